Background: an optimization exercise with open tools, aiming at small area and a short achievable clock period. Do not read the settings as production practice.
At most, simulation tests tie the RTL to the original design; equivalence was not proved.
The runs stand in the order in which they began. Some may have run side by side, so a run need not build on the results above it, and the first need not be the original design.
Some runs may be left out. An edit can pass the tests and still lose a function that they never use.
The RTL of runs 1 and 12 was laid out without a check of its function.
The flow treats the clock pin as an ideal source, which a real chip does not have.

`flow/config.mk`:
```
export PLATFORM = sky130hd
export DESIGN_NAME = grad_top
export DESIGN_NICKNAME = grad_top
export VERILOG_FILES = /design/flow/design.v
export SDC_FILE = /design/flow/constraint.sdc
export NUM_CORES = 4
export LEC_CHECK = 0
export CAP_MARGIN = 20
export CORE_MARGIN = 2
export CORE_UTILIZATION = 40
export SLEW_MARGIN = 20
```
`flow/constraint.sdc`:
```
create_clock -name core_clock -period 55.0 [get_ports {clk}]
set_input_delay 11.0000 -clock core_clock [delete_from_list [all_inputs] [get_ports {clk}]]
set_output_delay 11.0000 -clock core_clock [all_outputs]
set_load 0.01 [all_outputs]
```
`flow/design.v`:
```
`default_nettype none
module sum_sq_diff (
    input  wire               clk,
    input  wire        [31:0] pix,        
    output logic signed [8:0] ver_diff,   
    output logic signed [8:0] hor_diff,   
    output logic       [16:0] result
);
    wire [7:0] top   = pix[31:24];
    wire [7:0] bot   = pix[23:16];
    wire [7:0] left  = pix[15:8];
    wire [7:0] right = pix[7:0];
    logic [15:0] sq_ver;   
    logic [15:0] sq_hor;
    always_ff @(posedge clk) begin
        ver_diff <= $signed({1'b0, bot}) - $signed({1'b0, top});
        hor_diff <= $signed({1'b0, right}) - $signed({1'b0, left});
    end
    always_ff @(posedge clk) begin
        sq_ver <= ver_diff * ver_diff;
        sq_hor <= hor_diff * hor_diff;
    end
    always_ff @(posedge clk) begin
        result <= {1'b0, sq_ver} + {1'b0, sq_hor};
    end
endmodule
`default_nettype wire
`default_nettype none
module isqrt (
    input  wire         clk,
    input  wire  [16:0] radicand,
    output logic [12:0] root
);
    localparam int mag_f = 4;    
    localparam int mag_w = 13;   
    logic [2*mag_w-1:0] rad_q  [0:mag_w-2];   
    logic [mag_w+2:0]   rem_q  [0:mag_w-2];
    logic [mag_w-1:0]   root_q [0:mag_w-1];
    for (genvar i = 0; i < mag_w; i++) begin : g_stage
        logic [2*mag_w-1:0] rad_in;
        logic [mag_w+2:0]   rem_in;
        logic [mag_w-1:0]   root_in;
        logic [mag_w+2:0]   cand;
        logic [mag_w+1:0]   trial;
        if (i == 0) begin : g_first
            assign rad_in  = {1'b0, radicand, {(2*mag_f){1'b0}}};
            assign rem_in  = '0;
            assign root_in = '0;
        end else begin : g_next
            assign rad_in  = rad_q[i-1];
            assign rem_in  = rem_q[i-1];
            assign root_in = root_q[i-1];
        end
        assign cand  = {rem_in[mag_w:0], rad_in[2*mag_w-1 -: 2]};
        assign trial = {root_in, 2'b01};
        always_ff @(posedge clk) begin
            if (cand >= {1'b0, trial}) begin
                root_q[i] <= {root_in[mag_w-2:0], 1'b1};
            end else begin
                root_q[i] <= {root_in[mag_w-2:0], 1'b0};
            end
        end
        if (i < mag_w - 1) begin : g_carry
            always_ff @(posedge clk) begin
                rad_q[i] <= rad_in << 2;
                if (cand >= {1'b0, trial}) begin
                    rem_q[i] <= cand - {1'b0, trial};   
                end else begin
                    rem_q[i] <= cand;
                end
            end
        end
    end
    assign root = root_q[mag_w-1];
endmodule
`default_nettype wire
`default_nettype none
module tan_div (
    input  wire         [8:0]  num,
    input  wire         [8:0]  den,
    input  wire                clk,
    output logic signed [19:0] quot
);
    localparam int tan_f = 16;   
    localparam int tan_w = 20;   
    logic [8:0]        num_abs;
    logic [8:0]        den_abs;
    logic              neg_s1;
    logic [8+tan_f:0]  quo_abs;   
    logic              neg_s2;
    always_ff @(posedge clk) begin
        num_abs <= num[8] ? -num : num;
        den_abs <= den[8] ? -den : den;
        neg_s1  <= num[8] ^ den[8];   
    end
    always_ff @(posedge clk) begin
        neg_s2 <= neg_s1;
        if (den_abs == '0) begin
            quo_abs <= (num_abs == '0) ? '0 : '1;   
        end else begin
            quo_abs <= {num_abs, {tan_f{1'b0}}} / den_abs;
        end
    end
    always_ff @(posedge clk) begin
        if (neg_s2) begin
            if (quo_abs >= (25'd1 << (tan_w - 1))) begin
                quot <= {1'b1, {(tan_w-1){1'b0}}};
            end else begin
                quot <= -quo_abs[tan_w-1:0];
            end
        end else begin
            if (quo_abs > {(tan_w-1){1'b1}}) begin
                quot <= {1'b0, {(tan_w-1){1'b1}}};
            end else begin
                quot <= quo_abs[tan_w-1:0];
            end
        end
    end
endmodule
`default_nettype wire
`default_nettype none
module mag_cal (
    input  wire         clk,
    input  wire         rst,
    input  wire         in_valid,
    input  wire  [31:0] pix,
    output logic        res_valid,
    output logic [32:0] res         
);
    logic signed [8:0]  ver_diff;
    logic signed [8:0]  hor_diff;
    logic        [16:0] sum_sq;
    logic        [12:0] mag;
    logic signed [19:0] tan_raw;
    logic        [19:0] tan_dly [0:11];   
    logic        [15:0] valid_sr;         
    sum_sq_diff u_sum_sq_diff (
        .clk      (clk),
        .pix      (pix),
        .ver_diff (ver_diff),
        .hor_diff (hor_diff),
        .result   (sum_sq)
    );
    isqrt u_isqrt (
        .clk      (clk),
        .radicand (sum_sq),
        .root     (mag)
    );
    tan_div u_tan_div (
        .clk  (clk),
        .num  (ver_diff),
        .den  (hor_diff),
        .quot (tan_raw)
    );
    always_ff @(posedge clk) begin
        tan_dly[0] <= tan_raw;
        for (int i = 1; i < 12; i++) begin
            tan_dly[i] <= tan_dly[i-1];
        end
    end
    always_ff @(posedge clk) begin
        if (!rst) begin
            valid_sr <= '0;
        end else begin
            valid_sr <= {valid_sr[14:0], in_valid};
        end
    end
    assign res_valid = valid_sr[15];
    assign res       = {mag, tan_dly[11]};
endmodule
`default_nettype wire
`default_nettype none
module result_fifo (
    input  wire         clk,
    input  wire         rst,
    input  wire         push,
    input  wire  [32:0] din,
    input  wire         pop,
    input  wire         clear_ovf,
    output logic [32:0] head,
    output logic [4:0]  level,      
    output logic        overflow,   
    output logic        kept,
    output logic        dropped
);
    localparam int fifo_depth = 16;
    logic [32:0] mem [0:fifo_depth-1];
    logic [3:0]  wr_ptr;
    logic [3:0]  rd_ptr;
    logic        full;
    logic        do_push;
    logic        do_pop;
    assign full    = (level == 5'd16);
    assign do_push = push && !full;      
    assign do_pop  = pop && (level != '0);
    assign head    = mem[rd_ptr];
    always_ff @(posedge clk) begin
        if (do_push) begin
            mem[wr_ptr] <= din;
        end
    end
    always_ff @(posedge clk) begin
        if (!rst) begin
            wr_ptr   <= '0;
            rd_ptr   <= '0;
            level    <= '0;
            overflow <= 1'b0;
            kept     <= 1'b0;
            dropped  <= 1'b0;
        end else begin
            if (do_push) wr_ptr <= wr_ptr + 1'b1;   
            if (do_pop) rd_ptr <= rd_ptr + 1'b1;
            level   <= level + {4'd0, do_push} - {4'd0, do_pop};
            kept    <= do_push;
            dropped <= push && full;
            if (push && full) begin
                overflow <= 1'b1;
            end else if (clear_ovf) begin
                overflow <= 1'b0;
            end
        end
    end
endmodule
`default_nettype wire
`default_nettype none
module event_counter (
    input  wire         clk,
    input  wire         rst,
    input  wire         kept,
    input  wire         dropped,
    input  wire         clear,
    output logic [15:0] kept_cnt,
    output logic [15:0] dropped_cnt
);
    always_ff @(posedge clk) begin
        if (!rst || clear) begin
            kept_cnt    <= '0;
            dropped_cnt <= '0;
        end else begin
            if (kept && kept_cnt != '1) kept_cnt <= kept_cnt + 1'b1;   
            if (dropped && dropped_cnt != '1) dropped_cnt <= dropped_cnt + 1'b1;
        end
    end
endmodule
`default_nettype wire
`default_nettype none
module wb_regs_ctrl (
    input  wire         clk,
    input  wire         rst,
    input  wire         cyc,
    input  wire         stb,
    input  wire         we,
    input  wire  [1:0]  adr,
    input  wire  [31:0] dat_i,
    output logic [31:0] dat_o,
    output logic        ack,
    input  wire  [32:0] head,         
    input  wire  [4:0]  level,
    input  wire         overflow,
    input  wire  [15:0] kept_cnt,
    input  wire  [15:0] dropped_cnt,
    output logic        pop,
    output logic        clear
);
    localparam logic [1:0] reg_status = 2'd0;
    localparam logic [1:0] reg_mag    = 2'd1;
    localparam logic [1:0] reg_tan    = 2'd2;
    localparam logic [1:0] reg_counts = 2'd3;
    localparam logic bus_idle = 1'b0;
    localparam logic bus_ack  = 1'b1;
    logic        state;
    logic        req;
    logic        empty;
    logic [31:0] rd_data;
    assign req   = (state == bus_idle) && cyc && stb;
    assign empty = (level == '0);
    assign ack   = (state == bus_ack);   
    always_comb begin
        case (adr)
            reg_status: rd_data = {23'd0, overflow, 3'd0, level};
            reg_mag:    rd_data = empty ? '0 : {19'd0, head[32:20]};
            reg_tan:    rd_data = empty ? '0 : {{12{head[19]}}, head[19:0]};
            default:    rd_data = {dropped_cnt, kept_cnt};
        endcase
    end
    always_ff @(posedge clk) begin
        if (!rst) begin
            state <= bus_idle;
            pop   <= 1'b0;
            clear <= 1'b0;
        end else begin
            pop   <= 1'b0;
            clear <= 1'b0;
            case (state)
                bus_idle: begin
                    if (cyc && stb) begin
                        state <= bus_ack;
                        if (we) begin
                            clear <= (adr == reg_status);   
                        end else begin
                            pop <= (adr == reg_tan) && !empty;
                        end
                    end
                end
                default: state <= bus_idle;
            endcase
        end
    end
    always_ff @(posedge clk) begin
        if (req) begin
            dat_o <= we ? dat_i : rd_data;   
        end
    end
endmodule
`default_nettype wire
`default_nettype none
module grad_top (
    input  wire         clk,
    input  wire         rst,        
    input  wire         in_valid,
    input  wire  [31:0] in_pix,     
    input  wire         cyc,
    input  wire         stb,
    input  wire         we,
    input  wire  [1:0]  adr,
    input  wire  [31:0] dat_i,
    output logic [31:0] dat_o,
    output logic        ack
);
    logic        res_valid;
    logic [32:0] res;
    logic [32:0] head;
    logic [4:0]  level;
    logic        overflow;
    logic        kept;
    logic        dropped;
    logic [15:0] kept_cnt;
    logic [15:0] dropped_cnt;
    logic        pop;
    logic        clear;
    mag_cal u_mag_cal (
        .clk       (clk),
        .rst       (rst),
        .in_valid  (in_valid),
        .pix       (in_pix),
        .res_valid (res_valid),
        .res       (res)
    );
    result_fifo u_result_fifo (
        .clk       (clk),
        .rst       (rst),
        .push      (res_valid),
        .din       (res),
        .pop       (pop),
        .clear_ovf (clear),
        .head      (head),
        .level     (level),
        .overflow  (overflow),
        .kept      (kept),
        .dropped   (dropped)
    );
    event_counter u_event_counter (
        .clk         (clk),
        .rst         (rst),
        .kept        (kept),
        .dropped     (dropped),
        .clear       (clear),
        .kept_cnt    (kept_cnt),
        .dropped_cnt (dropped_cnt)
    );
    wb_regs_ctrl u_wb_regs_ctrl (
        .clk         (clk),
        .rst         (rst),
        .cyc         (cyc),
        .stb         (stb),
        .we          (we),
        .adr         (adr),
        .dat_i       (dat_i),
        .dat_o       (dat_o),
        .ack         (ack),
        .head        (head),
        .level       (level),
        .overflow    (overflow),
        .kept_cnt    (kept_cnt),
        .dropped_cnt (dropped_cnt),
        .pop         (pop),
        .clear       (clear)
    );
endmodule
`default_nettype wire
```
`flow/run.sh`:
```
#!/bin/bash
# synth_recipe.tcl (not shown) runs the flow's synth.tcl, then flattens the netlist and writes it again
# the make line also repeats each setting of config.mk as NAME=value (left out here)
make -C /OpenROAD-flow-scripts/flow DESIGN_CONFIG=/design/flow/config.mk WORK_HOME=/design/flow/orfs CLKGATE_MAP_FILE= SYNTH_SCRIPT=/design/flow/synth_recipe.tcl finish
```
==> key figures, run 1 <==
Synth
  • Synthesis-stage register bit count: 1310
  • Post-synth cell types: 123
  • Asr flop ratio synth: 0
  • Post-synth EDFFs: 560
  • Mapped cell area: 63900 µm²
  • Post-synthesis cell count: 5566
  • Synth Warn #: 11
  • Average size of a mapped cell: 11.5 µm²
  • Sequential area share after synthesis: 0.498
  • Post-synth top flop: dfxtp_1

Clock network
  • Clock root cell: clkbuf_16
  • # H-tree levels: 4
  • Clock Sinks: 1310
  • Clock-pin transition on the worst setup and hold timing paths: 0.06 ns
  • Cts bufs inserted: 132
  • CTS max path bufs: 3
  • Clk latency of the worst-skew pair: 0.75 ns
  • CTS tree: built

Critical path
  • Crit path capture type: register
  • CP peak stage delay: 0.57 ns
  • Flop2flop setup slack: 2.98 ns
  • CP Launch Type: register
  • R2R depth: 274
  • Crit-path most repeated cell: a21o_1
  • Crit-path slowest cell: or4_4
  • Worst Path Arrival: 52.62 ns
  • Critical path data required time: 55.59 ns
  • Worst r2r src: u_mag_cal.u_tan_div.den_abs[4]
  • Critical setup path kind: reg2reg
  • FF-to-FF End: u_mag_cal.u_tan_div.quo_abs[0]
  • Crit Path Max Fanout: 11

Floorplanning
  • Full die area: 163000 µm²
  • Die H: 404 µm
  • I/O pin cnt: 105
  • Starting Density: 0.403
  • Core Box Area: 159000 µm²
  • Chip width: 404 µm
  • Rows: 146

Global routing
  • GRT overflow: 0
  • Largest net degree at the start of global routing: 58
  • All-Layer GR Usage: 0.172
  • Antenna violations before repair: 1
  • Vias in the first global route: 41400
  • First-pass GRT wire length: 225 mm

STA
  • Final Critical Period: 52.02 ns
  • Slew headroom: 0.255
  • Actual slew at the worst max-slew pin: 1.11 ns
  • Skew final: 0.0375 ns
  • Setup WS post-layout: 2.98 ns
  • Final setup viols: 0
  • Setup TNS Final: 0 ns
  • Fmax: 19.2 MHz
  • Hold Vio Cnt, Final: 0
  • Final Max Slew Viols: 0
  • Period utilization: 0.946

Finish
  • Area of the multi-input gates: 31000 µm²
  • Most frequent cells in the layout: dfxtp_1 (745), edfxtp_1 (560), ha_1 (381)
  • Design area: 73800 µm²
  • Register area: 31800 µm²
  • Synthesis-to-finish area growth: 15.4%
  • Ratio of cells with drive above 1 in the final layout: 0.143
  • Non-Filler Instances: 8012
  • # diodes: 0
  • Fillers: 14300
  • Final layout net count: 6411
  • Commonest non-fill, non-tap cell in the layout: dfxtp_1

Drt
  • Post-DRT Antenna Nets: 0
  • Residual DRC count: 0
  • Post-DR wirelength/cell: 17.9 µm
  • DR iter-0 viols: 2563
  • DR vias/cell: 5.31
  • WL final: 144 mm
  • DR vias: 42600
  • Drt first pass iters: 6

Min path
  • Hold depth: 0
  • Critical hold path startpoint: u_mag_cal.tan_dly[5][7]
  • Worst Hold Path EP: u_mag_cal.tan_dly[6][7]
  • Hold Crit Class: reg2reg

Placement
  • PortBufs: 104
  • DP Worst Slack: -0.217 ns
  • Placed cells: 7694
  • DP Area: 67900 µm²
  • Final RePlAce weighted congestion: 0.833
  • DPL Wire Length: 96.5 mm

Flow run
  • Max_cap viols: 0

Run status
  • Outcome: finished clean
[how the worst max path moves through the flow]
stage | from | to | slack (ns) | cells past startpoint
finish | u_mag_cal.u_tan_div.den_abs[4] | u_mag_cal.u_tan_div.quo_abs[0] | 2.98 | 274
CTS | u_mag_cal.u_tan_div.den_abs[8] | u_mag_cal.u_tan_div.quo_abs[0] | 0.02 | 274
global route | u_mag_cal.u_tan_div.den_abs[4] | u_mag_cal.u_tan_div.quo_abs[0] | -0.47 | 280
floorplan | u_mag_cal.u_sum_sq_diff.sq_hor[0] | u_mag_cal.u_tan_div.quo_abs[0] | 0.10 | 293
detailed placement | u_mag_cal.u_tan_div.den_abs[8] | u_mag_cal.u_tan_div.quo_abs[0] | -0.22 | 270
global placement | u_mag_cal.u_tan_div.den_abs[8] | u_mag_cal.u_tan_div.quo_abs[0] | 0.85 | 271
[critical path, delay by kind of cell (launching register included)]
family	cells	cell delay, ns
and+or+nand+nor	94	15.86
buffers and inverters	12	1.83
muxes	3	1.03
adders and majority gates	24	7.39
AOI/OAI and AO/OA	141	25.29
DFF	1	0.37
[metal layers]
metal	vias up	GRT usage	part of all wire	routed length (µm)
li1	20700	-	-	-
met1	20700	0.230	0.46	65400
met2	870	0.291	0.48	68900
met3	220	0.0245	0.042	6030
met4	0	0.0510	0.023	3250
met5	-	0	0	0
[kinds of logic after synthesis]
group,share of synthesized area
AO/OA/AOI/OAI,0.123
XOR/XNOR,0.0455
adder cells (fa/ha/maj),0.112
buffers and inverters,0.0308
flip-flops,0.498
multiplexers,0.0712
other,0.0000587
AND/OR/NAND/NOR,0.119
[cell usage after synthesis (all sizes together), types with 12 or more instances]
| library cell | number | share of area |
|---|---|---|
| a2111oi | 16 | 0.0038 |
| a211oi | 31 | 0.0039 |
| a21o | 127 | 0.015 |
| a21oi | 299 | 0.024 |
| a221oi | 16 | 0.0023 |
| a22oi | 17 | 0.0020 |
| a311oi | 13 | 0.0020 |
| a31oi | 24 | 0.0024 |
| and2 | 96 | 0.0094 |
| and3 | 28 | 0.0027 |
| buf | 44 | 0.0032 |
| clkbuf | 115 | 0.0068 |
| dfxtp | 750 | 0.23 |
| edfxtp | 560 | 0.26 |
| fa | 111 | 0.035 |
| ha | 395 | 0.077 |
| inv | 351 | 0.021 |
| mux2 | 49 | 0.0087 |
| mux2i | 27 | 0.0043 |
| mux4 | 165 | 0.058 |
| nand2 | 347 | 0.020 |
| nand2b | 83 | 0.0081 |
| nand3 | 93 | 0.0074 |
| nand4 | 35 | 0.0041 |
| nor2 | 397 | 0.023 |
| nor2b | 77 | 0.0075 |
| nor3 | 125 | 0.011 |
| nor3b | 12 | 0.0014 |
| nor4 | 45 | 0.0061 |
| o211ai | 32 | 0.0041 |
| o21a | 98 | 0.012 |
| o21ai | 258 | 0.020 |
| o21bai | 40 | 0.0048 |
| o22ai | 13 | 0.0017 |
| o31ai | 58 | 0.0075 |
| or2 | 39 | 0.0038 |
| or3 | 64 | 0.0063 |
| or4 | 14 | 0.0017 |
| xnor2 | 205 | 0.028 |
| xor2 | 123 | 0.017 |
[registers in the layout, indices dropped and copies added (netlist names), 15 cells and up, named ones only]
| signal | count |
|---|---|
| u_event_counter.dropped_cnt | 16 |
| u_event_counter.kept_cnt | 16 |
| u_mag_cal.tan_dly | 240 |
| u_mag_cal.u_isqrt.rad_q | 72 |
| u_mag_cal.u_isqrt.rem_q | 148 |
| u_mag_cal.u_isqrt.root_q | 91 |
| u_mag_cal.u_sum_sq_diff.result | 17 |
| u_mag_cal.u_sum_sq_diff.sq_hor | 15 |
| u_mag_cal.u_sum_sq_diff.sq_ver | 15 |
| u_mag_cal.u_tan_div.quo_abs | 25 |
| u_mag_cal.u_tan_div.quot | 20 |
| u_mag_cal.valid_sr | 16 |
| u_result_fifo.mem | 528 |
| u_wb_regs_ctrl.dat_o | 32 |
[through the flow]
step | hold slack [ns] | util
2_1_floorplan | 0.310 | -
3_3_place_gp | 0.310 | 0.428
3_5_place_dp | 0.312 | 0.428
4_1_cts | 0.283 | 0.457
5_1_grt | 0.294 | 0.465
6_report | 0.293 | 0.465
[cell type report]
class	count	area share
Clock buffer	184	0.0510
Clock inverter	57	0.0104
Inverter	354	0.0180
Multi-Input combinational cell	3744	0.420
Sequential cell	1310	0.432
Tap cell	2072	0.0351
Timing Repair Buffer	291	0.0334
[timing repair]
item / in CTS / in global routing
gates resized for setup: 6 / 156
pin swaps: 0 / 53
setup buffers: 0 / 73
setup endpoints to repair: 1 / 3
cloned: 0 / 4
hold buffers: 0 / 0
Power of run 1 is not shown: default switching activity piles up to over one toggle a cycle in this logic, so the estimate is an artifact.
==> run 2: changes to the inputs <==
==> flow/design.v (replaced) <==
`default_nettype none
module sum_sq_diff (
    input  wire  [31:0] pix,    
    output logic [7:0]  av,     
    output logic [7:0]  ah,     
    output logic        neg     
);
    wire [7:0] top   = pix[31:24];
    wire [7:0] bot   = pix[23:16];
    wire [7:0] left  = pix[15:8];
    wire [7:0] right = pix[7:0];
    logic [8:0] dv, dh;
    always_comb begin
        dv  = {1'b0, bot} - {1'b0, top};
        dh  = {1'b0, right} - {1'b0, left};
        av  = dv[8] ? -dv[7:0] : dv[7:0];
        ah  = dh[8] ? -dh[7:0] : dh[7:0];
        neg = dv[8] ^ dh[8];
    end
endmodule
`default_nettype wire
`default_nettype none
module isqrt_step #(
    parameter int K = 0
) (
    input  wire  [12:0] root_i,
    input  wire  [13:0] rem_i,
    input  wire  [1:0]  pair,
    output logic [12:0] root_o,
    output logic [13:0] rem_o
);
    logic [15:0] cand;
    logic [15:0] trial;
    logic [16:0] diff;
    always_comb begin
        cand  = {rem_i, pair};
        trial = {1'b0, root_i, 2'b01};
        diff  = {1'b0, cand} - {1'b0, trial};
        if (!diff[16]) begin
            root_o = {root_i[11:0], 1'b1};
            rem_o  = diff[13:0];
        end else begin
            root_o = {root_i[11:0], 1'b0};
            rem_o  = cand[13:0];
        end
        rem_o = rem_o & ((14'd1 << (K + 2)) - 14'd1);
    end
endmodule
`default_nettype wire
`default_nettype none
module tan_div_step (
    input  wire  [7:0] rem_i,
    input  wire        bit_i,
    input  wire  [7:0] den,
    output logic       q,
    output logic [7:0] rem_o
);
    logic [9:0] diff;
    always_comb begin
        diff  = {1'b0, rem_i, bit_i} - {2'b0, den};
        q     = !diff[9];
        rem_o = diff[9] ? {rem_i[6:0], bit_i} : diff[7:0];
    end
endmodule
`default_nettype wire
`default_nettype none
module mag_cal (
    input  wire         clk,
    input  wire         rst,
    input  wire         in_valid,
    input  wire  [31:0] pix,
    output logic        res_valid,
    output logic [32:0] res         
);
    localparam int SQ_SEG   = 10;   
    localparam int DINIT_SEG = 9;   
    localparam logic [16*5-1:0] DIV_END = {5'd19, 5'd18, 5'd15, 5'd12, 5'd9, 5'd6, 5'd3,
                                           5'd0, 5'd0, 5'd0, 5'd0, 5'd0, 5'd0, 5'd0, 5'd0, 5'd0};
    localparam logic [16*4-1:0] SQ_END  = {4'd13, 4'd12, 4'd9, 4'd6, 4'd3,
                                           4'd0, 4'd0, 4'd0, 4'd0, 4'd0, 4'd0, 4'd0, 4'd0, 4'd0, 4'd0, 4'd0};
    logic [15:0]        valid_sr;
    logic [31:0]        pix_q;
    logic [15:1][7:0]   a_q, b_q;
    logic [15:1]        neg_q, sat_q;
    logic [15:1][7:0]   r_q;
    logic [15:1][18:0]  q_q;
    logic [15:1][25:0]  rad_q;
    logic [15:1][13:0]  rem_q;
    logic [15:1][12:0]  root_q;
    logic [7:0]  dr  [0:18];
    logic        dq  [0:18];
    logic [12:0] sro [0:12];
    logic [13:0] sre [0:12];
    always_ff @(posedge clk) begin
        if (!rst) valid_sr <= '0;
        else      valid_sr <= {valid_sr[14:0], in_valid};
    end
    assign res_valid = valid_sr[15];
    always_ff @(posedge clk) pix_q <= pix;
    logic [7:0] av0, ah0;
    logic       neg0;
    sum_sq_diff u_diff (.pix(pix_q), .av(av0), .ah(ah0), .neg(neg0));
    always_ff @(posedge clk) begin
        a_q[1]    <= av0;
        b_q[1]    <= ah0;
        neg_q[1]  <= neg0;
        sat_q[1]  <= 1'b0;
        r_q[1]    <= '0;
        q_q[1]    <= '0;
        rad_q[1]  <= '0;
        rem_q[1]  <= '0;
        root_q[1] <= '0;
    end
    for (genvar j = 1; j < 16; j++) begin : g_seg
        localparam int D0 = DIV_END[5*(j-1) +: 5];
        localparam int D1 = DIV_END[5*j +: 5];
        localparam int S0 = SQ_END[4*(j-1) +: 4];
        localparam int S1 = SQ_END[4*j +: 4];
        logic [7:0]  a, b, beff, r0;
        logic        sat;
        logic [25:0] rad;
        logic [18:0] q_in, q_out;
        logic [7:0]  r_out;
        logic [12:0] root_out;
        logic [13:0] rem_out;
        assign a = a_q[j];
        assign b = b_q[j];
        assign beff = {b[7:1], b[0] | ~|b};
        if (j == SQ_SEG) begin : g_sq
            logic [16:0] s;
            assign s   = {9'd0, a} * {9'd0, a} + {9'd0, b} * {9'd0, b};
            assign rad = {1'b0, s, 8'd0};
        end else begin : g_nsq
            assign rad = rad_q[j];
        end
        if (j == DINIT_SEG) begin : g_dinit
            assign sat  = ({3'd0, a[7:3]} >= b) && (a != 8'd0);
            assign r0   = {3'd0, a[7:3]};
            assign q_in = '0;
        end else begin : g_ndinit
            assign sat  = sat_q[j];
            assign r0   = r_q[j];
            assign q_in = q_q[j];
        end
        for (genvar k = D0; k < D1; k++) begin : g_div
            logic [7:0] rin;
            logic [18:0] aext;
            assign aext = {a[2:0], 16'd0};
            if (k == D0) begin : g_f
                assign rin = r0;
            end else begin : g_n
                assign rin = dr[k-1];
            end
            tan_div_step u_step (
                .rem_i (rin),
                .bit_i (aext[18-k]),
                .den   (beff),
                .q     (dq[k]),
                .rem_o (dr[k])
            );
        end
        for (genvar k = S0; k < S1; k++) begin : g_sqrt
            logic [12:0] root_in;
            logic [13:0] rem_in;
            if (k == S0) begin : g_f
                assign root_in = root_q[j];
                assign rem_in  = rem_q[j];
            end else begin : g_n
                assign root_in = sro[k-1];
                assign rem_in  = sre[k-1];
            end
            isqrt_step #(.K(k)) u_step (
                .root_i (root_in),
                .rem_i  (rem_in),
                .pair   (rad[25-2*k -: 2]),
                .root_o (sro[k]),
                .rem_o  (sre[k])
            );
        end
        always_comb begin
            q_out = q_in;
            for (int k = D0; k < D1; k++) q_out[18-k] = dq[k];
        end
        if (D1 > D0) begin : g_dr
            assign r_out = dr[D1-1];
        end else begin : g_ndr
            assign r_out = r0;
        end
        if (S1 > S0) begin : g_sr
            assign root_out = sro[S1-1];
            assign rem_out  = sre[S1-1];
        end else begin : g_nsr
            assign root_out = root_q[j];
            assign rem_out  = rem_q[j];
        end
        if (j < 15) begin : g_reg
            always_ff @(posedge clk) begin
                a_q[j+1]    <= a;
                b_q[j+1]    <= b;
                neg_q[j+1]  <= neg_q[j];
                sat_q[j+1]  <= sat;
                r_q[j+1]    <= r_out;
                q_q[j+1]    <= q_out;
                rad_q[j+1]  <= rad;
                rem_q[j+1]  <= rem_out;
                root_q[j+1] <= root_out;
            end
        end else begin : g_out
            logic [19:0] tan;
            always_comb begin
                if (sat)              tan = neg_q[j] ? 20'h80000 : 20'h7ffff;
                else if (neg_q[j])    tan = -{1'b0, q_out};
                else                  tan = {1'b0, q_out};
            end
            assign res = {root_out, tan};
        end
    end
endmodule
`default_nettype wire
`default_nettype none
module result_fifo (
    input  wire         clk,
    input  wire         rst,
    input  wire         push,
    input  wire  [32:0] din,
    input  wire         pop,
    input  wire         clear_ovf,
    output logic [32:0] head,
    output logic [4:0]  level,      
    output logic        overflow,   
    output logic        kept,
    output logic        dropped
);
    localparam int fifo_depth = 16;
    logic [32:0] mem [0:fifo_depth-1];
    logic [3:0]  wr_ptr;
    logic [3:0]  rd_ptr;
    logic        full;
    logic        do_push;
    logic        do_pop;
    assign full    = (level == 5'd16);
    assign do_push = push && !full;      
    assign do_pop  = pop && (level != '0);
    assign head    = mem[rd_ptr];
    always_ff @(posedge clk) begin
        if (do_push) begin
            mem[wr_ptr] <= din;
        end
    end
    always_ff @(posedge clk) begin
        if (!rst) begin
            wr_ptr   <= '0;
            rd_ptr   <= '0;
            level    <= '0;
            overflow <= 1'b0;
            kept     <= 1'b0;
            dropped  <= 1'b0;
        end else begin
            if (do_push) wr_ptr <= wr_ptr + 1'b1;   
            if (do_pop) rd_ptr <= rd_ptr + 1'b1;
            level   <= level + {4'd0, do_push} - {4'd0, do_pop};
            kept    <= do_push;
            dropped <= push && full;
            if (push && full) begin
                overflow <= 1'b1;
            end else if (clear_ovf) begin
                overflow <= 1'b0;
            end
        end
    end
endmodule
`default_nettype wire
`default_nettype none
module event_counter (
    input  wire         clk,
    input  wire         rst,
    input  wire         kept,
    input  wire         dropped,
    input  wire         clear,
    output logic [15:0] kept_cnt,
    output logic [15:0] dropped_cnt
);
    always_ff @(posedge clk) begin
        if (!rst || clear) begin
            kept_cnt    <= '0;
            dropped_cnt <= '0;
        end else begin
            if (kept && kept_cnt != '1) kept_cnt <= kept_cnt + 1'b1;   
            if (dropped && dropped_cnt != '1) dropped_cnt <= dropped_cnt + 1'b1;
        end
    end
endmodule
`default_nettype wire
`default_nettype none
module wb_regs_ctrl (
    input  wire         clk,
    input  wire         rst,
    input  wire         cyc,
    input  wire         stb,
    input  wire         we,
    input  wire  [1:0]  adr,
    input  wire  [31:0] dat_i,
    output logic [31:0] dat_o,
    output logic        ack,
    input  wire  [32:0] head,         
    input  wire  [4:0]  level,
    input  wire         overflow,
    input  wire  [15:0] kept_cnt,
    input  wire  [15:0] dropped_cnt,
    output logic        pop,
    output logic        clear
);
    localparam logic [1:0] reg_status = 2'd0;
    localparam logic [1:0] reg_mag    = 2'd1;
    localparam logic [1:0] reg_tan    = 2'd2;
    localparam logic [1:0] reg_counts = 2'd3;
    logic        empty;
    logic [31:0] rd_data;
    assign empty = (level == '0);
    always_comb begin
        case (adr)
            reg_status: rd_data = {23'd0, overflow, 3'd0, level};
            reg_mag:    rd_data = empty ? '0 : {19'd0, head[32:20]};
            reg_tan:    rd_data = empty ? '0 : {{12{head[19]}}, head[19:0]};
            default:    rd_data = {dropped_cnt, kept_cnt};
        endcase
    end
    always_ff @(posedge clk) begin
        if (!rst) begin
            ack   <= 1'b0;
            pop   <= 1'b0;
            clear <= 1'b0;
        end else begin
            ack   <= !ack && cyc && stb;
            pop   <= !ack && cyc && stb && !we && (adr == reg_tan) && !empty;
            clear <= !ack && cyc && stb && we && (adr == reg_status);
        end
    end
    always_ff @(posedge clk) begin
        dat_o <= we ? dat_i : rd_data;
    end
endmodule
`default_nettype wire
`default_nettype none
module grad_top (
    input  wire         clk,
    input  wire         rst,        
    input  wire         in_valid,
    input  wire  [31:0] in_pix,     
    input  wire         cyc,
    input  wire         stb,
    input  wire         we,
    input  wire  [1:0]  adr,
    input  wire  [31:0] dat_i,
    output logic [31:0] dat_o,
    output logic        ack
);
    logic        res_valid;
    logic [32:0] res;
    logic [32:0] head;
    logic [4:0]  level;
    logic        overflow;
    logic        kept;
    logic        dropped;
    logic [15:0] kept_cnt;
    logic [15:0] dropped_cnt;
    logic        pop;
    logic        clear;
    mag_cal u_mag_cal (
        .clk       (clk),
        .rst       (rst),
        .in_valid  (in_valid),
        .pix       (in_pix),
        .res_valid (res_valid),
        .res       (res)
    );
    result_fifo u_result_fifo (
        .clk       (clk),
        .rst       (rst),
        .push      (res_valid),
        .din       (res),
        .pop       (pop),
        .clear_ovf (clear),
        .head      (head),
        .level     (level),
        .overflow  (overflow),
        .kept      (kept),
        .dropped   (dropped)
    );
    event_counter u_event_counter (
        .clk         (clk),
        .rst         (rst),
        .kept        (kept),
        .dropped     (dropped),
        .clear       (clear),
        .kept_cnt    (kept_cnt),
        .dropped_cnt (dropped_cnt)
    );
    wb_regs_ctrl u_wb_regs_ctrl (
        .clk         (clk),
        .rst         (rst),
        .cyc         (cyc),
        .stb         (stb),
        .we          (we),
        .adr         (adr),
        .dat_i       (dat_i),
        .dat_o       (dat_o),
        .ack         (ack),
        .head        (head),
        .level       (level),
        .overflow    (overflow),
        .kept_cnt    (kept_cnt),
        .dropped_cnt (dropped_cnt),
        .pop         (pop),
        .clear       (clear)
    );
endmodule
`default_nettype wire
==> key figures, run 2 <==
Floorplanning
  • Starting Density: 0.404
  • Rows: 129
  • Die H: 358 µm
  • I/O pin cnt: 105
  • Chip width: 358 µm
  • Core Box Area: 124000 µm²
  • Full die area: 128000 µm²

Global routing
  • GRT overflow: 0
  • All-Layer GR Usage: 0.164
  • Vias in the first global route: 30500
  • Largest net degree at the start of global routing: 57
  • Antenna violations before repair: 4
  • First-pass GRT wire length: 166 mm

Critical path
  • Crit path capture type: register
  • Crit-path slowest cell: nor3b_1
  • CP Buf/Inv Count: 1
  • CP Cell Sequence: clkdlybuf4s50_1, nor3b_1, a21oi_1, a21oi_1
  • Crit Path Max Fanout: 18
  • CP peak stage delay: 0.88 ns
  • Worst Path Arrival: 13.60 ns
  • CP Launch Type: input pin
  • Critical path data required time: 55.64 ns
  • Top delay family on crit path: simple AND/OR/NAND/NOR gates
  • Critical setup path kind: in2reg
  • Crit-path most repeated cell: a21oi_1

Synth
  • Largest area contributor in the netlist: edfxtp_1
  • Post-synth cell types: 86
  • Post-synth top flop: dfxtp_1
  • Post-synth EDFFs: 528
  • Sequential area share after synthesis: 0.543
  • Leading post-synthesis cells by cell area: edfxtp_1 (32%), dfxtp_1 (23%), ha_1 (8.2%)
  • Post-synthesis cell count: 4001
  • Count leader, synth: dfxtp_1
  • Area share of the largest cell type after synthesis: 0.317
  • Asr flop ratio synth: 0
  • Mapped cell area: 50000 µm²
  • Synth Warn #: 23
  • Top post-synthesis cells by count: dfxtp_1 (565), edfxtp_1 (528), ha_1 (329), inv_1 (329), nor2_1 (278)
  • Synthesis-stage register bit count: 1093
  • Average size of a mapped cell: 12.5 µm²

Finish
  • Final layout net count: 4615
  • Biggest regs: u_result_fifo.mem: 528 flops, u_mag_cal.b_q: 120 flops, u_mag_cal.a_q: 80 flops
  • Ratio of cells with drive above 1 in the final layout: 0.128
  • # diodes: 0
  • Max reg flops: 528
  • Commonest non-fill, non-tap cell in the layout: dfxtp_1
  • Biggest register: u_result_fifo.mem
  • Most frequent cells in the layout: dfxtp_1 (560), edfxtp_1 (528), inv_1 (329), ha_1 (329), nor2_1 (266)
  • Synthesis-to-finish area growth: 13.8%

STA
  • Setup TNS Final: 0 ns
  • Final setup viols: 0
  • RSZ-0062 raised after global routing: no
  • Fmax: 77.1 MHz
  • Hold Vio Cnt, Final: 0
  • Final Critical Period: 12.97 ns
  • Actual slew at the worst max-slew pin: 1.12 ns
  • Slew headroom: 0.254
  • Final Max Slew Viols: 0
  • Skew final: 0.0232 ns
  • Period utilization: 0.236

Drt
  • Post-DRT Antenna Nets: 0
  • DR vias: 30200
  • WL final: 104 mm
  • DR vias/cell: 5.14
  • DR iter-0 viols: 1984
  • Residual DRC count: 0
  • Post-DR wirelength/cell: 17.8 µm
  • Drt first pass iters: 6

Min path
  • Hold Crit Class: reg2reg

Run status
  • Outcome: finished clean

Clock network
  • CTS max path bufs: 3
  • Post-cts sizing count: 0
  • Hold Buf Count CTS: 0
  • Post CTS Setup Buffer Count: 0
  • CTS tree: built
  • Clock root cell: clkbuf_16
  • # H-tree levels: 3
  • Cts bufs inserted: 110
  • Clock Sinks: 1093
  • Clock-pin transition on the worst setup and hold timing paths: 0.06 ns
  • Clk latency of the worst-skew pair: 0.71 ns

Placement
  • DPL Wire Length: 67.6 mm
  • Final RePlAce weighted congestion: 0.818
  • PortBufs: 104

Flow run
  • Max_cap viols: 0
==> run 2: worst reg2reg max path, delay by kind of cell, from the launching register on <==
kind            cells  cell delay (ns)
fa+ha+maj           4             1.21
simple gates        6             1.43
compound gates     16             3.58
flops               1             0.34
buf+inv             2             0.26
mux                 3             1.17
==> run 2: area by class of cell <==
cell class	instances	area (µm²)
clock buffers	143	3010
well taps	1637	2050
repair buffers	136	1280
fillers	11100	67000
clock inverters	67	782
flip-flops and latches	1093	27200
multi-input cells	2474	21400
inverters	335	1260
==> run 2: routing by layer <==
metal | track usage | vias to the layer above | part of all wire | wire length (µm)
li1 | - | 14700 | - | -
met1 | 0.212 | 14600 | 0.44 | 46300
met2 | 0.280 | 635 | 0.48 | 49800
met3 | 0.0329 | 193 | 0.052 | 5450
met4 | 0.0482 | 4 | 0.028 | 2900
met5 | 0 | - | 0.00020 | 21
==> run 2: through the flow <==
stage                     hold slack (ns)  cell area (µm²)  utilization  setup WS [ns]  cells
after floorplan                     0.310            50000            -          42.63   4002
after global placement              0.310            53100        0.428          41.32   5675
after detailed placement            0.312            53100        0.428          41.26   5675
after CTS                           0.305            56900        0.459          42.03   5885
after global routing                0.309            57000        0.459          41.78   5885
final                               0.311            57000        0.459          42.03   5885
==> run 2: kinds of logic (layout without fill, tap and decap cells) <==
family | count (synthesis) | after routing | share of synthesized area
flops | 1093 | 1093 | 0.543
other cells | 2 | 3 | 0.000150
buf+inv | 435 | 681 | 0.0335
fa+ha+maj | 393 | 393 | 0.108
xor+xnor | 232 | 232 | 0.0406
simple gates | 867 | 867 | 0.0841
mux | 287 | 287 | 0.102
compound gates | 692 | 692 | 0.0891
==> run 2: final timing paths <==
check | startpoint | end | slack [ns] | depth (start not counted)
worst max-delay path | adr[1] | u_wb_regs_ctrl.dat_o[28] | 42.03 | 4
worst min-delay path | u_mag_cal.b_q[15] | u_mag_cal.b_q[23] | 0.31 | 0
worst max register to register | u_mag_cal.b_q[70] | u_mag_cal.r_q[73] | 46.89 | 31
worst min register to register | u_mag_cal.b_q[15] | u_mag_cal.b_q[23] | 0.31 | 0
Power of run 2 is left out for the same reason.
==> run 3: changes to the inputs <==
--- a/flow/config.mk
+++ b/flow/config.mk
@@ -7,5 +7,6 @@
 export LEC_CHECK = 0
 export CAP_MARGIN = 20
 export CORE_MARGIN = 2
-export CORE_UTILIZATION = 40
+export CORE_UTILIZATION = 70
+export CTS_BUF_LIST = sky130_fd_sc_hd__clkbuf_4 sky130_fd_sc_hd__clkbuf_8
 export SLEW_MARGIN = 20
==> key figures, run 3 <==
Critical path
  • Critical path data required time: 44.00 ns
  • CP Launch Type: register
  • Crit-path slowest cell: clkdlybuf4s50_1
  • CP Cell Sequence: clkdlybuf4s50_1
  • Critical setup path kind: reg2out
  • CP Buf/Inv Count: 1
  • CP peak stage delay: 0.54 ns
  • Crit Path Max Fanout: 1
  • Crit. path cell count: 1
  • Top delay family on crit path: buffers and inverters
  • R2R depth: 31
  • Worst Path Arrival: 1.67 ns
  • Crit path capture type: output port

Global routing
  • Vias in the first global route: 31600
  • Largest net degree at the start of global routing: 110
  • First-pass GRT wire length: 164 mm
  • Antenna violations before repair: 4
  • All-Layer GR Usage: 0.284
  • GRT overflow: 0

Min path
  • Hold Crit Class: reg2reg
  • Hold depth: 0

Floorplanning
  • Rows: 98
  • I/O pin cnt: 105
  • Full die area: 73600 µm²
  • Die H: 271 µm
  • Core Box Area: 71100 µm²
  • Starting Density: 0.704
  • Chip width: 271 µm

STA
  • Final Max Slew Viols: 0
  • Actual slew at the worst max-slew pin: 1.21 ns
  • RSZ-0062 raised after global routing: no
  • Fmax: 78.9 MHz
  • Slew headroom: 0.193
  • Hold Vio Cnt, Final: 0
  • Setup TNS Final: 0 ns
  • Period utilization: 0.230
  • Final setup viols: 0
  • Skew final: 0.0479 ns
  • Final Critical Period: 12.67 ns

Finish
  • Register area: 27200 µm²
  • Biggest regs: u_result_fifo.mem: 528 flops, u_mag_cal.b_q: 120 flops, u_mag_cal.a_q: 80 flops
  • Commonest non-fill, non-tap cell in the layout: dfxtp_1
  • Fillers: 4320
  • Ratio of cells with drive above 1 in the final layout: 0.153
  • Synthesis-to-finish area growth: 12.0%
  • Final layout net count: 4672
  • Biggest register: u_result_fifo.mem
  • Max reg flops: 528
  • Area of the multi-input gates: 21400 µm²
  • Most frequent cells in the layout: dfxtp_1 (561), edfxtp_1 (528), inv_1 (329), ha_1 (329), nor2_1 (266)

Synth
  • Sequential area share after synthesis: 0.543
  • Post-synthesis adder-cell area fraction: 0.108
  • Synthesis-stage register bit count: 1093
  • Largest area contributor in the netlist: edfxtp_1
  • Mapped cell area: 50000 µm²
  • Leading post-synthesis cells by cell area: edfxtp_1 (32%), dfxtp_1 (23%), ha_1 (8.2%)
  • Average size of a mapped cell: 12.5 µm²
  • Xor/xnor share of the synthesized area: 0.0406
  • Post-synthesis simple-gate area fraction: 0.0841
  • Area share of the largest cell type after synthesis: 0.317
  • Post-synth top flop: dfxtp_1
  • Synth Warn #: 23
  • Largest family of logic cells by synthesized area: adder cells
  • Count leader, synth: dfxtp_1
  • Asr flop ratio synth: 0
  • Top post-synthesis cells by count: dfxtp_1 (565), edfxtp_1 (528), ha_1 (329), inv_1 (329), nor2_1 (278)
  • Post-synthesis mux area share: 0.102
  • Compound-gate portion of the synthesized area: 0.0891
  • Post-synth EDFFs: 528
  • Post-synth cell types: 86
  • Post-synthesis cell count: 4001

Drt
  • DR iter-0 viols: 2250
  • Post-DRT Antenna Nets: 0
  • DR vias/cell: 5.85
  • Post-DR wirelength/cell: 19.4 µm
  • Drt first pass iters: 5
  • WL final: 103 mm
  • DR vias: 31000
  • Residual DRC count: 0

Placement
  • Final RePlAce weighted congestion: 0.852
  • PortBufs: 104
  • DPL Wire Length: 68.4 mm

Run status
  • Outcome: finished clean

Clock network
  • Post CTS Setup Buffer Count: 0
  • Hold Buf Count CTS: 0
  • Clk latency of the worst-skew pair: 0.82 ns
  • Clock root cell: clkbuf_8
  • CTS tree: built
  • CTS max path bufs: 3
  • Clock Sinks: 1093
  • # H-tree levels: 4
  • Clock-pin transition on the worst setup and hold timing paths: 0.06 ns
  • Post-cts sizing count: 0
  • Cts bufs inserted: 167

Flow run
  • Max_cap viols: 0
run 3: changes by cell type in the layout (fill, tap and decap cells not counted), moves of 4 or more:
cell,previous run,this run
clkinv_1,15,9
clkbuf_16,111,0
inv_6,6,2
clkbuf_1,20,0
clkinvlp_4,8,4
clkbuf_8,11,197
clkbuf_4,0,63
run 3: metal layers:
metal / up-vias / track usage / wire length, µm
li1: 14900 / - / -
met1: 15100 / 0.353 / 41900
met2: 885 / 0.495 / 52000
met3: 189 / 0.0528 / 6050
met4: 4 / 0.109 / 3060
met5: - / 0 / 20
run 3: kinds of logic after synthesis:
kind of cell             Yosys count
other                              2
buffers and inverters            435
AO/OA/AOI/OAI                    692
multiplexers                     287
XOR/XNOR                         232
AND/OR/NAND/NOR                  867
flip-flops                      1093
adder cells (fa/ha/maj)          393
run 3: final timing paths:
kind / start / slack (ns) / to
worst max-delay path: u_wb_regs_ctrl.dat_o[30] / 42.33 / dat_o[30]
worst min-delay path: u_mag_cal.rad_q[297] / 0.30 / u_mag_cal.rad_q[323]
worst max register to register: u_mag_cal.b_q[70] / 46.97 / u_mag_cal.r_q[77]
worst min register to register: u_mag_cal.rad_q[297] / 0.30 / u_mag_cal.rad_q[323]
run 3: final cells by class:
class                           count  area share
Antenna cell                        1   0.0000447
Timing Repair Buffer              136      0.0230
Sequential cell                  1093       0.485
Clock buffer                      260      0.0568
Clock inverter                     48     0.00983
Tap cell                          950      0.0212
Multi-Input combinational cell   2474       0.382
Inverter                          335      0.0225
run 3: through the flow:
step / std cells / hold WS [ns] / setup slack (ns) / util / cell area [µm²]
2_1_floorplan: 4002 / 0.310 / 42.63 / - / 50000
3_3_place_gp: 4988 / 0.310 / 41.76 / 0.734 / 52200
3_5_place_dp: 4988 / 0.312 / 41.74 / 0.734 / 52200
4_1_cts: 5296 / 0.296 / 42.25 / 0.787 / 56000
5_1_grt: 5297 / 0.312 / 42.25 / 0.788 / 56000
6_report: 5297 / 0.299 / 42.33 / 0.788 / 56000
Power of run 3 is left out for the same reason.
==> run 4: changes to the inputs <==
--- a/flow/design.v
+++ b/flow/design.v
@@ -72,12 +72,12 @@
     output logic        res_valid,
     output logic [32:0] res         
 );
-    localparam int SQ_SEG   = 10;   
-    localparam int DINIT_SEG = 9;   
-    localparam logic [16*5-1:0] DIV_END = {5'd19, 5'd18, 5'd15, 5'd12, 5'd9, 5'd6, 5'd3,
-                                           5'd0, 5'd0, 5'd0, 5'd0, 5'd0, 5'd0, 5'd0, 5'd0, 5'd0};
-    localparam logic [16*4-1:0] SQ_END  = {4'd13, 4'd12, 4'd9, 4'd6, 4'd3,
-                                           4'd0, 4'd0, 4'd0, 4'd0, 4'd0, 4'd0, 4'd0, 4'd0, 4'd0, 4'd0, 4'd0};
+    localparam int SQ_SEG   = 12;   
+    localparam int DINIT_SEG = 11;  
+    localparam logic [16*5-1:0] DIV_END = {5'd19, 5'd16, 5'd12, 5'd8, 5'd4,
+                                           5'd0, 5'd0, 5'd0, 5'd0, 5'd0, 5'd0, 5'd0, 5'd0, 5'd0, 5'd0, 5'd0};
+    localparam logic [16*4-1:0] SQ_END  = {4'd13, 4'd11, 4'd8, 4'd4,
+                                           4'd0, 4'd0, 4'd0, 4'd0, 4'd0, 4'd0, 4'd0, 4'd0, 4'd0, 4'd0, 4'd0, 4'd0};
     logic [15:0]        valid_sr;
     logic [31:0]        pix_q;
     logic [15:1][7:0]   a_q, b_q;
@@ -128,7 +128,13 @@
         assign beff = {b[7:1], b[0] | ~|b};
         if (j == SQ_SEG) begin : g_sq
             logic [16:0] s;
-            assign s   = {9'd0, a} * {9'd0, a} + {9'd0, b} * {9'd0, b};
+            always_comb begin
+                s = '0;
+                for (int i = 0; i < 8; i++) begin
+                    s = s + ((a[i] ? ({9'd0, a} >> (i + 1) << 2 | 17'd1) : 17'd0) << (2 * i));
+                    s = s + ((b[i] ? ({9'd0, b} >> (i + 1) << 2 | 17'd1) : 17'd0) << (2 * i));
+                end
+            end
             assign rad = {1'b0, s, 8'd0};
         end else begin : g_nsq
             assign rad = rad_q[j];
--- a/flow/config.mk
+++ b/flow/config.mk
@@ -8,5 +8,4 @@
 export CAP_MARGIN = 20
 export CORE_MARGIN = 2
 export CORE_UTILIZATION = 70
-export CTS_BUF_LIST = sky130_fd_sc_hd__clkbuf_4 sky130_fd_sc_hd__clkbuf_8
 export SLEW_MARGIN = 20
==> key figures, run 4 <==
Run status
  • Outcome: finished clean

Critical path
  • Critical path data required time: 55.57 ns
  • Critical setup path kind: in2reg
  • Crit-path most repeated cell: a21oi_1
  • Worst Path Arrival: 13.39 ns
  • Crit-path slowest cell: nor3b_1
  • CP Launch Type: input pin
  • Crit path capture type: register
  • CP Launch Point: adr[0]
  • CP Cell Sequence: clkdlybuf4s50_1, nor3b_1, a21oi_1, a21oi_1
  • CP peak stage delay: 0.83 ns
  • Crit Path Max Fanout: 20
  • CP Buf/Inv Count: 1
  • Worst r2r src: u_mag_cal.b_q[81]
  • Top delay family on crit path: simple AND/OR/NAND/NOR gates

Clock network
  • Post CTS Setup Buffer Count: 0
  • Cts bufs inserted: 99
  • Clock root cell: clkbuf_16
  • Clk latency of the worst-skew pair: 0.66 ns
  • Clock Sinks: 1030
  • CTS tree: built
  • Hold Buf Count CTS: 0
  • Clock-pin transition on the worst setup and hold timing paths: 0.06 ns
  • CTS max path bufs: 3
  • Post-cts sizing count: 0
  • # H-tree levels: 3

Drt
  • DR vias: 30300
  • Post-DR wirelength/cell: 23.4 µm
  • Drt first pass iters: 6
  • DR iter-0 viols: 2886
  • Post-DRT Antenna Nets: 0
  • Residual DRC count: 0
  • DR vias/cell: 6.40
  • WL final: 111 mm

Synth
  • Synthesis-stage register bit count: 1030
  • Post-synth cell types: 88
  • Average size of a mapped cell: 12.9 µm²
  • Count leader, synth: edfxtp_1
  • Area share of the largest cell type after synthesis: 0.338
  • Top post-synthesis cells by count: edfxtp_1 (528), dfxtp_1 (502), ha_1 (296)
  • Sequential area share after synthesis: 0.553
  • Synth Warn #: 23
  • Post-synthesis cell count: 3639
  • Largest area contributor in the netlist: edfxtp_1
  • Post-synth EDFFs: 528
  • Post-synth top flop: edfxtp_1
  • Asr flop ratio synth: 0
  • Mapped cell area: 46800 µm²
  • Leading post-synthesis cells by cell area: edfxtp_1 (34%), dfxtp_1 (21%), mux4_2 (7.9%)

STA
  • Setup TNS Final: 0 ns
  • Final setup viols: 0
  • Actual slew at the worst max-slew pin: 1.08 ns
  • RSZ-0062 raised after global routing: no
  • Final Critical Period: 12.81 ns
  • Final Max Slew Viols: 0
  • Skew final: 0.0320 ns
  • Fmax: 78.0 MHz
  • Period utilization: 0.233
  • Slew headroom: 0.282
  • Hold Vio Cnt, Final: 0

Placement
  • PortBufs: 104
  • Final RePlAce weighted congestion: 0.909
  • DPL Wire Length: 68.0 mm

Finish
  • Final layout net count: 4216
  • Ratio of cells with drive above 1 in the final layout: 0.131
  • Commonest non-fill, non-tap cell in the layout: edfxtp_1
  • Most frequent cells in the layout: edfxtp_1 (528), dfxtp_1 (497), ha_1 (296)
  • Biggest regs: u_result_fifo.mem: 528 flops, u_mag_cal.b_q: 120 flops, u_mag_cal.a_q: 96 flops
  • Max reg flops: 528
  • Biggest register: u_result_fifo.mem
  • Synthesis-to-finish area growth: 11.8%
  • Fillers: 3585

Floorplanning
  • Rows: 94
  • Full die area: 69000 µm²
  • Starting Density: 0.710
  • Core Box Area: 66000 µm²
  • I/O pin cnt: 105
  • Chip width: 263 µm
  • Die H: 263 µm

Min path
  • Hold Crit Class: reg2reg
  • Critical hold path startpoint: u_mag_cal.sat_q[14]

Global routing
  • GRT overflow: 0
  • Antenna violations before repair: 2
  • Largest net degree at the start of global routing: 65
  • All-Layer GR Usage: 0.323
  • First-pass GRT wire length: 173 mm
  • Vias in the first global route: 30800

Flow run
  • Max_cap viols: 0
==> run 4: worst paths after layout <==
path / to / slack (ns) / cells after the start
worst max-delay path: u_wb_regs_ctrl.dat_o[23] / 42.19 / 4
worst max register to register: u_mag_cal.r_q[91] / 43.88 / 48
worst min-delay path: u_mag_cal.sat_q[15] / 0.32 / 0
worst min register to register: u_mag_cal.sat_q[15] / 0.32 / 0
==> run 4: through the flow <==
step	cells	area [µm²]	hold slack (ns)	worst slack (ns)	util
after detailed placement	4547	49000	0.312	41.59	0.742
final	4737	52400	0.322	42.19	0.794
after global routing	4736	52400	0.321	42.03	0.794
after global placement	4547	49000	0.310	41.64	0.742
after CTS	4731	52300	0.321	42.26	0.792
after floorplan	3639	46800	0.310	42.63	-
==> run 4: kinds of logic (layout without fill, tap and decap cells) <==
logic type / after synthesis / count (layout) / share of synthesized area
buffers and inverters: 375 / 608 / 0.0303
muxes: 266 / 266 / 0.103
DFF: 1030 / 1030 / 0.553
other: 1 / 2 / 0.0000801
adders and majority gates: 355 / 355 / 0.104
and+or+nand+nor: 743 / 743 / 0.0790
xor gates and xnor gates: 197 / 197 / 0.0368
AOI/OAI and AO/OA: 672 / 672 / 0.0935
==> run 4: per-layer routing <==
metal	vias up	wire length [µm]	track usage
li1	13600	-	-
met1	15000	42000	0.405
met2	1464	56600	0.566
met3	300	7960	0.0492
met4	2	4310	0.125
met5	-	17	0
==> run 4: layout make-up <==
class / instances / area (µm²) / share of cell area
Antenna cell: 1 / 2.50 / 0.0000478
Clock buffer: 124 / 2700 / 0.0516
Clock inverter: 60 / 617 / 0.0118
Inverter: 287 / 1080 / 0.0206
Multi-Input combinational cell: 2234 / 19700 / 0.376
Sequential cell: 1030 / 25900 / 0.495
Tap cell: 864 / 1080 / 0.0206
Timing Repair Buffer: 137 / 1280 / 0.0245
Power of run 4 is left out for the same reason.
==> run 5: changes to the inputs <==
==> flow/flow/run.sh (new file) <==
#!/bin/bash
# Own layout flow: the standard ORFS flow, step by step, with
#  - the I/O port buffers as buf_4 cells instead of ORFS's default pick,
#  - no dummy loads in the clock tree.
# Each step's full output goes to a log file of its own in this folder.
set -uo pipefail
cd "$(dirname "$0")/.."
MARGIN=${MARGIN:-$(cat flow/margin.txt 2>/dev/null || echo 0)}
export BUFFER_PORTS_ARGS="-buffer_cell sky130_fd_sc_hd__buf_4"
export SETUP_SLACK_MARGIN=$MARGIN
bash standard.sh synth > flow_synth.log 2>&1 || { tail -50 flow_synth.log; exit 1; }
bash standard.sh floorplan > flow_floorplan.log 2>&1 || { tail -50 flow_floorplan.log; exit 1; }
bash standard.sh place > flow_place.log 2>&1 || { tail -50 flow_place.log; exit 1; }
bash standard.sh cts > flow_cts.log 2>&1 || { tail -50 flow_cts.log; exit 1; }
bash standard.sh route > flow_route.log 2>&1 || { tail -50 flow_route.log; exit 1; }
bash standard.sh finish > flow_finish.log 2>&1 || { tail -50 flow_finish.log; exit 1; }
ls -la out/
==> flow/flow/margin.txt (new file) <==
42
==> flow/standard.sh (new file) <==
#!/bin/bash
# synth_recipe.tcl (not shown) runs the flow's synth.tcl, then flattens the netlist and writes it again
# the make line also repeats each setting of config.mk as NAME=value (left out here)
make -C /OpenROAD-flow-scripts/flow DESIGN_CONFIG=/design/flow/config.mk WORK_HOME=/design/flow/orfs CLKGATE_MAP_FILE= SYNTH_SCRIPT=/design/flow/synth_recipe.tcl "${@:-finish}"
removed: flow/run.sh
==> key figures, run 5 <==
Finish
  • Biggest regs: u_result_fifo.mem: 528 flops, u_mag_cal.b_q: 120 flops, u_mag_cal.a_q: 96 flops
  • Most frequent cells in the layout: edfxtp_1 (528), dfxtp_1 (498), ha_1 (296)
  • Commonest non-fill, non-tap cell in the layout: edfxtp_1
  • Biggest register: u_result_fifo.mem
  • Ratio of cells with drive above 1 in the final layout: 0.157
  • Max reg flops: 528
  • # diodes: 0
  • Final layout net count: 4217
  • Synthesis-to-finish area growth: 11.5%

STA
  • Fmax: 82.5 MHz
  • Hold Vio Cnt, Final: 0
  • Skew final: 0.0308 ns
  • Slew headroom: 0.226
  • Actual slew at the worst max-slew pin: 1.16 ns
  • Hold Slack: 0.321 ns
  • Final Critical Period: 12.11 ns
  • Final setup viols: 0
  • Final Max Slew Viols: 0
  • RSZ-0062 raised after global routing: no
  • Period utilization: 0.220
  • Setup TNS Final: 0 ns

Floorplanning
  • Chip width: 263 µm
  • I/O pin cnt: 105
  • Starting Density: 0.710
  • Die H: 263 µm
  • Full die area: 69000 µm²
  • Core Box Area: 66000 µm²
  • Rows: 94

Drt
  • Residual DRC count: 0
  • DR vias: 30000
  • Post-DRT Antenna Nets: 0
  • WL final: 109 mm
  • Post-DR wirelength/cell: 23.0 µm
  • DR iter-0 viols: 2718
  • DR vias/cell: 6.33
  • Drt first pass iters: 12

Synth
  • Synth Warn #: 23
  • Top post-synthesis cells by count: edfxtp_1 (528), dfxtp_1 (502), ha_1 (296)
  • Count leader, synth: edfxtp_1
  • Largest area contributor in the netlist: edfxtp_1
  • Post-synth cell types: 88
  • Synthesis-stage register bit count: 1030
  • Post-synthesis cell count: 3639
  • Post-synth top flop: edfxtp_1
  • Asr flop ratio synth: 0
  • Average size of a mapped cell: 12.9 µm²
  • Area share of the largest cell type after synthesis: 0.338
  • Leading post-synthesis cells by cell area: edfxtp_1 (34%), dfxtp_1 (21%), mux4_2 (7.9%)
  • Post-synth EDFFs: 528
  • Sequential area share after synthesis: 0.553
  • Mapped cell area: 46800 µm²

Clock network
  • Cts bufs inserted: 100
  • # H-tree levels: 3
  • Post CTS Setup Buffer Count: 0
  • Clock-pin transition on the worst setup and hold timing paths: 0.06 ns
  • Post-cts sizing count: 0
  • CTS tree: built
  • Clock root cell: clkbuf_16
  • Hold Buf Count CTS: 0
  • CTS max path bufs: 3
  • Clk latency of the worst-skew pair: 0.67 ns
  • Clock Sinks: 1030

Critical path
  • Crit path capture type: output port
  • CP Launch Type: register
  • Top delay family on crit path: flip-flops
  • CP peak stage delay: 0.31 ns
  • Critical setup path kind: reg2out
  • Crit Path Max Fanout: 1
  • Crit-path slowest cell: dfxtp_1
  • CP Cell Sequence: buf_4
  • Worst Path Arrival: 1.11 ns
  • CP Buf/Inv Count: 1
  • Critical path data required time: 44.00 ns

Global routing
  • Largest net degree at the start of global routing: 61
  • First-pass GRT wire length: 172 mm
  • Vias in the first global route: 31000
  • GRT overflow: 0
  • Antenna violations before repair: 1
  • All-Layer GR Usage: 0.319

Placement
  • Final RePlAce weighted congestion: 0.916
  • PortBufs: 104
  • DPL Wire Length: 67.1 mm

Min path
  • Hold Crit Class: reg2reg

Run status
  • Outcome: finished clean

Flow run
  • Max_cap viols: 0
## run 5: cell counts after synthesis
No cell type changed its count.
## run 5: cell type report
class                      count  area (µm²)
clock buffer                 124        2700
timing repair buffer         137        1030
sequential                  1030       25900
fill                        3672       13700
multi-input combinational   2234       19700
clock inverter                60         762
tap                          864        1080
inverter                     287        1080
## run 5: logic make-up (layout without fill, tap and decap cells)
family,after synthesis,in the layout,synth area share
multiplexers,266,266,0.103
flip-flops,1030,1030,0.553
AO/OA/AOI/OAI,672,672,0.0935
adder cells (fa/ha/maj),355,355,0.104
other,1,1,0.0000801
buffers and inverters,375,608,0.0303
AND/OR/NAND/NOR,743,743,0.0790
XOR/XNOR,197,197,0.0368
## run 5: layer usage
layer	GRT usage	vias up	part of all wire
met3	0.0493	283	0.072
met5	0	-	0.00011
met4	0.116	2	0.037
met2	0.567	1298	0.51
li1	-	13600	-
met1	0.397	14800	0.38
## run 5: worst paths after layout
check / slack [ns] / start / cells after the start / end
setup / recovery: 42.89 / u_wb_regs_ctrl.dat_o[7] / 1 / dat_o[7]
setup reg to reg: 43.46 / u_mag_cal.b_q[86] / 49 / u_mag_cal.r_q[94]
hold reg to reg: 0.32 / u_mag_cal.b_q[5] / 0 / u_mag_cal.b_q[13]
hold / removal: 0.32 / u_mag_cal.b_q[5] / 0 / u_mag_cal.b_q[13]
## run 5: through the flow
step                cells  setup WS [ns]  utilization  area [µm²]
global route         4736          42.53        0.792       52200
CTS                  4733          42.85        0.791       52200
detailed placement   4549          42.43        0.738       48700
floorplan            3639          42.63            -       46800
finish               4736          42.89        0.792       52200
global placement     4548          42.49        0.738       48700
Power of run 5 is left out for the same reason.
==> run 6: changes to the inputs <==
--- a/flow/design.v
+++ b/flow/design.v
@@ -247,7 +247,10 @@
     assign full    = (level == 5'd16);
     assign do_push = push && !full;      
     assign do_pop  = pop && (level != '0);
-    assign head    = mem[rd_ptr];
+    always_comb begin
+        head = '0;
+        for (int i = 0; i < fifo_depth; i++) head = head | (mem[i] & {33{rd_ptr == 4'(i)}});
+    end
     always_ff @(posedge clk) begin
         if (do_push) begin
             mem[wr_ptr] <= din;
==> flow/flow/margin.txt (replaced) <==
43
--- a/flow/config.mk
+++ b/flow/config.mk
@@ -8,4 +8,6 @@
 export CAP_MARGIN = 20
 export CORE_MARGIN = 2
 export CORE_UTILIZATION = 70
+export CTS_CLUSTER_DIAMETER = 80
+export CTS_CLUSTER_SIZE = 30
 export SLEW_MARGIN = 20
==> key figures, run 6 <==
Run status
  • Outcome: finished clean

STA
  • Period utilization: 0.220
  • Final setup viols: 0
  • Fmax: 82.7 MHz
  • Actual slew at the worst max-slew pin: 1.06 ns
  • Final Critical Period: 12.09 ns
  • Setup TNS Final: 0 ns
  • Skew final: 0.0490 ns
  • Hold Vio Cnt, Final: 0
  • Slew headroom: 0.271
  • Final Max Slew Viols: 0
  • RSZ-0062 raised after global routing: yes

Synth
  • Synthesis-stage register bit count: 1026
  • Area share of the largest cell type after synthesis: 0.346
  • Post-synth top flop: edfxtp_1
  • Asr flop ratio synth: 0
  • Top post-synthesis cells by count: edfxtp_1 (528), dfxtp_1 (498), ha_1 (299)
  • Post-synth cell types: 104
  • Average size of a mapped cell: 11.9 µm²
  • Largest area contributor in the netlist: edfxtp_1
  • Post-synth EDFFs: 528
  • Sequential area share after synthesis: 0.564
  • Mapped cell area: 45800 µm²
  • Post-synthesis cell count: 3844
  • Count leader, synth: edfxtp_1
  • Leading post-synthesis cells by cell area: edfxtp_1 (35%), dfxtp_1 (22%), ha_1 (8.2%)
  • Synth Warn #: 23

Critical path
  • Critical setup path kind: reg2out
  • CP Buf/Inv Count: 1
  • Crit Path Max Fanout: 1
  • Crit path capture type: output port
  • CP peak stage delay: 0.34 ns
  • CP Cell Sequence: buf_6
  • Crit-path slowest cell: dfxtp_2
  • CP Launch Type: register
  • Critical path data required time: 44.00 ns
  • Worst Path Arrival: 1.09 ns
  • Top delay family on crit path: flip-flops

Clock network
  • CTS tree: built
  • Clk latency of the worst-skew pair: 0.64 ns
  • Cts bufs inserted: 45
  • Clock root cell: clkbuf_16
  • Post CTS Setup Buffer Count: 0
  • Hold Buf Count CTS: 0
  • # H-tree levels: 2
  • Clock Sinks: 1026
  • CTS max path bufs: 3
  • Clock-pin transition on the worst setup and hold timing paths: 0.11 ns

Floorplanning
  • I/O pin cnt: 105
  • Die H: 260 µm
  • Rows: 93
  • Core Box Area: 64600 µm²
  • Full die area: 67500 µm²
  • Chip width: 260 µm
  • Starting Density: 0.709

Drt
  • DR vias: 30500
  • Post-DR wirelength/cell: 22.3 µm
  • Drt first pass iters: 6
  • Post-DRT Antenna Nets: 0
  • DR vias/cell: 6.35
  • DR iter-0 viols: 2955
  • Residual DRC count: 0
  • WL final: 107 mm

Global routing
  • GRT overflow: 0
  • Largest net degree at the start of global routing: 52
  • Vias in the first global route: 30400
  • All-Layer GR Usage: 0.317
  • GRT busiest layer: met2
  • Met3 Use GR: 0.0551
  • Antenna violations before repair: 5
  • M2 GR Usage: 0.554
  • GRT met1 Usage: 0.403
  • First-pass GRT wire length: 166 mm

Finish
  • Biggest regs: u_result_fifo.mem: 528 flops, u_mag_cal.b_q: 120 flops, u_mag_cal.a_q: 96 flops
  • Fillers: 4055
  • Final layout net count: 4342
  • Most frequent cells in the layout: edfxtp_1 (528), dfxtp_1 (466), ha_1 (299)
  • Max reg flops: 528
  • Area of the multi-input gates: 18600 µm²
  • Commonest non-fill, non-tap cell in the layout: edfxtp_1
  • Synthesis-to-finish area growth: 7.69%
  • Ratio of cells with drive above 1 in the final layout: 0.103
  • Register area: 25900 µm²
  • Biggest register: u_result_fifo.mem

Placement
  • Final RePlAce weighted congestion: 0.921
  • DPL Wire Length: 69.1 mm
  • PortBufs: 104

Flow run
  • Max_cap viols: 0

Min path
  • Hold Crit Class: reg2reg
run 6: cell count changes in the layout (fill, tap and decap cells not counted), moves of 22 or more:
cell | previous run | this run
nor2_1 | 194 | 228
a22oi_1 | 8 | 84
mux4_2 | 165 | 3
buf_4 | 134 | 108
dfxtp_1 | 498 | 466
dfxtp_2 | 2 | 32
clkbuf_16 | 102 | 48
buf_6 | 0 | 33
a221oi_1 | 10 | 95
a21oi_1 | 203 | 181
nand4_1 | 13 | 42
a22o_1 | 8 | 90
run 6: cells by family after synthesis:
logic type,count (synthesis),share of synthesized area
other,1,0.0000819
XOR/XNOR,190,0.0363
adder cells (fa/ha/maj),358,0.107
buffers and inverters,416,0.0349
AND/OR/NAND/NOR,828,0.0891
AO/OA/AOI/OAI,909,0.139
flip-flops,1026,0.564
multiplexers,116,0.0294
run 6: through the flow:
| stage | util | setup WS [ns] | instance area, µm² | cells | hold slack, ns |
|---|---|---|---|---|---|
| global route | 0.764 | 42.87 | 49300 | 4801 | 0.326 |
| floorplan | - | 43.02 | 45800 | 3844 | 0.310 |
| finish | 0.764 | 42.91 | 49300 | 4802 | 0.315 |
| global placement | 0.737 | 42.46 | 47600 | 4719 | 0.310 |
| CTS | 0.762 | 42.89 | 49200 | 4800 | 0.308 |
| detailed placement | 0.737 | 42.40 | 47600 | 4719 | 0.312 |
run 6: path summary, 6_finish.rpt:
check / startpoint / endpoint / slack (ns) / cells past startpoint
hold reg to reg: u_mag_cal.a_q[60] / u_mag_cal.a_q[68] / 0.31 / 0
setup / recovery: u_wb_regs_ctrl.dat_o[8] / dat_o[8] / 42.91 / 1
hold / removal: u_mag_cal.a_q[60] / u_mag_cal.a_q[68] / 0.31 / 0
setup reg to reg: u_mag_cal.b_q[86] / u_mag_cal.r_q[91] / 44.23 / 46
run 6: per-layer routing:
metal  vias up  part of all wire
met4         8             0.032
met2      1411              0.50
met1     14700              0.39
met5         -           0.00046
li1      14100                 -
met3       270             0.087
run 6: timing repair:
action	CTS	global route
cloned	0	0
resized for setup	54	12
setup endpoints to repair	33	46
run 6: cell type report:
type,instances,area share
clock buffers,67,0.0258
inverters,295,0.0224
repair buffers,142,0.0241
flip-flops and latches,1026,0.524
multi-input cells,2402,0.377
clock inverters,14,0.00441
well taps,855,0.0217
diodes,1,0.0000507
Power of run 6 is left out for the same reason.
==> run 7: changes to the inputs <==
--- a/flow/design.v
+++ b/flow/design.v
@@ -55,11 +55,18 @@
     output logic       q,
     output logic [7:0] rem_o
 );
-    logic [9:0] diff;
+    logic [8:0] x;
+    logic [8:0] d;
+    logic [9:0] c;    
     always_comb begin
-        diff  = {1'b0, rem_i, bit_i} - {2'b0, den};
-        q     = !diff[9];
-        rem_o = diff[9] ? {rem_i[6:0], bit_i} : diff[7:0];
+        x    = {rem_i, bit_i};
+        c[0] = 1'b1;
+        for (int i = 0; i < 9; i++) begin
+            d[i]   = x[i] ^ (i < 8 ? ~den[i] : 1'b1) ^ c[i];
+            c[i+1] = (x[i] & (i < 8 ? ~den[i] : 1'b1)) | (c[i] & (x[i] ^ (i < 8 ? ~den[i] : 1'b1)));
+        end
+        q     = c[9];
+        rem_o = c[9] ? d[7:0] : x[7:0];
     end
 endmodule
 `default_nettype wire
@@ -73,9 +80,9 @@
     output logic [32:0] res         
 );
     localparam int SQ_SEG   = 12;   
-    localparam int DINIT_SEG = 11;  
-    localparam logic [16*5-1:0] DIV_END = {5'd19, 5'd16, 5'd12, 5'd8, 5'd4,
-                                           5'd0, 5'd0, 5'd0, 5'd0, 5'd0, 5'd0, 5'd0, 5'd0, 5'd0, 5'd0, 5'd0};
+    localparam int DINIT_SEG = 9;   
+    localparam logic [16*5-1:0] DIV_END = {5'd19, 5'd17, 5'd15, 5'd12, 5'd9, 5'd6, 5'd3,
+                                           5'd0, 5'd0, 5'd0, 5'd0, 5'd0, 5'd0, 5'd0, 5'd0, 5'd0};
     localparam logic [16*4-1:0] SQ_END  = {4'd13, 4'd11, 4'd8, 4'd4,
                                            4'd0, 4'd0, 4'd0, 4'd0, 4'd0, 4'd0, 4'd0, 4'd0, 4'd0, 4'd0, 4'd0, 4'd0};
     logic [15:0]        valid_sr;
==> key figures, run 7 <==
Run status
  • Outcome: finished clean

Clock network
  • Clk latency of the worst-skew pair: 0.64 ns
  • Clock root cell: clkbuf_16
  • Cts bufs inserted: 45
  • Clock Sinks: 1066
  • Hold Buf Count CTS: 0
  • Clock-pin transition on the worst setup and hold timing paths: 0.11 ns
  • CTS tree: built
  • CTS max path bufs: 3
  • # H-tree levels: 2

Critical path
  • Crit Path Max Fanout: 1
  • Top delay family on crit path: flip-flops
  • CP Cell Sequence: buf_6
  • R2R depth: 32
  • Critical path data required time: 44.00 ns
  • CP Buf/Inv Count: 1
  • Worst Path Arrival: 1.09 ns
  • Crit. path cell count: 1
  • Crit-path slowest cell: dfxtp_2
  • CP peak stage delay: 0.34 ns
  • CP Launch Type: register
  • Critical setup path kind: reg2out
  • Crit path capture type: output port
  • Flop2flop setup slack: 43.65 ns

Global routing
  • Largest net degree at the start of global routing: 53
  • First-pass GRT wire length: 151 mm
  • All-Layer GR Usage: 0.297
  • Antenna violations before repair: 0
  • Vias in the first global route: 27100
  • GRT overflow: 0

STA
  • Final Critical Period: 12.09 ns
  • Final Max Slew Viols: 0
  • Period utilization: 0.220
  • RSZ-0062 raised after global routing: yes
  • Actual slew at the worst max-slew pin: 1.10 ns
  • Setup TNS Final: 0 ns
  • Fmax: 82.7 MHz
  • Skew final: 0.0363 ns
  • Slew headroom: 0.265
  • Hold Vio Cnt, Final: 0
  • Final setup viols: 0
  • Hold Slack: 0.309 ns

Synth
  • Synth Warn #: 23
  • Average size of a mapped cell: 13.2 µm²
  • Top post-synthesis cells by count: dfxtp_1 (538), edfxtp_1 (528), inv_1 (256)
  • Post-synth EDFFs: 528
  • Count leader, synth: dfxtp_1
  • Asr flop ratio synth: 0
  • Leading post-synthesis cells by cell area: edfxtp_1 (36%), dfxtp_1 (24%), fa_1 (7.5%)
  • Area share of the largest cell type after synthesis: 0.358
  • Largest area contributor in the netlist: edfxtp_1
  • Mapped cell area: 44200 µm²
  • Synthesis-stage register bit count: 1066
  • Post-synth top flop: dfxtp_1
  • Post-synthesis cell count: 3341
  • Sequential area share after synthesis: 0.602
  • Post-synth cell types: 83

Flow run
  • Max_cap viols: 0

Finish
  • Synthesis-to-finish area growth: 8.04%
  • Biggest regs: u_result_fifo.mem: 528 flops, u_mag_cal.b_q: 120 flops, u_mag_cal.a_q: 96 flops
  • Ratio of cells with drive above 1 in the final layout: 0.108
  • Final layout net count: 3841
  • Commonest non-fill, non-tap cell in the layout: edfxtp_1
  • Max reg flops: 528
  • Fillers: 3896
  • Design area: 47800 µm²
  • Most frequent cells in the layout: edfxtp_1 (528), dfxtp_1 (505), inv_1 (256)
  • Biggest register: u_result_fifo.mem
  • # diodes: 0

Placement
  • PortBufs: 104
  • Final RePlAce weighted congestion: 0.860
  • DP Area: 46100 µm²
  • DPL Wire Length: 61.6 mm

Drt
  • Drt first pass iters: 7
  • Residual DRC count: 0
  • Post-DRT Antenna Nets: 0
  • WL final: 97.0 mm
  • DR vias: 26800
  • Post-DR wirelength/cell: 22.6 µm
  • DR iter-0 viols: 2567
  • DR vias/cell: 6.25

Floorplanning
  • Die H: 255 µm
  • Core Box Area: 62700 µm²
  • Chip width: 255 µm
  • Full die area: 65200 µm²
  • Rows: 92
  • I/O pin cnt: 105
  • Starting Density: 0.705

Min path
  • Hold depth: 0
  • Hold Crit Class: reg2reg
## run 7: cell count changes after synthesis, moves of 35 or more
cell     before  now
dfxtp_1     498  538
a21oi_1     182  113
o21ai_0     141   78
mux2i_1      28   78
nor2_1      242  172
fa_1         59  165
ha_1        299  186
nor3_1       68   29
o21a_1       44    9
nand2_1     189  145
## run 7: kinds of logic after synthesis
family | count (synthesis) | synth area share
adder cells (fa/ha/maj) | 351 | 0.127
AND/OR/NAND/NOR | 616 | 0.0685
buffers and inverters | 376 | 0.0320
XOR/XNOR | 132 | 0.0261
multiplexers | 153 | 0.0377
AO/OA/AOI/OAI | 647 | 0.107
flip-flops | 1066 | 0.602
## run 7: repair_timing
| item | CTS | global route |
|---|---|---|
| setup buffers | 0 | 0 |
| endpoints found under the hold margin | 0 | 0 |
| cloned | 0 | 0 |
| resized for setup | 51 | 16 |
| setup endpoints to repair | 33 | 46 |
## run 7: cell type report
class	count	area [µm²]	area share
clock buffers	61	1250	0.0261
clock inverters	13	219	0.00458
inverters	261	980	0.0205
multi-input cells	1899	16400	0.343
flip-flops and latches	1066	26700	0.558
well taps	846	1060	0.0221
repair buffers	145	1210	0.0253
## run 7: metrics by stage
step,setup slack [ns],utilization,cells
after floorplan,43.02,-,3341
after global placement,42.49,0.734,4216
after detailed placement,42.44,0.734,4216
after CTS,42.89,0.760,4290
after global routing,42.88,0.762,4291
final,42.91,0.762,4291
## run 7: final timing paths
path | endpoint | from
worst max-delay path | dat_o[3] | u_wb_regs_ctrl.dat_o[3]
worst min-delay path | u_mag_cal.b_q[39] | u_mag_cal.b_q[31]
worst max register to register | u_mag_cal.r_q[100] | u_mag_cal.b_q[90]
worst min register to register | u_mag_cal.b_q[39] | u_mag_cal.b_q[31]
## run 7: per-layer routing
metal / up-vias / track usage / routed length [µm]
met1: 13100 / 0.381 / 36600
li1: 12200 / - / -
met5: - / 0 / 0
met4: 0 / 0.107 / 3530
met2: 1290 / 0.517 / 48600
met3: 232 / 0.0452 / 8200
Power of run 7 is left out for the same reason.
==> run 8: changes to the inputs <==
==> flow/flow/run.sh (replaced) <==
#!/bin/bash
set -uo pipefail
cd "$(dirname "$0")/.."
MARGIN=43
PORT_BUF=sky130_fd_sc_hd__buf_4
CTS_EXTRA=""
[ -f flow/settings.sh ] && source flow/settings.sh
export BUFFER_PORTS_ARGS="-buffer_cell $PORT_BUF"
export SETUP_SLACK_MARGIN=$MARGIN
if [ -n "$CTS_EXTRA" ]; then
  export CTS_ARGS="-sink_clustering_enable -repair_clock_nets $CTS_EXTRA"
fi
for step in synth floorplan place cts route finish; do
  bash standard.sh $step > flow_$step.log 2>&1 || { tail -50 flow_$step.log; exit 1; }
done
ls -la out/
==> flow/flow/settings.sh (new file) <==
MARGIN=43
PORT_BUF=sky130_fd_sc_hd__buf_2
CTS_EXTRA="-sink_clustering_size 30 -sink_clustering_max_diameter 80 -dont_use_dummy_load"
removed: flow/flow/margin.txt
==> key figures, run 8 <==
Critical path
  • CP Launch Type: register
  • CP Cell Sequence: buf_6
  • Worst r2r src: u_mag_cal.b_q[69]
  • Top delay family on crit path: flip-flops
  • Crit path capture type: output port
  • CP peak stage delay: 0.34 ns
  • Worst Path Arrival: 1.09 ns
  • CP Buf/Inv Count: 1
  • Critical path data required time: 44.00 ns
  • Crit Path Max Fanout: 2
  • Flop2flop setup slack: 43.64 ns
  • FF-to-FF End: u_mag_cal.r_q[74]
  • Crit-path slowest cell: dfxtp_2
  • R2R depth: 39
  • CP Launch Point: u_wb_regs_ctrl.ack
  • Critical setup path kind: reg2out

Clock network
  • # H-tree levels: 2
  • Clk latency of the worst-skew pair: 0.63 ns
  • CTS max path bufs: 3
  • Clock-pin transition on the worst setup and hold timing paths: 0.11 ns
  • Clock root cell: clkbuf_16
  • Cts bufs inserted: 46
  • Clock Sinks: 1066
  • CTS tree: built

Drt
  • Drt first pass iters: 7
  • WL final: 96.7 mm
  • Post-DRT Antenna Nets: 0
  • Post-DR wirelength/cell: 22.6 µm
  • DR iter-0 viols: 2454
  • DR vias/cell: 6.24
  • Residual DRC count: 0
  • DR vias: 26600

Finish
  • Synthesis-to-finish area growth: 6.55%
  • Commonest non-fill, non-tap cell in the layout: dfxtp_1
  • Most frequent cells in the layout: dfxtp_1 (532), edfxtp_1 (528), inv_1 (256)
  • Biggest register: u_result_fifo.mem
  • Final layout net count: 3846
  • Max reg flops: 528
  • Ratio of cells with drive above 1 in the final layout: 0.0979
  • Biggest regs: u_result_fifo.mem: 528 flops, u_mag_cal.b_q: 120 flops, u_mag_cal.a_q: 96 flops
  • Fillers: 3962

Floorplanning
  • Chip width: 255 µm
  • Rows: 92
  • I/O pin cnt: 105
  • Die H: 255 µm
  • Starting Density: 0.705
  • Full die area: 65200 µm²
  • Core Box Area: 62700 µm²

Global routing
  • First-pass GRT wire length: 150 mm
  • Antenna violations before repair: 2
  • Met3 Use GR: 0.0424
  • Vias in the first global route: 27000
  • GRT met1 Usage: 0.379
  • All-Layer GR Usage: 0.295
  • M2 GR Usage: 0.523
  • GRT overflow: 0
  • GRT busiest layer: met2
  • Largest net degree at the start of global routing: 53

STA
  • Slew headroom: 0.244
  • Hold Vio Cnt, Final: 0
  • Setup TNS Final: 0 ns
  • Period utilization: 0.220
  • Final setup viols: 0
  • Skew final: 0.0850 ns
  • RSZ-0062 raised after global routing: yes
  • Final Critical Period: 12.09 ns
  • Final Max Slew Viols: 0
  • Actual slew at the worst max-slew pin: 1.13 ns
  • Fmax: 82.7 MHz

Min path
  • Hold depth: 0
  • Worst Hold Path EP: u_mag_cal.b_q[47]
  • Critical hold path startpoint: u_mag_cal.b_q[39]
  • Hold Crit Class: reg2reg

Synth
  • Sequential area share after synthesis: 0.602
  • Largest area contributor in the netlist: edfxtp_1
  • Top post-synthesis cells by count: dfxtp_1 (538), edfxtp_1 (528), inv_1 (256)
  • Average size of a mapped cell: 13.2 µm²
  • Post-synth cell types: 83
  • Post-synth top flop: dfxtp_1
  • Post-synthesis cell count: 3341
  • Synthesis-stage register bit count: 1066
  • Asr flop ratio synth: 0
  • Leading post-synthesis cells by cell area: edfxtp_1 (36%), dfxtp_1 (24%), fa_1 (7.5%)
  • Mapped cell area: 44200 µm²
  • Synth Warn #: 23
  • Area share of the largest cell type after synthesis: 0.358
  • Post-synth EDFFs: 528
  • Count leader, synth: dfxtp_1

Run status
  • Outcome: finished clean

Flow run
  • Max_cap viols: 0

Placement
  • Final RePlAce weighted congestion: 0.883
  • DPL Wire Length: 62.0 mm
  • PortBufs: 104
-- run 8: cell counts after synthesis --
No cell type changed its count.
-- run 8: per-stage QoR --
step	setup WS (ns)	cells	hold WS, ns	util	instance area, µm²
final	42.91	4269	0.266	0.751	47100
after global routing	42.88	4268	0.260	0.751	47100
after CTS	42.88	4266	0.268	0.749	47000
after detailed placement	42.31	4220	0.312	0.731	45800
after global placement	42.40	4220	0.309	0.731	45800
after floorplan	43.02	3341	0.310	-	44300
-- run 8: worst register-to-register path: cells and delay by family (launching register included) --
kind / cells / cell delay, ns
simple gates: 3 / 0.83
compound gates: 3 / 0.59
fa+ha+maj: 22 / 7.76
flops: 1 / 0.41
buf+inv: 9 / 0.91
mux: 2 / 0.76
-- run 8: logic make-up after synthesis --
logic type | count (synthesis) | share of synthesized area
DFF | 1066 | 0.602
muxes | 153 | 0.0377
AOI/OAI and AO/OA | 647 | 0.107
buffers and inverters | 376 | 0.0320
adders and majority gates | 351 | 0.127
and+or+nand+nor | 616 | 0.0685
xor gates and xnor gates | 132 | 0.0261
-- run 8: worst max-delay path by stage --
stage | cells past startpoint | to
after global routing | 1 | ack
after global placement | 5 | u_wb_regs_ctrl.dat_o[24]
after floorplan | 3 | u_wb_regs_ctrl.dat_o[1]
after CTS | 1 | ack
final | 1 | ack
after detailed placement | 5 | u_wb_regs_ctrl.dat_o[27]
-- run 8: final cells by class --
cell class	instances	area, µm²	area share
antenna	2	5.00	0.000106
clock buffer	46	1150	0.0244
inverter	261	980	0.0208
multi-input combinational	1899	16400	0.348
sequential	1066	26600	0.565
tap	846	1060	0.0225
timing repair buffer	149	896	0.0190
-- run 8: repair_timing --
item	4_1_cts	5_1_grt
gates cloned	0	0
setup endpoints to repair	37	37
hold buffers	0	0
setup buffers	0	0
resized for setup	5	9
-- run 8: per-layer routing --
layer | routed length, µm | part of all wire
met5 | 27 | 0.00028
met4 | 2740 | 0.028
met3 | 8010 | 0.083
met2 | 49100 | 0.51
met1 | 36800 | 0.38
Power of run 8 is left out for the same reason.
==> run 9: changes to the inputs <==
--- a/flow/config.mk
+++ b/flow/config.mk
@@ -7,7 +7,7 @@
 export LEC_CHECK = 0
 export CAP_MARGIN = 20
 export CORE_MARGIN = 2
-export CORE_UTILIZATION = 70
+export CORE_UTILIZATION = 80
 export CTS_CLUSTER_DIAMETER = 80
 export CTS_CLUSTER_SIZE = 30
 export SLEW_MARGIN = 20
==> key figures, run 9 <==
Run status
  • Outcome: finished clean

Synth
  • Post-synth EDFFs: 528
  • Post-synthesis adder-cell area fraction: 0.127
  • Top post-synthesis cells by count: dfxtp_1 (538), edfxtp_1 (528), inv_1 (256)
  • Post-synthesis mux area share: 0.0377
  • Largest area contributor in the netlist: edfxtp_1
  • Leading post-synthesis cells by cell area: edfxtp_1 (36%), dfxtp_1 (24%), fa_1 (7.5%)
  • Synthesis-stage register bit count: 1066
  • Mapped cell area: 44200 µm²
  • Sequential area share after synthesis: 0.602
  • Post-synth cell types: 83
  • Post-synthesis simple-gate area fraction: 0.0685
  • Area share of the largest cell type after synthesis: 0.358
  • Average size of a mapped cell: 13.2 µm²
  • Largest family of logic cells by synthesized area: adder cells
  • Post-synthesis cell count: 3341
  • Compound-gate portion of the synthesized area: 0.107
  • Synth Warn #: 23
  • Asr flop ratio synth: 0
  • Count leader, synth: dfxtp_1
  • Xor/xnor share of the synthesized area: 0.0261
  • Post-synth top flop: dfxtp_1

STA
  • Period utilization: 0.220
  • Hold Vio Cnt, Final: 0
  • RSZ-0062 raised after global routing: yes
  • Actual slew at the worst max-slew pin: 1.22 ns
  • Setup TNS Final: 0 ns
  • Final Max Slew Viols: 0
  • Skew final: 0.0749 ns
  • Slew headroom: 0.182
  • Fmax: 82.7 MHz
  • Final setup viols: 0
  • Final Critical Period: 12.09 ns

Clock network
  • # H-tree levels: 2
  • Cts bufs inserted: 43
  • Clk latency of the worst-skew pair: 0.63 ns
  • CTS tree: built
  • Post CTS Setup Buffer Count: 0
  • CTS max path bufs: 3
  • Clock root cell: clkbuf_16
  • Clock Sinks: 1066
  • Clock-pin transition on the worst setup and hold timing paths: 0.11 ns

Critical path
  • CP Cell Sequence: buf_6
  • Worst r2r src: u_mag_cal.b_q[69]
  • R2R depth: 39
  • FF-to-FF End: u_mag_cal.r_q[78]
  • CP Launch Type: register
  • Crit Path Max Fanout: 1
  • Flop2flop setup slack: 43.41 ns
  • Critical setup path kind: reg2out
  • Critical path data required time: 44.00 ns
  • Worst Path Arrival: 1.09 ns
  • Crit path capture type: output port
  • CP peak stage delay: 0.35 ns
  • Crit-path slowest cell: dfxtp_2
  • Top delay family on crit path: flip-flops
  • CP Buf/Inv Count: 1

Floorplanning
  • Die H: 239 µm
  • Starting Density: 0.806
  • Full die area: 57200 µm²
  • I/O pin cnt: 105
  • Core Box Area: 54900 µm²
  • Rows: 86
  • Chip width: 239 µm

Finish
  • Biggest regs: u_result_fifo.mem: 528 flops, u_mag_cal.b_q: 120 flops, u_mag_cal.a_q: 96 flops
  • Final layout net count: 3839
  • Biggest register: u_result_fifo.mem
  • Fillers: 2563
  • Ratio of cells with drive above 1 in the final layout: 0.0978
  • Design area: 46900 µm²
  • Most frequent cells in the layout: edfxtp_1 (528), dfxtp_1 (523), inv_1 (256)
  • Max reg flops: 528
  • Commonest non-fill, non-tap cell in the layout: edfxtp_1
  • Synthesis-to-finish area growth: 6.00%

Min path
  • Critical hold path startpoint: u_mag_cal.b_q[47]
  • Hold depth: 0
  • Hold Crit Class: reg2reg
  • Worst Hold Path EP: u_mag_cal.b_q[55]

Drt
  • DR vias: 27600
  • DR vias/cell: 6.69
  • Post-DR wirelength/cell: 24.5 µm
  • Residual DRC count: 0
  • WL final: 101 mm
  • DR iter-0 viols: 3032
  • Post-DRT Antenna Nets: 0
  • Drt first pass iters: 6

Placement
  • DP Area: 45600 µm²
  • Final RePlAce weighted congestion: 0.880
  • DPL Wire Length: 63.1 mm
  • PortBufs: 104

Global routing
  • Largest net degree at the start of global routing: 53
  • All-Layer GR Usage: 0.358
  • Vias in the first global route: 28300
  • First-pass GRT wire length: 155 mm
  • Antenna violations before repair: 3
  • GRT overflow: 0

Flow run
  • Max_cap viols: 0
## run 9: cell types whose count changed in the layout (fill, tap and decap cells not counted), moves of 2 or more
cell / previous run / this run
buf_2: 98 / 89
buf_6: 6 / 15
dfxtp_1: 532 / 523
dfxtp_2: 6 / 15
buf_4: 45 / 39
clkbuf_16: 46 / 43
o22ai_1: 5 / 7
o22ai_2: 2 / 0
## run 9: repair_timing
item	CTS	global route
endpoints found under the setup margin	42	45
hold buffers	0	0
pin swaps	0	0
resized for setup	9	24
## run 9: cell families after synthesis
logic type	Yosys count
xor+xnor	132
simple gates	616
flops	1066
compound gates	647
mux	153
fa+ha+maj	351
buf+inv	376
## run 9: cell type report
| cell class | instances | area (µm²) | share of cell area |
|---|---|---|---|
| inverters | 261 | 980 | 0.0209 |
| diodes | 2 | 5.00 | 0.000107 |
| repair buffers | 145 | 920 | 0.0196 |
| clock buffers | 43 | 1080 | 0.0229 |
| multi-input cells | 1899 | 16400 | 0.350 |
| well taps | 704 | 881 | 0.0188 |
| flip-flops and latches | 1066 | 26600 | 0.568 |
## run 9: through the flow
stage          setup WS [ns]  cells  hold slack [ns]   util
2_1_floorplan          43.02   3341            0.310      -
3_3_place_gp           42.42   4073            0.310  0.831
3_5_place_dp           42.27   4073            0.312  0.831
4_1_cts                42.90   4116            0.295  0.852
5_1_grt                42.88   4118            0.305  0.854
6_report               42.91   4120            0.303  0.855
## run 9: per-layer routing
metal / GRT usage / share of wire / up-vias
li1: - / - / 12100
met1: 0.425 / 0.34 / 13300
met2: 0.636 / 0.51 / 1733
met3: 0.0668 / 0.099 / 400
met4: 0.166 / 0.052 / 4
met5: 0 / 0.00033 / -
## run 9: worst max path at each step
stage / start / slack, ns / endpoint / cells after the start
floorplan: adr[1] / 43.02 / u_wb_regs_ctrl.dat_o[1] / 3
global placement: adr[0] / 42.42 / u_wb_regs_ctrl.dat_o[23] / 5
detailed placement: adr[0] / 42.27 / u_wb_regs_ctrl.dat_o[24] / 5
CTS: u_wb_regs_ctrl.dat_o[24] / 42.90 / dat_o[24] / 1
global route: u_wb_regs_ctrl.dat_o[27] / 42.88 / dat_o[27] / 1
finish: u_wb_regs_ctrl.dat_o[30] / 42.91 / dat_o[30] / 1
## run 9: worst register-to-register path, delay by kind of cell, from the launching register on
| kind | cells | cell delay [ns] |
|---|---|---|
| multiplexers | 2 | 0.77 |
| AND/OR/NAND/NOR | 3 | 0.74 |
| AO/OA/AOI/OAI | 3 | 0.63 |
| flip-flops | 1 | 0.41 |
| adder cells (fa/ha/maj) | 22 | 7.99 |
| buffers and inverters | 9 | 0.95 |
Power of run 9 is left out for the same reason.
==> run 10: changes to the inputs <==
--- a/flow/design.v
+++ b/flow/design.v
@@ -21,7 +21,8 @@
 `default_nettype wire
 `default_nettype none
 module isqrt_step #(
-    parameter int K = 0
+    parameter int K = 0,
+    parameter bit RIPPLE = 1'b0
 ) (
     input  wire  [12:0] root_i,
     input  wire  [13:0] rem_i,
@@ -29,14 +30,29 @@
     output logic [12:0] root_o,
     output logic [13:0] rem_o
 );
+    localparam int W = K + 3;   
     logic [15:0] cand;
     logic [15:0] trial;
     logic [16:0] diff;
+    logic [16:0] c;       
+    logic        ge;
     always_comb begin
         cand  = {rem_i, pair};
         trial = {1'b0, root_i, 2'b01};
-        diff  = {1'b0, cand} - {1'b0, trial};
-        if (!diff[16]) begin
+        c     = '0;
+        diff  = '0;
+        if (RIPPLE) begin
+            c[0] = 1'b1;
+            for (int i = 0; i < W; i++) begin
+                diff[i] = cand[i] ^ ~trial[i] ^ c[i];
+                c[i+1]  = (cand[i] & ~trial[i]) | (c[i] & (cand[i] ^ ~trial[i]));
+            end
+            ge = c[W];
+        end else begin
+            diff = {1'b0, cand} - {1'b0, trial};
+            ge   = !diff[16];
+        end
+        if (ge) begin
             root_o = {root_i[11:0], 1'b1};
             rem_o  = diff[13:0];
         end else begin
@@ -85,6 +101,7 @@
                                            5'd0, 5'd0, 5'd0, 5'd0, 5'd0, 5'd0, 5'd0, 5'd0, 5'd0};
     localparam logic [16*4-1:0] SQ_END  = {4'd13, 4'd11, 4'd8, 4'd4,
                                            4'd0, 4'd0, 4'd0, 4'd0, 4'd0, 4'd0, 4'd0, 4'd0, 4'd0, 4'd0, 4'd0, 4'd0};
+    localparam logic [12:0] RIPPLE_SQ = 13'b0_0100_0011_1111;
     logic [15:0]        valid_sr;
     logic [31:0]        pix_q;
     logic [15:1][7:0]   a_q, b_q;
@@ -182,7 +199,7 @@
                 assign root_in = sro[k-1];
                 assign rem_in  = sre[k-1];
             end
-            isqrt_step #(.K(k)) u_step (
+            isqrt_step #(.K(k), .RIPPLE(RIPPLE_SQ[k])) u_step (
                 .root_i (root_in),
                 .rem_i  (rem_in),
                 .pair   (rad[25-2*k -: 2]),
==> key figures, run 10 <==
Synth
  • Synth Warn #: 23
  • Top post-synthesis cells by count: dfxtp_1 (537), edfxtp_1 (528), inv_1 (255)
  • Synthesis-stage register bit count: 1065
  • Post-synthesis mux area share: 0.0378
  • Leading post-synthesis cells by cell area: edfxtp_1 (36%), dfxtp_1 (25%), fa_1 (8.4%)
  • Asr flop ratio synth: 0
  • Largest family of logic cells by synthesized area: adder cells
  • Area share of the largest cell type after synthesis: 0.362
  • Largest area contributor in the netlist: edfxtp_1
  • Compound-gate portion of the synthesized area: 0.102
  • Post-synthesis adder-cell area fraction: 0.130
  • Count leader, synth: dfxtp_1
  • Post-synth top flop: dfxtp_1
  • Average size of a mapped cell: 13.5 µm²
  • Post-synth EDFFs: 528
  • Mapped cell area: 43800 µm²
  • Xor/xnor share of the synthesized area: 0.0226
  • Sequential area share after synthesis: 0.607
  • Post-synthesis simple-gate area fraction: 0.0680
  • Post-synthesis cell count: 3257
  • Post-synth cell types: 86

Clock network
  • # H-tree levels: 2
  • CTS tree: built
  • Cts bufs inserted: 42
  • CTS max path bufs: 3
  • Clock root cell: clkbuf_16
  • Clock-pin transition on the worst setup and hold timing paths: 0.11 ns
  • Clock Sinks: 1065
  • Clk latency of the worst-skew pair: 0.62 ns

Drt
  • DR vias/cell: 6.77
  • WL final: 102 mm
  • Residual DRC count: 0
  • DR vias: 27300
  • Drt first pass iters: 6
  • Post-DRT Antenna Nets: 0
  • Post-DR wirelength/cell: 25.3 µm
  • DR iter-0 viols: 3463

Critical path
  • CP Cell Sequence: buf_6
  • Crit-path slowest cell: dfxtp_2
  • CP Buf/Inv Count: 1
  • Top delay family on crit path: flip-flops
  • Worst r2r src: u_mag_cal.b_q[100]
  • Crit path capture type: output port
  • CP Launch Type: register
  • Crit Path Max Fanout: 1
  • Flop2flop setup slack: 43.56 ns
  • Crit. path cell count: 1
  • CP peak stage delay: 0.35 ns
  • Critical setup path kind: reg2out
  • R2R depth: 35
  • FF-to-FF End: u_mag_cal.r_q[106]
  • Critical path data required time: 44.00 ns
  • Worst Path Arrival: 1.09 ns

Min path
  • Hold depth: 0
  • Hold Crit Class: reg2reg
  • Worst Hold Path EP: u_mag_cal.b_q[13]
  • Critical hold path startpoint: u_mag_cal.b_q[5]

STA
  • Setup WS post-layout: 42.91 ns
  • RSZ-0062 raised after global routing: yes
  • Slew headroom: 0.231
  • Final Critical Period: 12.09 ns
  • Fmax: 82.7 MHz
  • Final Max Slew Viols: 0
  • Period utilization: 0.220
  • Final setup viols: 0
  • Hold Vio Cnt, Final: 0
  • Skew final: 0.0474 ns
  • Setup TNS Final: 0 ns
  • Actual slew at the worst max-slew pin: 1.15 ns

Placement
  • DPL Wire Length: 64.1 mm
  • Placed cells: 3989
  • DP Worst Slack: 42.08 ns
  • Final RePlAce weighted congestion: 0.922
  • PortBufs: 104

Finish
  • Biggest register: u_result_fifo.mem
  • Core Util, Final: 0.861
  • Ratio of cells with drive above 1 in the final layout: 0.0995
  • Max reg flops: 528
  • Fillers: 2493
  • Register area: 26600 µm²
  • Synthesis-to-finish area growth: 6.11%
  • # diodes: 0
  • Final layout net count: 3757
  • Commonest non-fill, non-tap cell in the layout: edfxtp_1
  • Non-Filler Instances: 4033
  • Area of the multi-input gates: 16100 µm²
  • Biggest regs: u_result_fifo.mem: 528 flops, u_mag_cal.b_q: 120 flops, u_mag_cal.a_q: 96 flops
  • Most frequent cells in the layout: edfxtp_1 (528), dfxtp_1 (526), inv_1 (254)

Floorplanning
  • Die H: 238 µm
  • I/O pin cnt: 105
  • Core Box Area: 54000 µm²
  • Full die area: 56700 µm²
  • Starting Density: 0.811
  • Chip width: 238 µm
  • Rows: 85

Flow run
  • Max_cap viols: 0

Global routing
  • Antenna violations before repair: 2
  • All-Layer GR Usage: 0.365
  • GRT overflow: 0
  • First-pass GRT wire length: 156 mm
  • Largest net degree at the start of global routing: 50
  • Vias in the first global route: 27600

Run status
  • Outcome: finished clean
## run 10: kinds of logic after synthesis
group           after synthesis
buf+inv                     366
flops                      1065
mux                         151
fa+ha+maj                   346
simple gates                607
compound gates              609
xor+xnor                    113
## run 10: how the worst max path moves through the flow
stage / start / endpoint / slack, ns
global placement: adr[1] / u_wb_regs_ctrl.dat_o[26] / 42.30
finish: u_wb_regs_ctrl.dat_o[5] / dat_o[5] / 42.91
detailed placement: adr[1] / u_wb_regs_ctrl.dat_o[25] / 42.08
global route: u_wb_regs_ctrl.dat_o[8] / dat_o[8] / 42.89
floorplan: adr[0] / u_wb_regs_ctrl.dat_o[8] / 42.97
CTS: u_wb_regs_ctrl.dat_o[5] / dat_o[5] / 42.90
## run 10: final cells by class
type	instances	area share
multi-input combinational	1826	0.346
clock buffer	42	0.0226
inverter	261	0.0211
timing repair buffer	143	0.0190
sequential	1065	0.573
tap	696	0.0187
## run 10: routing by layer
layer / track usage / vias to the layer above / wire [µm]
met2: 0.626 / 1797 / 50600
met4: 0.176 / 4 / 5580
met3: 0.0643 / 413 / 10500
met5: 0 / - / 23
met1: 0.453 / 13200 / 35300
li1: - / 11900 / -
## run 10: repair_timing
action                     4_1_cts  5_1_grt
hold buffers                     0        0
gates cloned                     0        0
hold endpoints to repair         0        0
setup endpoints to repair       49       71
setup buffers                    0        2
resized for setup                7       24
## run 10: stage by stage
stage	hold WS [ns]	instance area, µm²
after global routing	0.282	46500
after CTS	0.282	46300
after detailed placement	0.312	45200
final	0.276	46500
after global placement	0.310	45200
after floorplan	0.310	43800
Power of run 10 is left out for the same reason.
==> run 11: changes to the inputs <==
--- a/flow/design.v
+++ b/flow/design.v
@@ -97,11 +97,11 @@
 );
     localparam int SQ_SEG   = 12;   
     localparam int DINIT_SEG = 9;   
-    localparam logic [16*5-1:0] DIV_END = {5'd19, 5'd17, 5'd15, 5'd12, 5'd9, 5'd6, 5'd3,
+    localparam logic [16*5-1:0] DIV_END = {5'd19, 5'd17, 5'd14, 5'd11, 5'd8, 5'd5, 5'd2,
                                            5'd0, 5'd0, 5'd0, 5'd0, 5'd0, 5'd0, 5'd0, 5'd0, 5'd0};
     localparam logic [16*4-1:0] SQ_END  = {4'd13, 4'd11, 4'd8, 4'd4,
                                            4'd0, 4'd0, 4'd0, 4'd0, 4'd0, 4'd0, 4'd0, 4'd0, 4'd0, 4'd0, 4'd0, 4'd0};
-    localparam logic [12:0] RIPPLE_SQ = 13'b0_0100_0011_1111;
+    localparam logic [12:0] RIPPLE_SQ = 13'b0_0100_0111_1111;
     logic [15:0]        valid_sr;
     logic [31:0]        pix_q;
     logic [15:1][7:0]   a_q, b_q;
==> key figures, run 11 <==
Floorplanning
  • Full die area: 56500 µm²
  • I/O pin cnt: 105
  • Starting Density: 0.810
  • Core Box Area: 53900 µm²
  • Rows: 85
  • Die H: 238 µm
  • Chip width: 238 µm

STA
  • Actual slew at the worst max-slew pin: 1.17 ns
  • Final Max Slew Viols: 0
  • Setup TNS Final: 0 ns
  • Skew final: 0.0416 ns
  • Hold Vio Cnt, Final: 0
  • Final Critical Period: 12.09 ns
  • Final setup viols: 0
  • Period utilization: 0.220
  • RSZ-0062 raised after global routing: yes
  • Slew headroom: 0.221
  • Fmax: 82.7 MHz

Clock network
  • Clock-pin transition on the worst setup and hold timing paths: 0.11 ns
  • CTS max path bufs: 3
  • Clock Sinks: 1060
  • Cts bufs inserted: 43
  • CTS tree: built
  • Hold Buf Count CTS: 0
  • Clock root cell: clkbuf_16
  • Clk latency of the worst-skew pair: 0.62 ns
  • # H-tree levels: 2

Finish
  • Biggest regs: u_result_fifo.mem: 528 flops, u_mag_cal.b_q: 120 flops, u_mag_cal.a_q: 96 flops
  • Most frequent cells in the layout: edfxtp_1 (528), dfxtp_1 (514), inv_1 (220)
  • Commonest non-fill, non-tap cell in the layout: edfxtp_1
  • Design area: 46400 µm²
  • Max reg flops: 528
  • Ratio of cells with drive above 1 in the final layout: 0.106
  • Core Util, Final: 0.860
  • Fillers: 2530
  • Final layout net count: 3713
  • Synthesis-to-finish area growth: 6.21%
  • Biggest register: u_result_fifo.mem

Synth
  • Average size of a mapped cell: 13.6 µm²
  • Mapped cell area: 43700 µm²
  • Post-synth EDFFs: 528
  • Post-synthesis cell count: 3208
  • Count leader, synth: dfxtp_1
  • Leading post-synthesis cells by cell area: edfxtp_1 (36%), dfxtp_1 (24%), fa_1 (8.7%)
  • Synthesis-stage register bit count: 1060
  • Top post-synthesis cells by count: dfxtp_1 (532), edfxtp_1 (528), inv_1 (220)
  • Post-synth top flop: dfxtp_1
  • Post-synth cell types: 79
  • Asr flop ratio synth: 0
  • Sequential area share after synthesis: 0.607
  • Area share of the largest cell type after synthesis: 0.363
  • Synth Warn #: 23
  • Largest area contributor in the netlist: edfxtp_1

Drt
  • Residual DRC count: 0
  • WL final: 101 mm
  • DR vias: 27100
  • Drt first pass iters: 6
  • Post-DRT Antenna Nets: 0
  • Post-DR wirelength/cell: 25.3 µm
  • DR vias/cell: 6.80
  • DR iter-0 viols: 3306

Critical path
  • Crit-path slowest cell: dfxtp_1
  • Worst Path Arrival: 1.09 ns
  • CP Launch Type: register
  • Critical setup path kind: reg2out
  • Top delay family on crit path: flip-flops
  • Critical path data required time: 44.00 ns
  • Crit Path Max Fanout: 1
  • CP Cell Sequence: buf_2
  • CP peak stage delay: 0.34 ns
  • Crit path capture type: output port
  • CP Buf/Inv Count: 1

Global routing
  • Largest net degree at the start of global routing: 49
  • First-pass GRT wire length: 156 mm
  • Vias in the first global route: 27800
  • GRT overflow: 0
  • All-Layer GR Usage: 0.364
  • Antenna violations before repair: 3

Placement
  • Final RePlAce weighted congestion: 0.944
  • PortBufs: 104
  • DP Area: 45000 µm²
  • DPL Wire Length: 62.8 mm

Flow run
  • Max_cap viols: 0

Run status
  • Outcome: finished clean

Min path
  • Hold Crit Class: reg2reg
[run 11: cell count changes after synthesis, moves of 6 or more]
cell / previous run / this run
ha_1: 162 / 156
nor2b_1: 26 / 33
buf_1: 13 / 4
buf_2: 14 / 38
o21a_1: 10 / 17
mux2_2: 62 / 68
nand3_1: 32 / 47
nand2_1: 157 / 151
inv_1: 255 / 220
nor2_1: 168 / 148
a22oi_1: 75 / 83
clkbuf_1: 77 / 57
[run 11: metal layers]
metal	track usage	routed length (µm)
met5	0	25
met2	0.633	50300
met1	0.449	35400
met3	0.0649	10500
met4	0.168	4950
[run 11: final cells by class]
class	count	area, µm²	share of cell area
inverter	225	851	0.0183
sequential	1060	26500	0.572
clock buffer	43	1080	0.0232
multi-input combinational	1817	16100	0.346
antenna	1	2.50	0.0000540
tap	696	871	0.0188
timing repair buffer	149	983	0.0212
[run 11: path summary, 6_finish.rpt]
kind	start	to	cells past startpoint	slack [ns]
worst max-delay path	u_wb_regs_ctrl.dat_o[13]	dat_o[13]	1	42.91
worst min-delay path	u_mag_cal.neg_q[11]	u_mag_cal.neg_q[12]	0	0.33
worst max register to register	u_mag_cal.b_q[77]	u_mag_cal.r_q[84]	36	43.46
worst min register to register	u_mag_cal.neg_q[11]	u_mag_cal.neg_q[12]	0	0.33
[run 11: logic make-up after synthesis]
| kind of cell | Yosys count | share of synthesized area |
|---|---|---|
| buffers and inverters | 331 | 0.0307 |
| DFF | 1060 | 0.607 |
| and+or+nand+nor | 603 | 0.0686 |
| adders and majority gates | 345 | 0.131 |
| AOI/OAI and AO/OA | 608 | 0.102 |
| xor gates and xnor gates | 107 | 0.0215 |
| muxes | 154 | 0.0390 |
[run 11: timing repair]
item	in CTS	in global routing
gates resized for setup	20	23
endpoints found under the setup margin	41	61
pin swaps	0	1
setup buffers	0	6
cloned	0	0
[run 11: metrics by stage]
step | setup WS, ns | hold slack, ns | instances
after floorplan | 42.99 | 0.310 | 3208
after global placement | 42.59 | 0.310 | 3941
final | 42.91 | 0.327 | 3991
after CTS | 42.91 | 0.327 | 3984
after global routing | 42.88 | 0.332 | 3990
after detailed placement | 42.43 | 0.312 | 3941
Power of run 11 is left out for the same reason.
==> run 12: changes to the inputs <==
--- a/flow/design.v
+++ b/flow/design.v
@@ -101,7 +101,7 @@
                                            5'd0, 5'd0, 5'd0, 5'd0, 5'd0, 5'd0, 5'd0, 5'd0, 5'd0};
     localparam logic [16*4-1:0] SQ_END  = {4'd13, 4'd11, 4'd8, 4'd4,
                                            4'd0, 4'd0, 4'd0, 4'd0, 4'd0, 4'd0, 4'd0, 4'd0, 4'd0, 4'd0, 4'd0, 4'd0};
-    localparam logic [12:0] RIPPLE_SQ = 13'b0_0100_0111_1111;
+    localparam logic [12:0] RIPPLE_SQ = 13'b0_0110_0111_1111;
     logic [15:0]        valid_sr;
     logic [31:0]        pix_q;
     logic [15:1][7:0]   a_q, b_q;
==> flow/flow/settings.sh (replaced) <==
MARGIN=43
PORT_BUF=sky130_fd_sc_hd__buf_2
CTS_EXTRA="-sink_clustering_size 30 -sink_clustering_max_diameter 200 -dont_use_dummy_load"
--- a/flow/config.mk
+++ b/flow/config.mk
@@ -7,7 +7,7 @@
 export LEC_CHECK = 0
 export CAP_MARGIN = 20
 export CORE_MARGIN = 2
-export CORE_UTILIZATION = 80
-export CTS_CLUSTER_DIAMETER = 80
+export CORE_UTILIZATION = 85
+export CTS_CLUSTER_DIAMETER = 200
 export CTS_CLUSTER_SIZE = 30
 export SLEW_MARGIN = 20
==> key figures, run 12 <==
Drt
  • Residual DRC count: 0
  • DR iter-0 viols: 4762
  • Post-DRT Antenna Nets: 0
  • Drt first pass iters: 13
  • Post-DR wirelength/cell: 28.7 µm
  • WL final: 120 mm
  • DR vias/cell: 7.37
  • DR vias: 30800

STA
  • RSZ-0062 raised after global routing: yes
  • Setup TNS Final: 0 ns
  • Skew final: 0.0534 ns
  • Final setup viols: 0
  • Period utilization: 0.220
  • Final Max Slew Viols: 0
  • Final Critical Period: 12.11 ns
  • Slew headroom: 0.148
  • Fmax: 82.6 MHz
  • Actual slew at the worst max-slew pin: 1.28 ns
  • Hold Vio Cnt, Final: 0

Clock network
  • # H-tree levels: 2
  • Clock Sinks: 1060
  • Clk latency of the worst-skew pair: 0.63 ns
  • CTS tree: built
  • CTS max path bufs: 3
  • Clock-pin transition on the worst setup and hold timing paths: 0.11 ns
  • Cts bufs inserted: 41
  • Hold Buf Count CTS: 0
  • Clock root cell: clkbuf_16

Critical path
  • Critical path data required time: 44.00 ns
  • CP peak stage delay: 0.38 ns
  • Crit path capture type: output port
  • Worst Path Arrival: 1.11 ns
  • CP Cell Sequence: buf_6
  • Critical setup path kind: reg2out
  • Crit-path slowest cell: dfxtp_2
  • CP Buf/Inv Count: 1
  • Crit Path Max Fanout: 1
  • Top delay family on crit path: flip-flops
  • CP Launch Type: register

Synth
  • Synth Warn #: 23
  • Post-synth cell types: 88
  • Largest area contributor in the netlist: edfxtp_1
  • Synthesis-stage register bit count: 1060
  • Top post-synthesis cells by count: dfxtp_1 (532), edfxtp_1 (528), inv_1 (234)
  • Mapped cell area: 44700 µm²
  • Post-synth top flop: dfxtp_1
  • Post-synthesis cell count: 3449
  • Area share of the largest cell type after synthesis: 0.355
  • Asr flop ratio synth: 0
  • Post-synth EDFFs: 528
  • Average size of a mapped cell: 12.9 µm²
  • Sequential area share after synthesis: 0.593
  • Leading post-synthesis cells by cell area: edfxtp_1 (36%), dfxtp_1 (24%), fa_1 (8.8%)
  • Count leader, synth: dfxtp_1

Finish
  • Biggest regs: u_result_fifo.mem: 528 flops, u_mag_cal.b_q: 120 flops, u_mag_cal.a_q: 96 flops
  • Max reg flops: 528
  • Most frequent cells in the layout: edfxtp_1 (528), dfxtp_1 (507), inv_1 (232)
  • Core Util, Final: 0.906
  • Commonest non-fill, non-tap cell in the layout: edfxtp_1
  • Biggest register: u_result_fifo.mem
  • Ratio of cells with drive above 1 in the final layout: 0.103
  • Non-Filler Instances: 4184
  • Design area: 47300 µm²
  • Synthesis-to-finish area growth: 5.94%
  • # diodes: 0
  • Final layout net count: 3914

Floorplanning
  • Rows: 84
  • Chip width: 233 µm
  • Core Box Area: 52200 µm²
  • I/O pin cnt: 105
  • Die H: 233 µm
  • Full die area: 54400 µm²
  • Starting Density: 0.855

Placement
  • DP Area: 46000 µm²
  • Placed cells: 4137
  • DPL Wire Length: 73.8 mm
  • Final RePlAce weighted congestion: 0.928
  • PortBufs: 104

Global routing
  • GRT overflow: 0
  • Vias in the first global route: 30900
  • Largest net degree at the start of global routing: 87
  • Antenna violations before repair: 2
  • First-pass GRT wire length: 177 mm
  • All-Layer GR Usage: 0.438

Flow run
  • Max_cap viols: 0

Min path
  • Hold Crit Class: reg2reg

Run status
  • Outcome: finished clean
-- run 12: final cells by class --
| cell class | count | area [µm²] |
|---|---|---|
| Inverter | 239 | 901 |
| Clock buffer | 41 | 1030 |
| Sequential cell | 1060 | 26500 |
| Timing Repair inverter | 1 | 5.00 |
| Fill cell | 1833 | 4920 |
| Multi-Input combinational cell | 2012 | 17000 |
| Tap cell | 688 | 861 |
| Timing Repair Buffer | 143 | 953 |
-- run 12: cell families (layout without fill, tap and decap cells) --
| kind of cell | Yosys count | in the layout | share of synthesized area |
|---|---|---|---|
| XOR/XNOR | 88 | 88 | 0.0173 |
| AND/OR/NAND/NOR | 695 | 695 | 0.0751 |
| adder cells (fa/ha/maj) | 344 | 344 | 0.129 |
| AO/OA/AOI/OAI | 716 | 716 | 0.111 |
| multiplexers | 169 | 169 | 0.0413 |
| buffers and inverters | 377 | 424 | 0.0323 |
| flip-flops | 1060 | 1060 | 0.593 |
-- run 12: timing repair --
action	in CTS	in global routing
setup buffers	1	3
gates cloned	0	1
resized for setup	30	34
pin swaps	1	1
setup endpoints to repair	55	75
-- run 12: final timing paths --
check | slack (ns) | startpoint | endpoint | cells after the start
max | 42.89 | u_wb_regs_ctrl.dat_o[7] | dat_o[7] | 1
min | 0.29 | u_mag_cal.b_q[2] | u_mag_cal.b_q[10] | 0
max reg2reg | 43.28 | u_mag_cal.b_q[77] | u_mag_cal.r_q[83] | 36
min reg2reg | 0.29 | u_mag_cal.b_q[2] | u_mag_cal.b_q[10] | 0
-- run 12: through the flow --
stage	setup slack (ns)	hold slack, ns
3_3_place_gp	42.26	0.310
2_1_floorplan	43.02	0.310
3_5_place_dp	42.07	0.312
5_1_grt	42.87	0.293
4_1_cts	42.89	0.296
6_report	42.89	0.292
-- run 12: layer usage --
layer	track usage	up-vias	wire length (µm)
met5	0	-	35
met4	0.303	4	10400
met3	0.0980	802	14200
met2	0.729	2846	58400
met1	0.507	14600	36800
li1	-	12600	-
Power of run 12 is left out for the same reason.

[what the ideal ports hide]
The flow's constraints put no driver on any port. The routed layouts listed below were extracted and timed again, unchanged, in two steps. Step 1 assumes that a clkbuf_16 drives the clock port and a buf_2 every other input. Step 2 times the ports against the registers' clock, not the clock port: input delays grow and output delays shrink by t, the midpoint of the rising clock arrivals with the driver on. Three values: ideal ports, drivers, drivers and shift; two values: the first two.
run | t, ns | setup slack, ns | worst setup path after step 2
run 1 | 0.817 | 2.977 / 2.977 / 2.977 | register to register
run 2 | 0.775 | 42.033 / 42.068 / 41.293 | input to register
run 3 | 0.860 | 42.327 / 42.261 / 41.624 | input to register
run 4 | 0.710 | 42.185 / 42.225 / 41.515 | input to register
run 5 | 0.722 | 42.885 / 42.820 / 42.333 | input to register
run 6 | 0.683 | 42.909 / 42.842 / 42.478 | input to register
run 7 | 0.682 | 42.911 / 42.850 / 42.687 | input to register
run 8 | 0.652 | 42.908 / 42.846 / 42.595 | input to register
run 9 | 0.654 | 42.913 / 42.851 / 42.571 | input to register
run 10 | 0.663 | 42.913 / 42.850 / 42.674 | input to register
run 11 | 0.664 | 42.906 / 42.839 / 42.557 | input to register
run 12 | 0.665 | 42.887 / 42.828 / 42.361 | input to register
After both steps setup and hold are still met in every run listed. The setup slack of run 2, which loses most, moves by +0.035 ns with the drivers and by -0.740 ns with both steps.
